From an optimization exercise on the open Yosys and OpenROAD flow, aimed at small area, a short achievable clock period and few clock cycles per item; shortcuts taken in it are not production practice.
At most, simulation tests tie the RTL to the original design; equivalence was not proved.
Order is by start time. A run may have started before the one above it ended, and the first run may already hold edits.
Some runs may be left out. An edit can pass the tests and still lose a function that they never use.
For run 1, only the layout was checked, not whether the RTL still works.
Power is estimated from default activity; no workload was simulated.

`config.mk`:
```
export PLATFORM = sky130hd
export DESIGN_NAME = core_top
export DESIGN_NICKNAME = core_top
export VERILOG_FILES = /design/flow/design.v
export SDC_FILE = /design/flow/constraint.sdc
export NUM_CORES = 4
export LEC_CHECK = 0
export CAP_MARGIN = 20
export CORE_MARGIN = 2
export CORE_UTILIZATION = 40
export SETUP_SLACK_MARGIN = 4.0
export SLEW_MARGIN = 20
export TNS_END_PERCENT = 10
```
`run.sh`:
```
#!/bin/bash
# synth_recipe.tcl (not shown) runs the flow's synth.tcl, then flattens the netlist and writes it again
# the make line also repeats each setting of config.mk as NAME=value (left out here)
make -C /OpenROAD-flow-scripts/flow DESIGN_CONFIG=/design/flow/config.mk WORK_HOME=/design/flow/orfs CLKGATE_MAP_FILE= SYNTH_SCRIPT=/design/flow/synth_recipe.tcl finish
```
`design.v`:
```
package isa_pkg;
    localparam int XLEN = 32;
    localparam int REG_ID_W = 5;
    localparam int OPCODE_W = 7;
    localparam int FUNCT3_W = 3;
    localparam int FUNCT7_W = 7;
    localparam logic [FUNCT7_W - 1:0] FUNCT7_ALT = 7'b0100000;
    localparam logic [FUNCT3_W - 1:0] F3_BEQ = 3'b000;
    localparam logic [FUNCT3_W - 1:0] F3_BNE = 3'b001;
    typedef enum logic [OPCODE_W - 1:0] {
        OP     = 7'b0110011,
        OP_IMM = 7'b0010011,
        LUI    = 7'b0110111,
        BRANCH = 7'b1100011
    } opcode_e;
    typedef enum logic [FUNCT3_W - 1:0] {
        F3_ADD = 3'b000,
        F3_SLL = 3'b001,
        F3_SLT = 3'b010,
        F3_XOR = 3'b100,
        F3_SRL = 3'b101,
        F3_OR  = 3'b110,
        F3_AND = 3'b111
    } funct3_e;
    typedef enum logic [3:0] {
        ADD,
        SUB,
        AND,
        OR,
        XOR,
        SLT,
        SLL,
        SRL,
        PASS_B
    } alu_op_e;
    typedef enum logic [1:0] {
        NONE,
        EQ,
        NE
    } branch_e;
endpackage
package pipe_pkg;
    localparam int XLEN = 32;
    localparam int REG_ID_W = 5;
    typedef struct packed {
        logic cyc;
        logic stb;
        logic [XLEN - 1:0] adr;
    } wb_req_t;
    typedef struct packed {
        logic ack;
        logic [XLEN - 1:0] dat_r;
    } wb_rsp_t;
    typedef struct packed {
        logic [XLEN - 1:0] pc;
        logic [XLEN - 1:0] instr;
    } fetch_pack_t;
    typedef struct packed {
        logic [XLEN - 1:0] pc;
        logic [3:0] alu_op;
        logic [1:0] branch;
        logic [XLEN - 1:0] op_a;
        logic [XLEN - 1:0] op_b;
        logic [XLEN - 1:0] br_off;
        logic [REG_ID_W - 1:0] rd;
        logic we;
    } decode_pack_t;
    typedef struct packed {
        logic [XLEN - 1:0] pc;
        logic [REG_ID_W - 1:0] rd;
        logic we;
        logic is_branch;
        logic [XLEN - 1:0] value;
        logic [XLEN - 1:0] next_pc;
    } exec_pack_t;
    typedef struct packed {
        logic [XLEN - 1:0] pc;
        logic [REG_ID_W - 1:0] rd;
        logic [XLEN - 1:0] data;
    } retire_t;
endpackage
module core_top #(
    parameter logic [31:0] RESET_PC = '0
)(
    input  logic clk,
    input  logic arst_n,
    input  logic wb_ack_i,
    input  logic [31:0] wb_dat_i,
    output logic wb_cyc_o,
    output logic wb_stb_o,
    output logic [31:0] wb_adr_o,
    output logic retire_valid,
    output logic [31:0] retire_pc,
    output logic [4:0] retire_rd,
    output logic [31:0] retire_data
);
    logic        run;
    logic [31:0] fa;          
    logic        spec;        
    logic        ack;
    logic        kill;        
    logic        accept;      
    assign wb_cyc_o = run;
    assign wb_stb_o = run;
    assign wb_adr_o = fa;
    assign ack = run & wb_ack_i;
    logic        ex_new;      
    logic [31:0] ex_pc;
    logic [31:0] ex_a;
    logic [31:0] ex_b;
    logic        ex_beq;
    logic        ex_bne;
    logic        ex_wr;       
    logic [4:0]  ex_rd;
    logic        ex_sub;
    logic        ex_add, ex_slt, ex_xor, ex_or, ex_and, ex_sll, ex_srl, ex_pass;
    logic        eq;
    logic        taken;
    logic [31:0] pc4;
    assign eq = (ex_a == ex_b);
    assign taken = (ex_beq & eq) | (ex_bne & ~eq);
    assign pc4 = ex_pc + 32'd4;
    assign kill = spec & ~taken;
    assign accept = ack & ~kill;
    logic [31:0] sum;
    logic        slt;
    logic [31:0] alu;
    assign sum = ex_a + (ex_b ^ {32{ex_sub}}) + {31'b0, ex_sub};
    assign slt = (ex_a[31] ^ ex_b[31]) ? ex_a[31] : sum[31];
    assign alu = ({32{ex_add}} & sum)
               | ({32{ex_slt}} & {31'b0, slt})
               | ({32{ex_xor}} & (ex_a ^ ex_b))
               | ({32{ex_or}}  & (ex_a | ex_b))
               | ({32{ex_and}} & (ex_a & ex_b))
               | ({32{ex_sll}} & (ex_a << ex_b[4:0]))
               | ({32{ex_srl}} & (ex_a >> ex_b[4:0]))
               | ({32{ex_pass}} & ex_b);
    logic [31:0] regs [1:31];
    always_ff @(posedge clk) begin
        if (ex_new && ex_wr) begin
            regs[ex_rd] <= alu;
        end
    end
    logic [31:0] w;
    logic [6:0]  opc;
    logic [2:0]  f3;
    logic [6:0]  f7;
    logic [4:0]  rd, rs1, rs2;
    logic        is_op, is_opi, is_lui, is_br;
    logic        op_ok, opi_ok, we;
    logic [31:0] imm_i, imm_u;
    logic [12:0] imm_b;
    logic [31:0] rf1, rf2, a_val, b_val;
    logic [31:0] tgt;
    assign w = wb_dat_i;
    assign opc = w[6:0];
    assign f3 = w[14:12];
    assign f7 = w[31:25];
    assign rd = w[11:7];
    assign rs1 = w[19:15];
    assign rs2 = w[24:20];
    assign is_op  = (opc == 7'b0110011);
    assign is_opi = (opc == 7'b0010011);
    assign is_lui = (opc == 7'b0110111);
    assign is_br  = (opc == 7'b1100011) & (f3[2:1] == 2'b00);
    assign op_ok  = is_op & ((f7 == 7'h00) | ((f7 == 7'h20) & (f3 == 3'd0))) & (f3 != 3'd3);
    assign opi_ok = is_opi & (f3 != 3'd1) & (f3 != 3'd3) & (f3 != 3'd5);
    assign we = op_ok | opi_ok | is_lui;
    assign imm_i = {{20{w[31]}}, w[31:20]};
    assign imm_u = {w[31:12], 12'b0};
    assign imm_b = {w[31], w[7], w[30:25], w[11:8], 1'b0};
    logic [13:0] tgt_lo;
    logic [18:0] fa_hi_inc, fa_hi_dec;
    assign tgt_lo = {1'b0, fa[12:0]} + {1'b0, imm_b};
    assign fa_hi_inc = fa[31:13] + 19'd1;
    assign fa_hi_dec = fa[31:13] - 19'd1;
    assign tgt[12:0] = tgt_lo[12:0];
    assign tgt[31:13] = (tgt_lo[13] & ~imm_b[12]) ? fa_hi_inc
                      : (~tgt_lo[13] & imm_b[12]) ? fa_hi_dec
                      : fa[31:13];
    always_comb begin
        rf1 = '0;
        rf2 = '0;
        for (int r = 1; r < 32; r++) begin
            rf1 = rf1 | ({32{rs1 == 5'(r)}} & regs[r]);
            rf2 = rf2 | ({32{rs2 == 5'(r)}} & regs[r]);
        end
    end
    assign a_val = (ex_wr && ex_rd == rs1) ? alu : rf1;
    assign b_val = is_lui ? imm_u
                 : is_opi ? imm_i
                 : (ex_wr && ex_rd == rs2) ? alu : rf2;
    always_ff @(posedge clk or negedge arst_n) begin
        if (!arst_n) begin
            run <= 1'b0;
            fa <= RESET_PC;
            spec <= 1'b0;
            ex_new <= 1'b0;
        end else begin
            run <= 1'b1;
            ex_new <= accept;
            if (ack) begin
                spec <= accept & is_br;
                if (kill) begin
                    fa <= pc4;
                end else if (is_br) begin
                    fa <= tgt;
                end else begin
                    fa <= fa + 32'd4;
                end
            end
        end
    end
    always_ff @(posedge clk) begin
        if (accept) begin
            ex_pc <= fa;
            ex_a <= a_val;
            ex_b <= b_val;
            ex_beq <= is_br & ~f3[0];
            ex_bne <= is_br & f3[0];
            ex_wr <= we & (rd != 5'd0);
            ex_rd <= rd;
            ex_sub <= (is_op & f7[5]) | (f3 == 3'd2);
            ex_add <= ~is_lui & (f3 == 3'd0);
            ex_slt <= ~is_lui & (f3 == 3'd2);
            ex_xor <= ~is_lui & (f3 == 3'd4);
            ex_or  <= ~is_lui & (f3 == 3'd6);
            ex_and <= ~is_lui & (f3 == 3'd7);
            ex_sll <= ~is_lui & (f3 == 3'd1);
            ex_srl <= ~is_lui & (f3 == 3'd5);
            ex_pass <= is_lui;
        end
    end
    always_ff @(posedge clk or negedge arst_n) begin
        if (!arst_n) retire_valid <= 1'b0;
        else         retire_valid <= ex_new;
    end
    always_ff @(posedge clk) begin
        if (ex_new) begin
            retire_pc <= ex_pc;
            retire_rd <= ex_wr ? ex_rd : 5'd0;
            retire_data <= (ex_beq | ex_bne) ? (taken ? fa : pc4)
                         : (ex_wr ? alu : 32'd0);
        end
    end
endmodule
```
`constraint.sdc`:
```
create_clock -name core_clock -period 8.0 [get_ports {clk}]
set_input_delay 1.6000 -clock core_clock [delete_from_list [all_inputs] [get_ports {clk}]]
set_output_delay 1.6000 -clock core_clock [all_outputs]
set_load 0.01 [all_outputs]
```
==> flow_summary.ini, run 1 <==
[power]
p_per_area_nw_per_um2 = 222
switchingPower_w = 0.00457
ir_worst_vdd_mv = 0.172
internal_power_w = 0.0116
pwr-share-clk = 0.376
p_comb_frac = 0.166
p_sw_frac = 0.282
power.leakage_nw = 25.3
p_seq_frac = 0.457

[grt]
track_usage = 0.376
grt-ovfl-total = 0
grt_max_degree = 72
antenna_found_initial = 23
grt_pass1_wl_mm = 409
grt_pass1_vias = 50600

[die]
core_um2 = 150000
io-pin-count = 139
die_w_um = 394
start_util = 0.404
placementRows = 142
die-height_um = 394
dieArea_um2 = 155000

[sta]
skew_ns = 0.0726
finalSetupViolations = 0
final.setup.tns_ns = 0
worst_pin_slew_ns = 1.20
drv_slew = 0
hold_violations = 0
rsz0062_at_grt = yes
min_period_ns = 4.69
fin_ws_ns = 3.31
fmax_ghz = 0.213
finalCritPeriodShare = 0.586
slew_headroom = 0.198

[critical_path]
rrSetupSlack_ns = 3.49
startpoint = wb_dat_i[30]
criticalPathCategory = in -> reg
reg2reg_depth = 10
cp-end-kind = flip-flop
cp-start-kind = input pin
r2r-end = regs[4][15]$_DFFE_PP_
setup.worst_path.end = fa[26]$_DFFE_PN0P_
critPathMaxFanout = 7
worstPathRequired_ns = 8.65
arrival_ns = 5.34
r2r_start = ex_b[3]$_SDFFCE_PP0P_

[synth]
synth.area.top_cells = edfxtp_1 (58%), a22oi_1 (11%), nand2_1 (2.8%)
syn_avg_cell_area_um2 = 12.2
synth_largest_area_cell = edfxtp_1
synth_comb_area_leader = compound AO/OA/AOI/OAI gates
synth_edf_count = 1174
synth_xor_area_frac = 0.0172
muxShareOfSynthArea = 0.0337
synth_ff_type = edfxtp_1
syn_inst = 4972
synthAdderAreaFrac = 0.0272
synth-async-reset-ratio = 0.0298
synth_cell_types = 94
synth_compound_area_frac = 0.194
synth.top_cell.area_share = 0.581
synth-seq-area-share = 0.595
yosys_warnings = 1
syn_area_um2 = 60700
synth_seq_cells = 1210
synthSimpleGateAreaFrac = 0.103

[cts]
cts_tree = built
numClockSinks = 1210
cts_buffer_depth = 3
cts-buffers-inserted = 130
cts.htree.levels = 4
root_buffer = clkbuf_16
clock_latency_ns = 0.80
hold_buffers = 0
clkTransAtPathRegs_ns = 0.06

[route]
ant_nets = 0
drt_iter0_drc = 12500
vias = 54700
wl_per_cell_um = 40.8
drt-total-wl_mm = 304
vias_per_cell = 7.35
firstDrtPassIters = 12
drc = 0

[place]
place_area_um2 = 65800
dp_hpwl_mm = 182
gp_congestion = 0.992
port_buffers = 138
dp_slack_ns = 1.20

[hold_path]
worstHoldPathCells = 0
min_path_type = reg -> reg

[run]
drv_cap = 0

[final_layout]
nets = 5484
area_growth_pct = 20.4
final_cell_mix = edfxtp_1 (1,174), a22oi_1 (888), nand2_1 (441), buf_4 (304), nor2_1 (204)
fill_cells = 13200
finalInstanceArea_um2 = 73100
final_common_cell = edfxtp_1
final_layout_size_suffix_gt1_frac = 0.179

[status]
status = complete, no violations
==> cell type report <==
type	instances	area (µm²)	share of cell area
multi-input combinational	3313	24500	0.336
inverter	118	475	0.00650
timing repair inverter	6	45.0	0.000616
clock buffer	151	3400	0.0465
timing repair buffer	540	5080	0.0695
tap	2016	2520	0.0345
clock inverter	84	856	0.0117
antenna	11	27.5	0.000377
sequential	1210	36200	0.495
==> flip-flops by register name, indices dropped and copies added, names as in the netlist, 5 cells and up <==
signal and flops:
regs 992, ex_a 32, retire_pc 32, retire_rd 5, retire_data 32, ex_rd 5
ex_pc 32, fa 32, ex_b 32
==> logic make-up after synthesis <==
logic type,count (synthesis)
adders and majority gates,130
muxes,125
other,1
DFF,1210
buffers and inverters,452
AOI/OAI and AO/OA,1604
xor gates and xnor gates,119
and+or+nand+nor,1331
==> worst min-delay path by stage <==
stage                         from                      end  slack [ns]
2_1_floorplan   ex_pc[0]$_DFFE_PP_   retire_pc[0]$_DFFE_PP_        0.45
3_3_place_gp   ex_pc[31]$_DFFE_PP_  retire_pc[31]$_DFFE_PP_        0.47
3_5_place_dp   ex_pc[31]$_DFFE_PP_  retire_pc[31]$_DFFE_PP_        0.47
4_1_cts        ex_pc[31]$_DFFE_PP_  retire_pc[31]$_DFFE_PP_        0.48
5_1_grt        ex_pc[31]$_DFFE_PP_  retire_pc[31]$_DFFE_PP_        0.50
6_report       ex_pc[31]$_DFFE_PP_  retire_pc[31]$_DFFE_PP_        0.49
==> critical path: stages <==
cell	delay (ns)
clkdlybuf4s50_1	0.57
ha_1	0.43
a21o_1	0.21
o21ai_1	0.17
nand2_1	0.10
a21o_1	0.22
ha_4	0.19
inv_8	0.11
buf_12	0.12
ha_4	0.18
a21o_1	0.16
a21oi_2	0.15
o21a_1	0.22
o31ai_4	0.11
o211a_1	0.24
or4_1	0.40
nand2_1	0.08
o21ai_1	0.07
==> cells in the mapped netlist (39+ instances only) <==
cell type,count
a21oi_1,131
a222oi_1,59
a22oi_1,889
a31oi_1,47
and3_1,58
buf_1,39
clkbuf_1,257
edfxtp_1,1174
ha_1,127
inv_1,115
mux2i_1,43
mux4_2,61
nand2_1,448
nand3_1,150
nand4_1,78
nor2_1,283
nor3_1,117
nor4_1,55
o211ai_1,39
o21ai_0,141
xnor2_1,47
xor2_1,72
==> through the flow <==
stage               std cells  utilization  power, W  hold slack [ns]
finish                   7449        0.486    0.0162            0.486
detailed placement       7011        0.438   0.00963            0.468
CTS                      7414        0.482    0.0159            0.484
floorplan                4972            -   0.00868            0.445
global route             7440        0.486    0.0165            0.497
global placement         7007        0.437   0.00962            0.470
==> metal layers <==
layer  track usage  vias to the layer above  routed length [µm]
met2         0.533                     6021              123000
met1         0.470                    26300              103000
met4         0.232                       24               25100
met5       0.00369                        -                 248
li1              -                    20700                   -
met3         0.166                     1660               52600
==> power groups by stage <==
stage               clock network, W  logic [W]  registers [W]
floorplan                          0    0.00122        0.00746
global placement                   0    0.00209        0.00753
detailed placement                 0    0.00210        0.00753
CTS                          0.00607    0.00241        0.00740
global route                 0.00634    0.00279        0.00741
finish                       0.00610    0.00269        0.00741
==> repair_timing <==
action,CTS,global route
gates cloned,9,4
setup buffers,159,19
hold endpoints to repair,0,0
pin swaps,86,41
gates resized for setup,208,127
endpoints found under the setup margin,1076,802
==> inputs of run 2 (changes only) <==
--- a/design.v
+++ b/design.v
@@ -79,6 +79,76 @@
         logic [XLEN - 1:0] data;
     } retire_t;
 endpackage
+module pfx_add #(
+    parameter int W = 32
+)(
+    input  logic [W - 1:0] a,
+    input  logic [W - 1:0] b,
+    input  logic ci,
+    output logic [W - 1:0] s,
+    output logic co
+);
+    localparam int L = $clog2(W);
+    logic [W - 1:0] p0;
+    logic [W - 1:0] g [0:L];
+    logic [W - 1:0] p [0:L];
+    assign p0 = a ^ b;
+    assign g[0] = (a & b) | {{(W - 1){1'b0}}, p0[0] & ci};
+    assign p[0] = p0;
+    for (genvar k = 0; k < L; k++) begin : lvl
+        for (genvar i = 0; i < W; i++) begin : bit_
+            if (i >= (1 << k)) begin : comb
+                assign g[k + 1][i] = g[k][i] | (p[k][i] & g[k][i - (1 << k)]);
+                assign p[k + 1][i] = p[k][i] & p[k][i - (1 << k)];
+            end else begin : pass
+                assign g[k + 1][i] = g[k][i];
+                assign p[k + 1][i] = p[k][i];
+            end
+        end
+    end
+    assign s = p0 ^ {g[L][W - 2:0], ci};
+    assign co = g[L][W - 1];
+endmodule
+module pfx_inc #(
+    parameter int W = 30
+)(
+    input  logic [W - 1:0] x,
+    output logic [W - 1:0] y
+);
+    localparam int L = $clog2(W);
+    logic [W - 1:0] t [0:L];    
+    assign t[0] = x;
+    for (genvar k = 0; k < L; k++) begin : lvl
+        for (genvar i = 0; i < W; i++) begin : bit_
+            if (i >= (1 << k)) begin : comb
+                assign t[k + 1][i] = t[k][i] & t[k][i - (1 << k)];
+            end else begin : pass
+                assign t[k + 1][i] = t[k][i];
+            end
+        end
+    end
+    assign y = x ^ {t[L][W - 2:0], 1'b1};
+endmodule
+module pfx_dec #(
+    parameter int W = 19
+)(
+    input  logic [W - 1:0] x,
+    output logic [W - 1:0] y
+);
+    localparam int L = $clog2(W);
+    logic [W - 1:0] t [0:L];    
+    assign t[0] = ~x;
+    for (genvar k = 0; k < L; k++) begin : lvl
+        for (genvar i = 0; i < W; i++) begin : bit_
+            if (i >= (1 << k)) begin : comb
+                assign t[k + 1][i] = t[k][i] & t[k][i - (1 << k)];
+            end else begin : pass
+                assign t[k + 1][i] = t[k][i];
+            end
+        end
+    end
+    assign y = x ^ {t[L][W - 2:0], 1'b1};
+endmodule
 module core_top #(
     parameter logic [31:0] RESET_PC = '0
 )(
@@ -119,13 +189,17 @@
     logic [31:0] pc4;
     assign eq = (ex_a == ex_b);
     assign taken = (ex_beq & eq) | (ex_bne & ~eq);
-    assign pc4 = ex_pc + 32'd4;
-    assign kill = spec & ~taken;
+    logic [29:0] pc4_hi;
+    pfx_inc #(.W(30)) pc4_inc (.x(ex_pc[31:2]), .y(pc4_hi));
+    assign pc4 = {pc4_hi, ex_pc[1:0]};
+    logic        mis;         
+    assign kill = spec & (ex_new ? ~taken : mis);
     assign accept = ack & ~kill;
     logic [31:0] sum;
     logic        slt;
     logic [31:0] alu;
-    assign sum = ex_a + (ex_b ^ {32{ex_sub}}) + {31'b0, ex_sub};
+    logic sum_co;
+    pfx_add #(.W(32)) alu_add (.a(ex_a), .b(ex_b ^ {32{ex_sub}}), .ci(ex_sub), .s(sum), .co(sum_co));
     assign slt = (ex_a[31] ^ ex_b[31]) ? ex_a[31] : sum[31];
     assign alu = ({32{ex_add}} & sum)
                | ({32{ex_slt}} & {31'b0, slt})
@@ -171,9 +245,11 @@
     assign imm_b = {w[31], w[7], w[30:25], w[11:8], 1'b0};
     logic [13:0] tgt_lo;
     logic [18:0] fa_hi_inc, fa_hi_dec;
-    assign tgt_lo = {1'b0, fa[12:0]} + {1'b0, imm_b};
-    assign fa_hi_inc = fa[31:13] + 19'd1;
-    assign fa_hi_dec = fa[31:13] - 19'd1;
+    logic [29:0] fa4_hi;
+    pfx_add #(.W(13)) tgt_add (.a(fa[12:0]), .b(imm_b), .ci(1'b0), .s(tgt_lo[12:0]), .co(tgt_lo[13]));
+    pfx_inc #(.W(19)) fa_hi_i (.x(fa[31:13]), .y(fa_hi_inc));
+    pfx_dec #(.W(19)) fa_hi_d (.x(fa[31:13]), .y(fa_hi_dec));
+    pfx_inc #(.W(30)) fa4_inc (.x(fa[31:2]), .y(fa4_hi));
     assign tgt[12:0] = tgt_lo[12:0];
     assign tgt[31:13] = (tgt_lo[13] & ~imm_b[12]) ? fa_hi_inc
                       : (~tgt_lo[13] & imm_b[12]) ? fa_hi_dec
@@ -186,10 +262,12 @@
             rf2 = rf2 | ({32{rs2 == 5'(r)}} & regs[r]);
         end
     end
-    assign a_val = (ex_wr && ex_rd == rs1) ? alu : rf1;
+    logic byp;
+    assign byp = ex_new & ex_wr;
+    assign a_val = (byp && ex_rd == rs1) ? alu : rf1;
     assign b_val = is_lui ? imm_u
                  : is_opi ? imm_i
-                 : (ex_wr && ex_rd == rs2) ? alu : rf2;
+                 : (byp && ex_rd == rs2) ? alu : rf2;
     always_ff @(posedge clk or negedge arst_n) begin
         if (!arst_n) begin
             run <= 1'b0;
@@ -206,41 +284,46 @@
                 end else if (is_br) begin
                     fa <= tgt;
                 end else begin
-                    fa <= fa + 32'd4;
+                    fa <= {fa4_hi, fa[1:0]};
                 end
             end
         end
     end
     always_ff @(posedge clk) begin
-        if (accept) begin
+        if (ex_new) begin
+            mis <= ~taken;
+        end
+    end
+    always_ff @(posedge clk) begin
+        if (ack) begin
             ex_pc <= fa;
-            ex_a <= a_val;
-            ex_b <= b_val;
-            ex_beq <= is_br & ~f3[0];
-            ex_bne <= is_br & f3[0];
-            ex_wr <= we & (rd != 5'd0);
-            ex_rd <= rd;
-            ex_sub <= (is_op & f7[5]) | (f3 == 3'd2);
-            ex_add <= ~is_lui & (f3 == 3'd0);
-            ex_slt <= ~is_lui & (f3 == 3'd2);
-            ex_xor <= ~is_lui & (f3 == 3'd4);
-            ex_or  <= ~is_lui & (f3 == 3'd6);
-            ex_and <= ~is_lui & (f3 == 3'd7);
-            ex_sll <= ~is_lui & (f3 == 3'd1);
-            ex_srl <= ~is_lui & (f3 == 3'd5);
-            ex_pass <= is_lui;
-        end
+        end
+    end
+    always_ff @(posedge clk) begin
+        ex_a <= a_val;
+        ex_b <= b_val;
+        ex_beq <= is_br & ~f3[0];
+        ex_bne <= is_br & f3[0];
+        ex_wr <= we & (rd != 5'd0);
+        ex_rd <= rd;
+        ex_sub <= (is_op & f7[5]) | (f3 == 3'd2);
+        ex_add <= ~is_lui & (f3 == 3'd0);
+        ex_slt <= ~is_lui & (f3 == 3'd2);
+        ex_xor <= ~is_lui & (f3 == 3'd4);
+        ex_or  <= ~is_lui & (f3 == 3'd6);
+        ex_and <= ~is_lui & (f3 == 3'd7);
+        ex_sll <= ~is_lui & (f3 == 3'd1);
+        ex_srl <= ~is_lui & (f3 == 3'd5);
+        ex_pass <= is_lui;
     end
     always_ff @(posedge clk or negedge arst_n) begin
         if (!arst_n) retire_valid <= 1'b0;
         else         retire_valid <= ex_new;
     end
     always_ff @(posedge clk) begin
-        if (ex_new) begin
-            retire_pc <= ex_pc;
-            retire_rd <= ex_wr ? ex_rd : 5'd0;
-            retire_data <= (ex_beq | ex_bne) ? (taken ? fa : pc4)
-                         : (ex_wr ? alu : 32'd0);
-        end
+        retire_pc <= ex_pc;
+        retire_rd <= ex_wr ? ex_rd : 5'd0;
+        retire_data <= (ex_beq | ex_bne) ? (taken ? fa : pc4)
+                     : (ex_wr ? alu : 32'd0);
     end
 endmodule
--- a/config.mk
+++ b/config.mk
@@ -7,7 +7,9 @@
 export LEC_CHECK = 0
 export CAP_MARGIN = 20
 export CORE_MARGIN = 2
-export CORE_UTILIZATION = 40
-export SETUP_SLACK_MARGIN = 4.0
+export CORE_UTILIZATION = 45
+export SETUP_SLACK_MARGIN = 4.5
 export SLEW_MARGIN = 20
+export SYNTH_HIERARCHICAL = 1
+export SYNTH_MINIMUM_KEEP_SIZE = 0
 export TNS_END_PERCENT = 10
==> run 2 against run 1 <==
  * Still clean
  * Utilization grew 6.5 points
  * Sequential power grew 3.6%
  * Routed wire length grew 2.8%
  * Worst hold slack lost 0.089 ns
  * Synthesized cell count shrank 1.7%
  * Critical endpoint is now ex_b[22]$_DFF_P_
  * Largest power group unchanged
==> flow_summary.ini, run 2 <==
[status]
status = complete, no violations

[sta]
final.setup.tns_ns = 0
finalSetupViolations = 0
min_period_ns = 4.50
finalCritPeriodShare = 0.563
hold_ws_ns = 0.396
rsz0062_at_grt = yes
fmax_ghz = 0.222
slew_headroom = 0.167
skew_ns = 0.0495
drv_slew = 0
worst_pin_slew_ns = 1.25
hold_violations = 0

[critical_path]
setup.worst_path.end = ex_b[22]$_DFF_P_
slowest_stage = a21oi_2
cp.depth = 9
cp-end-kind = flip-flop
cpPeakStageDelay_ns = 0.70
cp_cell_sequence = clkdlybuf4s50_1 > nand3b_1 > or3_1 > inv_1 > a21oi_2 > nand2_1 > nor4_1 > nand4_1 > o211a_4
startpoint = wb_dat_i[3]
reg2reg_depth = 12
critPathTopFamily = simple AND/OR/NAND/NOR gates
cp-start-kind = input pin
worstPathRequired_ns = 8.66
r2r-end = regs[8][30]$_DFFE_PP_
critPathBufInv = 2
arrival_ns = 5.16
rrSetupSlack_ns = 3.57
criticalPathCategory = in -> reg
r2r_start = ex_a[25]$_DFF_P_
critPathMaxFanout = 10

[synth]
yosys_warnings = 19
syn_inst = 4885
syn_avg_cell_area_um2 = 12.1
syn_area_um2 = 59300

[hold_path]
min_path_type = reg -> reg
hp-start = ex_pc[31]$_DFFE_PP_

[cts]
hold_buffers = 0
cts.htree.levels = 4
cts_tree = built
root_buffer = clkbuf_16
cts_buffer_depth = 3
clkTransAtPathRegs_ns = 0.06
cts-buffers-inserted = 133
clock_latency_ns = 0.82
numClockSinks = 1211

[final_layout]
largest_reg_flops = 992
fill_cells = 11000
nets = 5410
seq_area_um2 = 34700
multi_input_area_um2 = 24900
final_cell_mix = edfxtp_1 (1,024), a22oi_1 (843), nand2_1 (422), buf_4 (324), clkbuf_16 (141)
final_layout_size_suffix_gt1_frac = 0.194
final_common_cell = edfxtp_1
final_util = 0.552
area_growth_pct = 22.0
regMostFlops = regs

[grt]
grt_max_degree = 53
grt_pass1_wl_mm = 414
grt-ovfl-total = 0
track_usage = 0.443
grt_pass1_vias = 50300
antenna_found_initial = 25

[route]
drc = 0
vias_per_cell = 7.62
drt-total-wl_mm = 313
wl_per_cell_um = 43.7
drt_iter0_drc = 12700
vias = 54500
ant_nets = 0
firstDrtPassIters = 12

[die]
die_w_um = 367
dieArea_um2 = 135000
placementRows = 133
die-height_um = 367
core_um2 = 131000
io-pin-count = 139
start_util = 0.452

[place]
dp_hpwl_mm = 184
gp_congestion = 1.01
port_buffers = 138

[power]
power.leakage_nw = 25.8
ir_worst_vdd_mv = 0.216
power_w = 0.0179
p_per_area_nw_per_um2 = 248

[run]
drv_cap = 0
-- run 2: what timing repair did --
action	CTS	global route
pin swaps	55	88
gates cloned	10	14
setup buffers	110	84
endpoints found under the setup margin	1270	1239
resized for setup	151	233
-- run 2: metrics by stage --
step,worst slack (ns),instances,instance area (µm²)
finish,3.50,7152,72300
global route,3.51,7131,72300
CTS,3.53,7024,70300
detailed placement,2.24,6657,63900
global placement,2.32,6657,63900
floorplan,3.47,4886,59400
-- run 2: worst min-delay path by stage --
stage / to / cells past startpoint / slack, ns
after floorplan: retire_valid$_DFF_PN0_ / 0 / 0.35
after global placement: retire_pc[31]$_DFF_P_ / 0 / 0.38
after detailed placement: retire_pc[31]$_DFF_P_ / 0 / 0.38
after CTS: retire_pc[31]$_DFF_P_ / 0 / 0.40
after global routing: retire_pc[31]$_DFF_P_ / 0 / 0.41
final: retire_pc[31]$_DFF_P_ / 0 / 0.40
-- run 2: cell type report --
cell class / count / share of cell area
multi-input cells: 3244 / 0.344
clock buffers: 168 / 0.0504
diodes: 27 / 0.000934
repair inverters: 4 / 0.000467
flip-flops and latches: 1211 / 0.480
inverters: 108 / 0.00597
repair buffers: 556 / 0.0760
clock inverters: 79 / 0.0121
well taps: 1755 / 0.0304
-- run 2: layer usage --
layer  GRT usage  wire length, µm
met1       0.531           103000
met2       0.631           126000
met3       0.203            52900
met4       0.312            30000
met5    0.000712               83
-- run 2: worst register-to-register path: cells and delay by family (launching register included) --
family                     cells  cell delay (ns)
DFF                            1             0.93
and+or+nand+nor                1             0.17
buffers and inverters          2             0.39
AOI/OAI and AO/OA              8             2.22
adders and majority gates      1             0.47
-- run 2: report_power, final --
part	switching (W)	internal [W]	total, W	leakage [nW]
Sequential	0.000368	0.00731	0.00768	11.1
Clock	0.00273	0.00364	0.00637	2.18
Combinational	0.00239	0.00148	0.00387	12.5
Total	0.00549	0.0124	0.0179	25.8
Testbench counts for the RTL of run 2, summed over its fixed seeds: cycles 58,721, items 38,400.
==> inputs of run 3 (changes only) <==
--- a/design.v
+++ b/design.v
@@ -86,14 +86,14 @@
     input  logic [W - 1:0] b,
     input  logic ci,
     output logic [W - 1:0] s,
-    output logic co
+    output logic [W:0] c
 );
     localparam int L = $clog2(W);
     logic [W - 1:0] p0;
     logic [W - 1:0] g [0:L];
     logic [W - 1:0] p [0:L];
     assign p0 = a ^ b;
-    assign g[0] = (a & b) | {{(W - 1){1'b0}}, p0[0] & ci};
+    assign g[0] = a & b;
     assign p[0] = p0;
     for (genvar k = 0; k < L; k++) begin : lvl
         for (genvar i = 0; i < W; i++) begin : bit_
@@ -106,8 +106,56 @@
             end
         end
     end
-    assign s = p0 ^ {g[L][W - 2:0], ci};
-    assign co = g[L][W - 1];
+    assign c[0] = ci;
+    assign c[W:1] = g[L] | (p[L] & {W{ci}});
+    assign s = p0 ^ c[W - 1:0];
+endmodule
+module alu_shift (
+    input  logic [31:0] a,
+    input  logic [4:0] sh,
+    input  logic sll,
+    input  logic srl,
+    output logic [31:0] y
+);
+    assign y = ({32{sll}} & (a << sh)) | ({32{srl}} & (a >> sh));
+endmodule
+module slt_bit (
+    input  logic a31,
+    input  logic b31,
+    input  logic c31,
+    output logic y
+);
+    assign y = (a31 & ~b31) | (~(a31 ^ b31) & ~c31);
+endmodule
+module alu_fin (
+    input  logic [31:0] sa,       
+    input  logic [31:0] ss,       
+    input  logic slt,
+    input  logic add,
+    input  logic sub,
+    input  logic slt_sel,
+    input  logic [31:0] other,
+    output logic [31:0] y
+);
+    assign y[31:1] = ({31{add}} & sa[31:1]) | ({31{sub}} & ss[31:1]) | other[31:1];
+    assign y[0] = (add & sa[0]) | (sub & ss[0]) | (slt_sel & slt) | other[0];
+endmodule
+module byp_fin (
+    input  logic [31:0] sa,
+    input  logic [31:0] ss,
+    input  logic slt,
+    input  logic hit_add,
+    input  logic hit_sub,
+    input  logic hit_slt,
+    input  logic hit,
+    input  logic [31:0] other,
+    input  logic [31:0] rf,
+    output logic [31:0] y
+);
+    logic [31:0] rest;
+    assign rest = hit ? other : rf;
+    assign y[31:1] = ({31{hit_add}} & sa[31:1]) | ({31{hit_sub}} & ss[31:1]) | rest[31:1];
+    assign y[0] = (hit_add & sa[0]) | (hit_sub & ss[0]) | (hit_slt & slt) | rest[0];
 endmodule
 module pfx_inc #(
     parameter int W = 30
@@ -149,6 +197,16 @@
     end
     assign y = x ^ {t[L][W - 2:0], 1'b1};
 endmodule
+module csel #(
+    parameter int W = 19
+)(
+    input  logic s,
+    input  logic [W - 1:0] a,
+    input  logic [W - 1:0] b,
+    output logic [W - 1:0] y
+);
+    assign y = s ? a : b;
+endmodule
 module core_top #(
     parameter logic [31:0] RESET_PC = '0
 )(
@@ -166,13 +224,15 @@
 );
     logic        run;
     logic [31:0] fa;          
+    logic [31:0] fa_nxt;
+    logic [31:0] adr_q;       
     logic        spec;        
     logic        ack;
     logic        kill;        
     logic        accept;      
     assign wb_cyc_o = run;
     assign wb_stb_o = run;
-    assign wb_adr_o = fa;
+    assign wb_adr_o = adr_q;
     assign ack = run & wb_ack_i;
     logic        ex_new;      
     logic [31:0] ex_pc;
@@ -186,33 +246,42 @@
     logic        ex_add, ex_slt, ex_xor, ex_or, ex_and, ex_sll, ex_srl, ex_pass;
     logic        eq;
     logic        taken;
-    logic [31:0] pc4;
+    logic [31:0] ex_alt;      
+    logic        ex_pred;     
+    logic        wrong;
     assign eq = (ex_a == ex_b);
     assign taken = (ex_beq & eq) | (ex_bne & ~eq);
-    logic [29:0] pc4_hi;
-    pfx_inc #(.W(30)) pc4_inc (.x(ex_pc[31:2]), .y(pc4_hi));
-    assign pc4 = {pc4_hi, ex_pc[1:0]};
     logic        mis;         
-    assign kill = spec & (ex_new ? ~taken : mis);
+    assign wrong = taken ^ ex_pred;
+    assign kill = spec & (ex_new ? wrong : mis);
     assign accept = ack & ~kill;
-    logic [31:0] sum;
+    logic [31:0] sa, ss;
+    logic [32:0] ca, cs;
     logic        slt;
+    logic [31:0] sh_out;
+    logic [31:0] other;
     logic [31:0] alu;
-    logic sum_co;
-    pfx_add #(.W(32)) alu_add (.a(ex_a), .b(ex_b ^ {32{ex_sub}}), .ci(ex_sub), .s(sum), .co(sum_co));
-    assign slt = (ex_a[31] ^ ex_b[31]) ? ex_a[31] : sum[31];
-    assign alu = ({32{ex_add}} & sum)
-               | ({32{ex_slt}} & {31'b0, slt})
-               | ({32{ex_xor}} & (ex_a ^ ex_b))
-               | ({32{ex_or}}  & (ex_a | ex_b))
-               | ({32{ex_and}} & (ex_a & ex_b))
-               | ({32{ex_sll}} & (ex_a << ex_b[4:0]))
-               | ({32{ex_srl}} & (ex_a >> ex_b[4:0]))
-               | ({32{ex_pass}} & ex_b);
+    logic [31:0] alu_rf;
+    pfx_add #(.W(32)) add_a (.a(ex_a), .b(ex_b), .ci(1'b0), .s(sa), .c(ca));
+    pfx_add #(.W(32)) add_s (.a(ex_a), .b(~ex_b), .ci(1'b1), .s(ss), .c(cs));
+    slt_bit slt_u (.a31(ex_a[31]), .b31(ex_b[31]), .c31(cs[31]), .y(slt));
+    alu_shift alu_sh (.a(ex_a), .sh(ex_b[4:0]), .sll(ex_sll), .srl(ex_srl), .y(sh_out));
+    assign other = ({32{ex_xor}} & (ex_a ^ ex_b))
+                 | ({32{ex_or}}  & (ex_a | ex_b))
+                 | ({32{ex_and}} & (ex_a & ex_b))
+                 | ({32{ex_pass}} & ex_b)
+                 | sh_out;
+    alu_fin alu_fin_o (.sa(sa), .ss(ss), .slt(slt), .add(ex_add), .sub(ex_sub), .slt_sel(ex_slt),
+                       .other(other), .y(alu));
+    alu_fin alu_fin_r (.sa(sa), .ss(ss), .slt(slt), .add(ex_add), .sub(ex_sub), .slt_sel(ex_slt),
+                       .other(other), .y(alu_rf));
     logic [31:0] regs [1:31];
+    logic [31:1] wsel;
     always_ff @(posedge clk) begin
-        if (ex_new && ex_wr) begin
-            regs[ex_rd] <= alu;
+        for (int r = 1; r < 32; r++) begin
+            if (wsel[r]) begin
+                regs[r] <= alu_rf;
+            end
         end
     end
     logic [31:0] w;
@@ -220,12 +289,12 @@
     logic [2:0]  f3;
     logic [6:0]  f7;
     logic [4:0]  rd, rs1, rs2;
-    logic        is_op, is_opi, is_lui, is_br;
+    logic        is_op, is_opi, is_lui, is_br, pred;
     logic        op_ok, opi_ok, we;
     logic [31:0] imm_i, imm_u;
     logic [12:0] imm_b;
+    logic [13:0] tgt_c;
     logic [31:0] rf1, rf2, a_val, b_val;
-    logic [31:0] tgt;
     assign w = wb_dat_i;
     assign opc = w[6:0];
     assign f3 = w[14:12];
@@ -237,6 +306,7 @@
     assign is_opi = (opc == 7'b0010011);
     assign is_lui = (opc == 7'b0110111);
     assign is_br  = (opc == 7'b1100011) & (f3[2:1] == 2'b00);
+    assign pred   = is_br & (f3[0] ^ (rs1 == rs2));
     assign op_ok  = is_op & ((f7 == 7'h00) | ((f7 == 7'h20) & (f3 == 3'd0))) & (f3 != 3'd3);
     assign opi_ok = is_opi & (f3 != 3'd1) & (f3 != 3'd3) & (f3 != 3'd5);
     assign we = op_ok | opi_ok | is_lui;
@@ -246,14 +316,14 @@
     logic [13:0] tgt_lo;
     logic [18:0] fa_hi_inc, fa_hi_dec;
     logic [29:0] fa4_hi;
-    pfx_add #(.W(13)) tgt_add (.a(fa[12:0]), .b(imm_b), .ci(1'b0), .s(tgt_lo[12:0]), .co(tgt_lo[13]));
+    pfx_add #(.W(13)) tgt_add (.a(fa[12:0]), .b(imm_b), .ci(1'b0), .s(tgt_lo[12:0]), .c(tgt_c));
+    assign tgt_lo[13] = tgt_c[13];
     pfx_inc #(.W(19)) fa_hi_i (.x(fa[31:13]), .y(fa_hi_inc));
     pfx_dec #(.W(19)) fa_hi_d (.x(fa[31:13]), .y(fa_hi_dec));
     pfx_inc #(.W(30)) fa4_inc (.x(fa[31:2]), .y(fa4_hi));
-    assign tgt[12:0] = tgt_lo[12:0];
-    assign tgt[31:13] = (tgt_lo[13] & ~imm_b[12]) ? fa_hi_inc
-                      : (~tgt_lo[13] & imm_b[12]) ? fa_hi_dec
-                      : fa[31:13];
+    logic [18:0] x1, x0;
+    assign x1 = imm_b[12] ? fa[31:13] : fa_hi_inc;
+    assign x0 = imm_b[12] ? fa_hi_dec : fa[31:13];
     always_comb begin
         rf1 = '0;
         rf2 = '0;
@@ -264,10 +334,15 @@
     end
     logic byp;
     assign byp = ex_new & ex_wr;
-    assign a_val = (byp && ex_rd == rs1) ? alu : rf1;
-    assign b_val = is_lui ? imm_u
-                 : is_opi ? imm_i
-                 : (byp && ex_rd == rs2) ? alu : rf2;
+    logic [31:0] rf2i;
+    assign rf2i = is_lui ? imm_u : is_opi ? imm_i : rf2;
+    logic hit1, hit2;
+    assign hit1 = byp && ex_rd == rs1;
+    assign hit2 = byp && ex_rd == rs2 && !is_lui && !is_opi;
+    byp_fin byp_a (.sa(sa), .ss(ss), .slt(slt), .hit_add(hit1 & ex_add), .hit_sub(hit1 & ex_sub),
+                   .hit_slt(hit1 & ex_slt), .hit(hit1), .other(other), .rf(rf1), .y(a_val));
+    byp_fin byp_b (.sa(sa), .ss(ss), .slt(slt), .hit_add(hit2 & ex_add), .hit_sub(hit2 & ex_sub),
+                   .hit_slt(hit2 & ex_slt), .hit(hit2), .other(other), .rf(rf2i), .y(b_val));
     always_ff @(posedge clk or negedge arst_n) begin
         if (!arst_n) begin
             run <= 1'b0;
@@ -277,27 +352,38 @@
         end else begin
             run <= 1'b1;
             ex_new <= accept;
+            fa <= fa_nxt;
             if (ack) begin
                 spec <= accept & is_br;
-                if (kill) begin
-                    fa <= pc4;
-                end else if (is_br) begin
-                    fa <= tgt;
-                end else begin
-                    fa <= {fa4_hi, fa[1:0]};
-                end
             end
         end
     end
+    logic [31:0] fa4;
+    logic [18:0] fh1, fh0, ah1, ah0;
+    logic [12:0] fl_other, al_other;
+    logic [31:0] alt_nxt;
+    assign fa4 = {fa4_hi, fa[1:0]};
+    assign fh1 = !ack ? fa[31:13] : kill ? ex_alt[31:13] : pred ? x1 : fa4[31:13];
+    assign fh0 = !ack ? fa[31:13] : kill ? ex_alt[31:13] : pred ? x0 : fa4[31:13];
+    assign fl_other = !ack ? fa[12:0] : kill ? ex_alt[12:0] : fa4[12:0];
+    csel #(.W(19)) fa_hi_sel (.s(tgt_lo[13]), .a(fh1), .b(fh0), .y(fa_nxt[31:13]));
+    csel #(.W(13)) fa_lo_sel (.s(ack & ~kill & pred), .a(tgt_lo[12:0]), .b(fl_other), .y(fa_nxt[12:0]));
+    assign ah1 = !ack ? ex_alt[31:13] : pred ? fa4[31:13] : x1;
+    assign ah0 = !ack ? ex_alt[31:13] : pred ? fa4[31:13] : x0;
+    assign al_other = !ack ? ex_alt[12:0] : fa4[12:0];
+    csel #(.W(19)) alt_hi_sel (.s(tgt_lo[13]), .a(ah1), .b(ah0), .y(alt_nxt[31:13]));
+    csel #(.W(13)) alt_lo_sel (.s(ack & ~pred), .a(tgt_lo[12:0]), .b(al_other), .y(alt_nxt[12:0]));
+    always_ff @(posedge clk) begin
+        adr_q <= fa_nxt;
+        ex_alt <= alt_nxt;
+    end
     always_ff @(posedge clk) begin
         if (ex_new) begin
-            mis <= ~taken;
+            mis <= wrong;
         end
     end
     always_ff @(posedge clk) begin
-        if (ack) begin
-            ex_pc <= fa;
-        end
+        ex_pc <= fa;
     end
     always_ff @(posedge clk) begin
         ex_a <= a_val;
@@ -306,8 +392,8 @@
         ex_bne <= is_br & f3[0];
         ex_wr <= we & (rd != 5'd0);
         ex_rd <= rd;
-        ex_sub <= (is_op & f7[5]) | (f3 == 3'd2);
-        ex_add <= ~is_lui & (f3 == 3'd0);
+        ex_sub <= ~is_lui & (f3 == 3'd0) & is_op & f7[5];
+        ex_add <= ~is_lui & (f3 == 3'd0) & ~(is_op & f7[5]);
         ex_slt <= ~is_lui & (f3 == 3'd2);
         ex_xor <= ~is_lui & (f3 == 3'd4);
         ex_or  <= ~is_lui & (f3 == 3'd6);
@@ -315,6 +401,16 @@
         ex_sll <= ~is_lui & (f3 == 3'd1);
         ex_srl <= ~is_lui & (f3 == 3'd5);
         ex_pass <= is_lui;
+        ex_pred <= pred;
+    end
+    always_ff @(posedge clk or negedge arst_n) begin
+        if (!arst_n) begin
+            wsel <= '0;
+        end else begin
+            for (int r = 1; r < 32; r++) begin
+                wsel[r] <= accept & we & (rd == 5'(r));
+            end
+        end
     end
     always_ff @(posedge clk or negedge arst_n) begin
         if (!arst_n) retire_valid <= 1'b0;
@@ -323,7 +419,7 @@
     always_ff @(posedge clk) begin
         retire_pc <= ex_pc;
         retire_rd <= ex_wr ? ex_rd : 5'd0;
-        retire_data <= (ex_beq | ex_bne) ? (taken ? fa : pc4)
+        retire_data <= (ex_beq | ex_bne) ? (wrong ? ex_alt : fa)
                      : (ex_wr ? alu : 32'd0);
     end
 endmodule
--- a/config.mk
+++ b/config.mk
@@ -8,8 +8,8 @@
 export CAP_MARGIN = 20
 export CORE_MARGIN = 2
 export CORE_UTILIZATION = 45
-export SETUP_SLACK_MARGIN = 4.5
+export SETUP_SLACK_MARGIN = 4.6
 export SLEW_MARGIN = 20
 export SYNTH_HIERARCHICAL = 1
 export SYNTH_MINIMUM_KEEP_SIZE = 0
-export TNS_END_PERCENT = 10
+export TNS_END_PERCENT = 100
==> run 3 against run 2 <==
  * Clock power up 5.3%
  * Worst setup slack improved by 0.92 ns
  * Sequential share of layout area shrank 3.9 points
  * Clock skew is 0.0032 ns higher
  * Final cell count grew 15%
  * Now fails the layout checks on max-capacitance violations, max-slew violations
  * Routed wire length increased by 12%
  * Largest power group unchanged
  * Critical path type is now reg -> reg
  * Register-to-register slack improved by 0.84 ns
  * Critical path depth increased by 5
  * Total power up 15%
  * Largest cell class unchanged
  * Die area rose by 13%
==> flow_summary.ini, run 3 <==
[place]
dpl.cell_count = 7583
gp_congestion = 0.999
dp_hpwl_mm = 188
dp_slack_ns = 2.11
port_buffers = 138

[cts]
hold_buffers = 0
cts-buffers-inserted = 139
clkTransAtPathRegs_ns = 0.06
numClockSinks = 1307
cts_buffer_depth = 3
clock_latency_ns = 0.83
cts_tree = built
cts.htree.levels = 4
root_buffer = clkbuf_16

[power]
p_comb_frac = 0.282
p_seq_frac = 0.392
p_per_area_nw_per_um2 = 248
pwr-share-clk = 0.326
p_sw_frac = 0.335
switchingPower_w = 0.00690
internal_power_w = 0.0137
power.leakage_nw = 30.1
ir_worst_vdd_mv = 0.176

[final_layout]
final_common_cell = edfxtp_1
fin_cells = 8249
area_growth_pct = 24.1
regMostFlops = regs
final_layout_size_suffix_gt1_frac = 0.246
final_util = 0.562
largest_reg_flops = 992
final_cell_mix = edfxtp_1 (992), a22oi_1 (857), nand2_1 (431), buf_4 (342), dfxtp_1 (197)
nets = 6359

[sta]
final.setup.tns_ns = 0
rsz0062_at_grt = yes
slew_headroom = -0.291
fmax_ghz = 0.279
drv_slew = 234
hold_violations = 0
min_period_ns = 3.59
fin_ws_ns = 4.41
finalSetupViolations = 0
worst_pin_slew_ns = 1.92
skew_ns = 0.0527
finalCritPeriodShare = 0.448

[die]
placementRows = 141
start_util = 0.453
dieArea_um2 = 152000
die-height_um = 389
io-pin-count = 139
core_um2 = 148000
die_w_um = 389

[critical_path]
reg2reg_depth = 14
cp-end-kind = flip-flop
r2r-end = retire_data[30]$_DFF_P_
criticalPathCategory = reg -> reg
cp-start-kind = flip-flop
worstPathRequired_ns = 8.73
critPathMaxFanout = 7
r2r_start = ex_a[8]$_DFF_P_
arrival_ns = 4.31
rrSetupSlack_ns = 4.41

[route]
wl_per_cell_um = 42.5
vias_per_cell = 7.81
vias = 64400
ant_nets = 0
drc = 0
drt_iter0_drc = 15900
drt-total-wl_mm = 351
firstDrtPassIters = 15

[status]
status = failed layout checks
so_faults = max-capacitance violations, max-slew violations

[grt]
grt_pass1_vias = 58200
grt-ovfl-total = 0
antenna_found_initial = 26
track_usage = 0.426
grt_max_degree = 78
grt_pass1_wl_mm = 454

[hold_path]
min_path_type = reg -> reg
worstHoldPathCells = 0
hp-start = ex_pc[4]$_DFF_P_
min_to = retire_pc[4]$_DFF_P_

[synth]
syn_avg_cell_area_um2 = 11.7
yosys_warnings = 20
syn_inst = 5732
syn_area_um2 = 66900

[run]
drv_cap = 5
## run 3: how the worst max path moves through the flow
stage,start,to
final,ex_a[8]$_DFF_P_,retire_data[30]$_DFF_P_
after global routing,ex_b[0]$_DFF_P_,retire_data[24]$_DFF_P_
after CTS,ex_b[1]$_DFF_P_,regs[6][22]$_DFFE_PP_
after detailed placement,wb_dat_i[23],ex_b[11]$_DFF_P_
after global placement,wb_dat_i[23],ex_b[11]$_DFF_P_
after floorplan,wb_dat_i[13],ex_alt[11]$_DFF_P_
## run 3: worst max-delay path, cell delays in order (launching register included)
cell	delay (ns)
dfxtp_4	0.37
buf_6	0.12
ha_4	0.29
and4_4	0.24
and4_4	0.22
o2111ai_4	0.21
a31oi_4	0.36
buf_6	0.15
buf_6	0.09
a21oi_4	0.06
o31ai_4	0.28
xor2_4	0.55
a221o_1	0.35
nand3_1	0.11
o21ai_0	0.10
## run 3: layout make-up
type	count	area, µm²
Inverter	140	539
Clock inverter	73	872
Antenna cell	30	75.1
Sequential cell	1307	36600
Fill cell	11900	64700
Clock buffer	181	3780
Timing Repair Buffer	639	6680
Multi-Input combinational cell	3949	32000
Tap cell	1930	2410
## run 3: per-stage QoR
step                      hold WS [ns]  cell area [µm²]  total power (W)
after global routing             0.330            82900           0.0209
after floorplan                  0.310            67100           0.0105
after global placement           0.310            70600           0.0119
final                            0.323            83000           0.0206
after CTS                        0.326            79700           0.0193
after detailed placement         0.312            70700           0.0120
## run 3: what timing repair did
action / CTS / global route
setup endpoints to repair: 1220 / 1150
setup buffers: 194 / 101
hold endpoints to repair: 0 / 0
pin swaps: 112 / 123
resized for setup: 541 / 345
gates cloned: 34 / 53
## run 3: metal layers
layer | global-route usage | routed length [µm] | vias up
li1 | - | - | 23900
met1 | 0.515 | 115000 | 30800
met2 | 0.601 | 139000 | 7320
met3 | 0.199 | 62600 | 2363
met4 | 0.290 | 33800 | 29
met5 | 0.00606 | 574 | -
## run 3: power groups by stage
stage	logic (W)	clock network (W)	registers, W
after CTS	0.00451	0.00669	0.00808
after floorplan	0.00243	0	0.00810
after global routing	0.00587	0.00697	0.00809
after detailed placement	0.00371	0	0.00826
final	0.00580	0.00671	0.00808
after global placement	0.00367	0	0.00825
Testbench counts for the RTL of run 3, summed over its fixed seeds: cycles 56,841, items 38,400.
==> inputs of run 4 (changes only) <==
--- a/config.mk
+++ b/config.mk
@@ -7,7 +7,8 @@
 export LEC_CHECK = 0
 export CAP_MARGIN = 20
 export CORE_MARGIN = 2
-export CORE_UTILIZATION = 45
+export CORE_UTILIZATION = 55
+export PLACE_DENSITY = 0.7
 export SETUP_SLACK_MARGIN = 4.6
 export SLEW_MARGIN = 20
 export SYNTH_HIERARCHICAL = 1
==> run 4 against run 3 <==
  * Synthesized cell count is the same
  * Area after synthesis is the same
  * The flow now stops in 5_1_grt
==> flow_summary.ini, run 4 <==
[status]
status = aborted with a tool error
failed_stage = 5_1_grt
error = [ERROR GRT-0232] Routing congestion too high. Check the congestion heatmap in the GUI.

[cts]
cts_buffer_depth = 3
hold_buffers = 0
numClockSinks = 1307
cts-buffers-inserted = 135
root_buffer = clkbuf_16
cts.htree.levels = 4

[synth]
syn_avg_cell_area_um2 = 11.7
syn_inst = 5732
yosys_warnings = 20
syn_area_um2 = 66900

[grt]
track_usage = 0.509
grt_max_degree = 71
grt-ovfl-total = 1

[die]
die-height_um = 353
placementRows = 127
start_util = 0.556
io-pin-count = 139
die_w_um = 353

[place]
dp_hpwl_mm = 184
dpl.cell_count = 7250
gp_congestion = 1.05
port_buffers = 138
## run 4: what timing repair did
item                       in CTS
cloned                         43
setup endpoints to repair    1219
gates resized for setup       566
pin swaps                     100
setup buffers                 171
## run 4: worst max-delay path by stage
stage / end / from / cells past startpoint / slack, ns
2_1_floorplan: ex_alt[11]$_DFF_P_ / wb_dat_i[13] / 10 / 4.13
3_3_place_gp: ex_b[29]$_DFF_P_ / wb_dat_i[21] / 10 / 2.33
3_5_place_dp: ex_b[26]$_DFF_P_ / wb_dat_i[6] / 11 / 2.25
4_1_cts: regs[21][27]$_DFFE_PP_ / ex_b[1]$_DFF_P_ / 12 / 4.51
## run 4: metrics by stage
stage / hold slack (ns) / instance area, µm² / utilization / setup WS (ns)
after floorplan: 0.310 / 67100 / - / 4.13
after global placement: 0.310 / 70100 / 0.583 / 2.33
after detailed placement: 0.312 / 70100 / 0.583 / 2.25
after CTS: 0.327 / 78900 / 0.656 / 4.51
## run 4: routing by layer
metal	global-route usage	overflow
met1	0.576	1
met2	0.691	0
met3	0.285	0
met4	0.411	0
met5	0.111	0
## run 4: power by group through the flow
stage          sequential, W  clock (W)  combinational (W)
4_1_cts              0.00808    0.00638            0.00475
3_5_place_dp         0.00827          0            0.00371
3_3_place_gp         0.00826          0            0.00369
2_1_floorplan        0.00810          0            0.00243
==> inputs of run 5 (changes only) <==
--- a/design.v
+++ b/design.v
@@ -119,43 +119,28 @@
 );
     assign y = ({32{sll}} & (a << sh)) | ({32{srl}} & (a >> sh));
 endmodule
-module slt_bit (
-    input  logic a31,
-    input  logic b31,
-    input  logic c31,
-    output logic y
-);
-    assign y = (a31 & ~b31) | (~(a31 ^ b31) & ~c31);
-endmodule
 module alu_fin (
-    input  logic [31:0] sa,       
-    input  logic [31:0] ss,       
-    input  logic slt,
+    input  logic [31:0] sum,
     input  logic add,
-    input  logic sub,
+    input  logic c31,
+    input  logic a31,
+    input  logic b31,
     input  logic slt_sel,
     input  logic [31:0] other,
     output logic [31:0] y
 );
-    assign y[31:1] = ({31{add}} & sa[31:1]) | ({31{sub}} & ss[31:1]) | other[31:1];
-    assign y[0] = (add & sa[0]) | (sub & ss[0]) | (slt_sel & slt) | other[0];
+    logic slt;
+    assign slt = (a31 & ~b31) | (~(a31 ^ b31) & ~c31);
+    assign y[31:1] = ({31{add}} & sum[31:1]) | other[31:1];
+    assign y[0] = (add & sum[0]) | (slt_sel & slt) | other[0];
 endmodule
-module byp_fin (
-    input  logic [31:0] sa,
-    input  logic [31:0] ss,
-    input  logic slt,
-    input  logic hit_add,
-    input  logic hit_sub,
-    input  logic hit_slt,
+module byp_mux (
+    input  logic [31:0] alu,
     input  logic hit,
-    input  logic [31:0] other,
     input  logic [31:0] rf,
     output logic [31:0] y
 );
-    logic [31:0] rest;
-    assign rest = hit ? other : rf;
-    assign y[31:1] = ({31{hit_add}} & sa[31:1]) | ({31{hit_sub}} & ss[31:1]) | rest[31:1];
-    assign y[0] = (hit_add & sa[0]) | (hit_sub & ss[0]) | (hit_slt & slt) | rest[0];
+    assign y = hit ? alu : rf;
 endmodule
 module pfx_inc #(
     parameter int W = 30
@@ -197,16 +182,6 @@
     end
     assign y = x ^ {t[L][W - 2:0], 1'b1};
 endmodule
-module csel #(
-    parameter int W = 19
-)(
-    input  logic s,
-    input  logic [W - 1:0] a,
-    input  logic [W - 1:0] b,
-    output logic [W - 1:0] y
-);
-    assign y = s ? a : b;
-endmodule
 module core_top #(
     parameter logic [31:0] RESET_PC = '0
 )(
@@ -255,26 +230,23 @@
     assign wrong = taken ^ ex_pred;
     assign kill = spec & (ex_new ? wrong : mis);
     assign accept = ack & ~kill;
-    logic [31:0] sa, ss;
-    logic [32:0] ca, cs;
-    logic        slt;
+    logic [31:0] sum;
+    logic [31:0] alu;
+    logic [32:0] sum_c;
     logic [31:0] sh_out;
     logic [31:0] other;
-    logic [31:0] alu;
     logic [31:0] alu_rf;
-    pfx_add #(.W(32)) add_a (.a(ex_a), .b(ex_b), .ci(1'b0), .s(sa), .c(ca));
-    pfx_add #(.W(32)) add_s (.a(ex_a), .b(~ex_b), .ci(1'b1), .s(ss), .c(cs));
-    slt_bit slt_u (.a31(ex_a[31]), .b31(ex_b[31]), .c31(cs[31]), .y(slt));
+    pfx_add #(.W(32)) alu_add (.a(ex_a), .b(ex_b ^ {32{ex_sub}}), .ci(ex_sub), .s(sum), .c(sum_c));
     alu_shift alu_sh (.a(ex_a), .sh(ex_b[4:0]), .sll(ex_sll), .srl(ex_srl), .y(sh_out));
     assign other = ({32{ex_xor}} & (ex_a ^ ex_b))
                  | ({32{ex_or}}  & (ex_a | ex_b))
                  | ({32{ex_and}} & (ex_a & ex_b))
                  | ({32{ex_pass}} & ex_b)
                  | sh_out;
-    alu_fin alu_fin_o (.sa(sa), .ss(ss), .slt(slt), .add(ex_add), .sub(ex_sub), .slt_sel(ex_slt),
-                       .other(other), .y(alu));
-    alu_fin alu_fin_r (.sa(sa), .ss(ss), .slt(slt), .add(ex_add), .sub(ex_sub), .slt_sel(ex_slt),
-                       .other(other), .y(alu_rf));
+    alu_fin alu_fin_o (.sum(sum), .add(ex_add), .c31(sum_c[31]), .a31(ex_a[31]), .b31(ex_b[31]),
+                       .slt_sel(ex_slt), .other(other), .y(alu));
+    alu_fin alu_fin_r (.sum(sum), .add(ex_add), .c31(sum_c[31]), .a31(ex_a[31]), .b31(ex_b[31]),
+                       .slt_sel(ex_slt), .other(other), .y(alu_rf));
     logic [31:0] regs [1:31];
     logic [31:1] wsel;
     always_ff @(posedge clk) begin
@@ -295,6 +267,7 @@
     logic [12:0] imm_b;
     logic [13:0] tgt_c;
     logic [31:0] rf1, rf2, a_val, b_val;
+    logic [31:0] tgt;
     assign w = wb_dat_i;
     assign opc = w[6:0];
     assign f3 = w[14:12];
@@ -321,9 +294,10 @@
     pfx_inc #(.W(19)) fa_hi_i (.x(fa[31:13]), .y(fa_hi_inc));
     pfx_dec #(.W(19)) fa_hi_d (.x(fa[31:13]), .y(fa_hi_dec));
     pfx_inc #(.W(30)) fa4_inc (.x(fa[31:2]), .y(fa4_hi));
-    logic [18:0] x1, x0;
-    assign x1 = imm_b[12] ? fa[31:13] : fa_hi_inc;
-    assign x0 = imm_b[12] ? fa_hi_dec : fa[31:13];
+    assign tgt[12:0] = tgt_lo[12:0];
+    assign tgt[31:13] = (tgt_lo[13] & ~imm_b[12]) ? fa_hi_inc
+                      : (~tgt_lo[13] & imm_b[12]) ? fa_hi_dec
+                      : fa[31:13];
     always_comb begin
         rf1 = '0;
         rf2 = '0;
@@ -336,13 +310,8 @@
     assign byp = ex_new & ex_wr;
     logic [31:0] rf2i;
     assign rf2i = is_lui ? imm_u : is_opi ? imm_i : rf2;
-    logic hit1, hit2;
-    assign hit1 = byp && ex_rd == rs1;
-    assign hit2 = byp && ex_rd == rs2 && !is_lui && !is_opi;
-    byp_fin byp_a (.sa(sa), .ss(ss), .slt(slt), .hit_add(hit1 & ex_add), .hit_sub(hit1 & ex_sub),
-                   .hit_slt(hit1 & ex_slt), .hit(hit1), .other(other), .rf(rf1), .y(a_val));
-    byp_fin byp_b (.sa(sa), .ss(ss), .slt(slt), .hit_add(hit2 & ex_add), .hit_sub(hit2 & ex_sub),
-                   .hit_slt(hit2 & ex_slt), .hit(hit2), .other(other), .rf(rf2i), .y(b_val));
+    byp_mux byp_a (.alu(alu), .hit(byp && ex_rd == rs1), .rf(rf1), .y(a_val));
+    byp_mux byp_b (.alu(alu), .hit(byp && ex_rd == rs2 && !is_lui && !is_opi), .rf(rf2i), .y(b_val));
     always_ff @(posedge clk or negedge arst_n) begin
         if (!arst_n) begin
             run <= 1'b0;
@@ -352,30 +321,19 @@
         end else begin
             run <= 1'b1;
             ex_new <= accept;
-            fa <= fa_nxt;
             if (ack) begin
                 spec <= accept & is_br;
+                fa <= fa_nxt;
             end
         end
     end
-    logic [31:0] fa4;
-    logic [18:0] fh1, fh0, ah1, ah0;
-    logic [12:0] fl_other, al_other;
-    logic [31:0] alt_nxt;
-    assign fa4 = {fa4_hi, fa[1:0]};
-    assign fh1 = !ack ? fa[31:13] : kill ? ex_alt[31:13] : pred ? x1 : fa4[31:13];
-    assign fh0 = !ack ? fa[31:13] : kill ? ex_alt[31:13] : pred ? x0 : fa4[31:13];
-    assign fl_other = !ack ? fa[12:0] : kill ? ex_alt[12:0] : fa4[12:0];
-    csel #(.W(19)) fa_hi_sel (.s(tgt_lo[13]), .a(fh1), .b(fh0), .y(fa_nxt[31:13]));
-    csel #(.W(13)) fa_lo_sel (.s(ack & ~kill & pred), .a(tgt_lo[12:0]), .b(fl_other), .y(fa_nxt[12:0]));
-    assign ah1 = !ack ? ex_alt[31:13] : pred ? fa4[31:13] : x1;
-    assign ah0 = !ack ? ex_alt[31:13] : pred ? fa4[31:13] : x0;
-    assign al_other = !ack ? ex_alt[12:0] : fa4[12:0];
-    csel #(.W(19)) alt_hi_sel (.s(tgt_lo[13]), .a(ah1), .b(ah0), .y(alt_nxt[31:13]));
-    csel #(.W(13)) alt_lo_sel (.s(ack & ~pred), .a(tgt_lo[12:0]), .b(al_other), .y(alt_nxt[12:0]));
+    assign fa_nxt = kill ? ex_alt : pred ? tgt : {fa4_hi, fa[1:0]};
     always_ff @(posedge clk) begin
-        adr_q <= fa_nxt;
-        ex_alt <= alt_nxt;
+        if (!run) begin
+            adr_q <= RESET_PC;
+        end else if (ack) begin
+            adr_q <= fa_nxt;
+        end
     end
     always_ff @(posedge clk) begin
         if (ex_new) begin
@@ -383,7 +341,10 @@
         end
     end
     always_ff @(posedge clk) begin
-        ex_pc <= fa;
+        if (ack) begin
+            ex_pc <= fa;
+            ex_alt <= pred ? {fa4_hi, fa[1:0]} : tgt;
+        end
     end
     always_ff @(posedge clk) begin
         ex_a <= a_val;
@@ -392,8 +353,8 @@
         ex_bne <= is_br & f3[0];
         ex_wr <= we & (rd != 5'd0);
         ex_rd <= rd;
-        ex_sub <= ~is_lui & (f3 == 3'd0) & is_op & f7[5];
-        ex_add <= ~is_lui & (f3 == 3'd0) & ~(is_op & f7[5]);
+        ex_sub <= (is_op & f7[5]) | (f3 == 3'd2);
+        ex_add <= ~is_lui & (f3 == 3'd0);
         ex_slt <= ~is_lui & (f3 == 3'd2);
         ex_xor <= ~is_lui & (f3 == 3'd4);
         ex_or  <= ~is_lui & (f3 == 3'd6);
--- a/config.mk
+++ b/config.mk
@@ -7,8 +7,7 @@
 export LEC_CHECK = 0
 export CAP_MARGIN = 20
 export CORE_MARGIN = 2
-export CORE_UTILIZATION = 55
-export PLACE_DENSITY = 0.7
+export CORE_UTILIZATION = 45
 export SETUP_SLACK_MARGIN = 4.6
 export SLEW_MARGIN = 20
 export SYNTH_HIERARCHICAL = 1
==> run 5 against run 4 <==
  * Area after synthesis fell by 4.3%
  * Synthesized cell count decreased by 10%
  * The run now finishes clean
==> flow_summary.ini, run 5 <==
[power]
p_sw_frac = 0.304
internal_power_w = 0.0131
power.leakage_nw = 28.2
ir_worst_vdd_mv = 0.195
p_per_area_nw_per_um2 = 241
pwr-share-clk = 0.351
switchingPower_w = 0.00574
p_seq_frac = 0.430
p_comb_frac = 0.219

[route]
drc = 0
vias_per_cell = 7.60
drt_iter0_drc = 12900
drt-total-wl_mm = 319
vias = 57300
ant_nets = 0
firstDrtPassIters = 11
wl_per_cell_um = 42.3

[grt]
track_usage = 0.419
grt-ovfl-total = 0
grt_max_degree = 65
grt_pass1_vias = 51900
grt_pass1_wl_mm = 422
antenna_found_initial = 15

[sta]
hold_violations = 0
skew_ns = 0.0649
drv_slew = 0
fin_ws_ns = 4.29
min_period_ns = 3.71
slew_headroom = 0.218
rsz0062_at_grt = yes
finalSetupViolations = 0
fmax_ghz = 0.270
final.setup.tns_ns = 0
worst_pin_slew_ns = 1.17
finalCritPeriodShare = 0.463

[die]
io-pin-count = 139
core_um2 = 141000
start_util = 0.452
dieArea_um2 = 145000
die-height_um = 381
die_w_um = 381
placementRows = 138

[synth]
yosys_warnings = 20
syn_area_um2 = 64000
syn_inst = 5153
syn_avg_cell_area_um2 = 12.4

[critical_path]
worstPathRequired_ns = 8.76
cp-start-kind = input pin
cp_cell_sequence = buf_4 > nand3b_1 > buf_4 > nor2_4 > buf_4 > buf_4 > a22oi_1 > nand2_1 > nor3_1 > a21oi_1 > mux2_2 > mux2_4
reg2reg_depth = 11
cp-end-kind = flip-flop
criticalPathCategory = in -> reg
cpPeakStageDelay_ns = 0.51
r2r_start = ex_b[0]$_DFF_P_
startpoint = wb_dat_i[24]
r2r-end = ex_b[28]$_DFF_P_
arrival_ns = 4.47
setup.worst_path.end = ex_b[19]$_DFF_P_
slowest_stage = a21oi_1
rrSetupSlack_ns = 4.43
critPathMaxFanout = 12
cp_common_cell = buf_4

[final_layout]
final_common_cell = edfxtp_1
largest_reg_flops = 992
final_cell_mix = edfxtp_1 (1,056), a22oi_1 (746), nand2_1 (358), buf_4 (321), clkbuf_16 (146)
area_growth_pct = 22.5
nets = 5670
final_util = 0.554
seq_area_um2 = 37200
fin_cells = 7542
final_layout_size_suffix_gt1_frac = 0.258
finalInstanceArea_um2 = 78400
multi_input_area_um2 = 28000
fill_cells = 11500
regMostFlops = regs

[place]
port_buffers = 138
gp_congestion = 0.976
place_area_um2 = 68600
dp_slack_ns = 1.98
dpl.cell_count = 6993
dp_hpwl_mm = 176

[status]
status = complete, no violations

[cts]
cts.htree.levels = 4
numClockSinks = 1307
clock_latency_ns = 0.82
cts_buffer_depth = 3
clkTransAtPathRegs_ns = 0.07
cts_tree = built
hold_buffers = 0
root_buffer = clkbuf_16
cts-buffers-inserted = 140

[hold_path]
hp-start = ex_pc[21]$_DFFE_PP_
min_path_type = reg -> reg

[run]
drv_cap = 0
## run 5: power groups by stage
| stage | Sequential (W) | Combinational (W) | Clock, W |
|---|---|---|---|
| floorplan | 0.00811 | 0.00201 | 0 |
| global placement | 0.00825 | 0.00304 | 0 |
| detailed placement | 0.00825 | 0.00305 | 0 |
| CTS | 0.00809 | 0.00353 | 0.00663 |
| global route | 0.00812 | 0.00424 | 0.00691 |
| finish | 0.00811 | 0.00414 | 0.00663 |
## run 5: per-layer routing
metal / global-route usage / up-vias / part of all wire
met5: 0.0278 / - / 0.0027
met4: 0.271 / 28 / 0.093
met3: 0.208 / 1890 / 0.17
met2: 0.588 / 6234 / 0.40
met1: 0.503 / 27800 / 0.33
li1: - / 21300 / -
## run 5: worst min path at each step
stage	cells after the start	slack, ns	to
3_5_place_dp	0	0.33	retire_pc[22]$_DFF_P_
3_3_place_gp	0	0.32	retire_pc[23]$_DFF_P_
4_1_cts	0	0.32	retire_pc[21]$_DFF_P_
5_1_grt	0	0.33	retire_pc[21]$_DFF_P_
2_1_floorplan	0	0.32	retire_pc[0]$_DFF_P_
6_report	0	0.32	retire_pc[21]$_DFF_P_
## run 5: layout make-up
| type | count | share of cell area |
|---|---|---|
| clock buffers | 177 | 0.0482 |
| well taps | 1890 | 0.0302 |
| flip-flops and latches | 1307 | 0.474 |
| multi-input cells | 3382 | 0.358 |
| diodes | 21 | 0.000671 |
| inverters | 128 | 0.00626 |
| repair buffers | 560 | 0.0721 |
| clock inverters | 77 | 0.0105 |
## run 5: stage by stage
step,power (W),hold slack [ns]
6_report,0.0189,0.323
5_1_grt,0.0193,0.333
4_1_cts,0.0182,0.320
3_5_place_dp,0.0113,0.328
3_3_place_gp,0.0113,0.324
2_1_floorplan,0.0101,0.323
## run 5: critical path: cells and delay by family
kind / cells / cell delay [ns]
muxes: 2 / 0.41
and+or+nand+nor: 4 / 0.60
buffers and inverters: 4 / 1.15
AOI/OAI and AO/OA: 2 / 0.68
## run 5: what timing repair did
action                                   CTS  global route
resized for setup                        440           241
setup buffers                            187            53
pin swaps                                101            60
endpoints found under the setup margin  1229          1042
gates cloned                              18            16
Testbench counts for the RTL of run 5, summed over its fixed seeds: cycles 56,841, items 38,400.
==> inputs of run 6 (changes only) <==
--- a/config.mk
+++ b/config.mk
@@ -8,8 +8,8 @@
 export CAP_MARGIN = 20
 export CORE_MARGIN = 2
 export CORE_UTILIZATION = 45
-export SETUP_SLACK_MARGIN = 4.6
+export SETUP_SLACK_MARGIN = 4.4
 export SLEW_MARGIN = 20
 export SYNTH_HIERARCHICAL = 1
 export SYNTH_MINIMUM_KEEP_SIZE = 0
-export TNS_END_PERCENT = 100
+export TNS_END_PERCENT = 10
==> run 6 against run 5 <==
  * Highest routed layer unchanged
  * Synthesized cell count stayed put
  * Utilization is 2.4 points lower
  * Combinational power is 16% lower
  * Largest power group unchanged
  * Still clean on timing, DRC and antenna
  * Register-to-register slack worse by 0.23 ns
  * First-iteration DRC count is 0.63% higher
  * Non-clock buffer count is 123 lower
  * Global-route usage is 1.1 points lower
  * Sequential power hardly changed
  * Clock skew is 0.025 ns lower
==> flow_summary.ini, run 6 <==
[critical_path]
critPathBufInv = 3
cpPeakStageDelay_ns = 0.63
arrival_ns = 4.73
critPathMaxFanout = 13
cp_cell_sequence = clkdlybuf4s15_2 > nand3b_1 > buf_4 > nor2_4 > buf_4 > a22oi_1 > nand2_1 > nor4_1 > a21oi_1 > mux2_2 > mux2_4
worstPathRequired_ns = 8.74
r2r_start = ex_b[3]$_DFF_P_
critPathTopFamily = simple AND/OR/NAND/NOR gates
startpoint = wb_dat_i[22]
slowest_stage = nor2_4
cp_common_cell = buf_4
cp-start-kind = input pin
criticalPathCategory = in -> reg
cp-end-kind = flip-flop
rrSetupSlack_ns = 4.20

[sta]
drv_slew = 0
hold_violations = 0
slew_headroom = 0.105
fmax_ghz = 0.251
worst_pin_slew_ns = 1.33
final.setup.tns_ns = 0
min_period_ns = 3.99
rsz0062_at_grt = yes
skew_ns = 0.0404
finalSetupViolations = 0
finalCritPeriodShare = 0.498

[hold_path]
hp-start = ex_pc[15]$_DFFE_PP_
min_path_type = reg -> reg

[synth]
syn_inst = 5153
syn_area_um2 = 64000
yosys_warnings = 20
syn_avg_cell_area_um2 = 12.4

[final_layout]
final_layout_size_suffix_gt1_frac = 0.192
area_growth_pct = 17.2
largest_reg_flops = 992
final_common_cell = edfxtp_1
fin_cells = 7401
final_cell_mix = edfxtp_1 (1,056), a22oi_1 (751), nand2_1 (362), buf_4 (229), dfxtp_1 (167)
nets = 5536
regMostFlops = regs

[place]
port_buffers = 138
gp_congestion = 0.997
dp_hpwl_mm = 175
dpl.cell_count = 6992

[cts]
numClockSinks = 1307
hold_buffers = 0
cts_tree = built
root_buffer = clkbuf_16
clock_latency_ns = 0.82
cts_buffer_depth = 3
clkTransAtPathRegs_ns = 0.06
cts-buffers-inserted = 140
cts.htree.levels = 4

[die]
core_um2 = 141000
placementRows = 138
io-pin-count = 139
start_util = 0.452
die_w_um = 381
dieArea_um2 = 145000
die-height_um = 381

[grt]
grt_pass1_wl_mm = 413
grt_max_degree = 76
antenna_found_initial = 27
track_usage = 0.408
grt-ovfl-total = 0
grt_pass1_vias = 51300

[route]
wl_per_cell_um = 41.5
drc = 0
vias_per_cell = 7.49
ant_nets = 0
vias = 55400
drt-total-wl_mm = 307
firstDrtPassIters = 12
drt_iter0_drc = 13000

[power]
power.leakage_nw = 27.0
p_per_area_nw_per_um2 = 243
ir_worst_vdd_mv = 0.232

[status]
status = complete, no violations

[run]
drv_cap = 0
[run 6: path summary, 6_finish.rpt]
| path | to | cells past startpoint |
|---|---|---|
| worst min-delay path | retire_pc[15]$_DFF_P_ | 0 |
| worst max-delay path | ex_b[27]$_DFF_P_ | 11 |
| worst max register to register | retire_data[23]$_DFF_P_ | 11 |
| worst min register to register | retire_pc[15]$_DFF_P_ | 0 |
| min in group asynchronous | fa[30]$_DFFE_PN0P_ | 1 |
| max in group asynchronous | wsel[1]$_DFF_PN0_ | 1 |
[run 6: metal layers]
layer	GRT usage	routed length (µm)	vias up
met5	0.0139	508	-
met3	0.190	50800	1813
li1	-	-	21000
met1	0.494	104000	26800
met4	0.267	27300	25
met2	0.579	124000	5738
[run 6: what timing repair did]
item | CTS | global route
resized for setup | 182 | 106
pin swaps | 40 | 12
setup endpoints to repair | 1259 | 1196
gates cloned | 7 | 2
setup buffers | 96 | 36
[run 6: where the power goes]
part	internal, W	switching (W)
combinational	0.00117	0.00231
clock	0.00381	0.00284
sequential	0.00785	0.000253
[run 6: stage by stage]
| stage | hold slack [ns] | total power [W] | instance area [µm²] | utilization | setup WS, ns |
|---|---|---|---|---|---|
| 2_1_floorplan | 0.323 | 0.0101 | 64100 | - | 4.30 |
| 4_1_cts | 0.338 | 0.0180 | 74400 | 0.526 | 4.11 |
| 5_1_grt | 0.348 | 0.0186 | 75000 | 0.530 | 4.17 |
| 3_3_place_gp | 0.324 | 0.0113 | 68100 | 0.482 | 2.22 |
| 3_5_place_dp | 0.327 | 0.0113 | 68100 | 0.482 | 2.18 |
| 6_report | 0.339 | 0.0182 | 75000 | 0.531 | 4.01 |
[run 6: cell type report]
cell class / count / area, µm²
tap: 1890 / 2360
fill: 11900 / 66400
clock buffer: 184 / 3840
timing repair buffer: 437 / 4310
timing repair inverter: 1 / 5.00
inverter: 128 / 484
multi-input combinational: 3370 / 26000
clock inverter: 69 / 807
sequential: 1307 / 37100
antenna: 15 / 37.5
==> inputs of run 7 (changes only) <==
--- a/config.mk
+++ b/config.mk
@@ -8,8 +8,8 @@
 export CAP_MARGIN = 20
 export CORE_MARGIN = 2
 export CORE_UTILIZATION = 45
-export SETUP_SLACK_MARGIN = 4.4
+export SETUP_SLACK_MARGIN = 4.5
 export SLEW_MARGIN = 20
 export SYNTH_HIERARCHICAL = 1
 export SYNTH_MINIMUM_KEEP_SIZE = 0
-export TNS_END_PERCENT = 10
+export TNS_END_PERCENT = 100
==> run 7 against run 6 <==
  * Area after synthesis did not move
  * Synthesized cell count unchanged
  * Count of clock-buffer cells in the layout grew 5
  * Total power grew 2.7%
  * Flip-flop and latch count is the same
  * Utilization rose by 0.96 points
  * Combinational power increased by 12%
  * First-iteration DRC count down 1.2%
  * Via count rose by 0.97%
  * Clock power grew 1%
  * Critical endpoint is now ex_b[9]$_DFF_P_
==> flow_summary.ini, run 7 <==
[grt]
grt-ovfl-total = 0
track_usage = 0.411
grt_pass1_wl_mm = 417
antenna_found_initial = 20
grt_max_degree = 65
grt_pass1_vias = 52200

[die]
start_util = 0.452
dieArea_um2 = 145000
io-pin-count = 139
core_um2 = 141000
die_w_um = 381
die-height_um = 381
placementRows = 138

[run]
drv_cap = 0

[sta]
final.setup.tns_ns = 0
finalCritPeriodShare = 0.463
min_period_ns = 3.70
finalSetupViolations = 0
fmax_ghz = 0.270
drv_slew = 0
rsz0062_at_grt = yes
worst_pin_slew_ns = 1.14
slew_headroom = 0.239
hold_violations = 0
skew_ns = 0.0634

[cts]
root_buffer = clkbuf_16
cts_tree = built
numClockSinks = 1307
cts-buffers-inserted = 141
cts.htree.levels = 4
clkTransAtPathRegs_ns = 0.06
cts_buffer_depth = 3
hold_buffers = 0
clock_latency_ns = 0.85

[final_layout]
regMostFlops = regs
seq_area_um2 = 37200
final_cell_mix = edfxtp_1 (1,056), a22oi_1 (749), nand2_1 (358), buf_4 (227), dfxtp_1 (155)
fin_cells = 7435
area_growth_pct = 19.4
final_util = 0.540
final_common_cell = edfxtp_1
largest_reg_flops = 992
multi_input_area_um2 = 27100
fill_cells = 11800
final_layout_size_suffix_gt1_frac = 0.224
nets = 5558

[critical_path]
critPathTopFamily = compound AO/OA/AOI/OAI gates
cp-end-kind = flip-flop
cpPeakStageDelay_ns = 0.69
critPathBufInv = 2
cp-start-kind = input pin
arrival_ns = 4.39
worstPathRequired_ns = 8.69
slowest_stage = o21ai_0
critPathMaxFanout = 6
cp_cell_sequence = clkdlybuf4s50_1 > or3_4 > nand2b_4 > buf_4 > o21ai_0 > a21oi_2 > mux2_4
criticalPathCategory = in -> reg

[route]
vias_per_cell = 7.53
drt-total-wl_mm = 311
vias = 56000
firstDrtPassIters = 12
drc = 0
wl_per_cell_um = 41.8
drt_iter0_drc = 12800
ant_nets = 0

[power]
p_per_area_nw_per_um2 = 245
power.leakage_nw = 27.2
ir_worst_vdd_mv = 0.171

[place]
port_buffers = 138
dp_hpwl_mm = 173
gp_congestion = 0.983
dpl.cell_count = 6976

[synth]
syn_avg_cell_area_um2 = 12.4
syn_inst = 5153
yosys_warnings = 20
syn_area_um2 = 64000

[status]
status = complete, no violations

[hold_path]
min_path_type = reg -> reg
-- run 7: final cells by class --
cell class / count / share of cell area
flip-flops and latches: 1307 / 0.487
multi-input cells: 3374 / 0.355
repair buffers: 455 / 0.0583
clock buffers: 189 / 0.0507
well taps: 1890 / 0.0310
clock inverters: 70 / 0.0115
inverters: 128 / 0.00634
diodes: 22 / 0.000721
-- run 7: path summary, 6_finish.rpt --
check	from	endpoint	slack, ns	cells after the start
worst min register to register	ex_pc[17]$_DFFE_PP_	retire_pc[17]$_DFF_P_	0.34	0
worst max register to register	ex_sub$_DFF_P_	regs[27][0]$_DFFE_PP_	4.40	15
worst min-delay path	ex_pc[17]$_DFFE_PP_	retire_pc[17]$_DFF_P_	0.34	0
max in group asynchronous	arst_n	wsel[2]$_DFF_PN0_	6.16	2
worst max-delay path	wb_dat_i[3]	ex_b[9]$_DFF_P_	4.30	7
min in group asynchronous	arst_n	fa[30]$_DFFE_PN0P_	0.58	1
-- run 7: routing by layer --
metal,wire length (µm),track usage,part of all wire
met5,862,0.00794,0.0028
met4,26700,0.259,0.086
met3,51400,0.193,0.17
met2,126000,0.584,0.41
met1,105000,0.503,0.34
-- run 7: what timing repair did --
action,in CTS,in global routing
pin swaps,69,39
setup buffers,129,35
endpoints found under the setup margin,1221,782
cloned,10,4
resized for setup,394,158
-- run 7: where the power goes --
group	total, W	switching, W	internal (W)
combinational	0.00389	0.00251	0.00138
sequential	0.00811	0.000264	0.00785
clock	0.00673	0.00289	0.00384
total	0.0187	0.00567	0.0131
-- run 7: metrics by stage --
stage	hold WS, ns	total power [W]	setup slack [ns]	cell area, µm²
global route	0.345	0.0191	4.41	76300
detailed placement	0.327	0.0113	2.38	68000
global placement	0.324	0.0113	2.43	68000
floorplan	0.323	0.0101	4.30	64500
finish	0.338	0.0187	4.30	76400
CTS	0.340	0.0183	4.48	75400

separate check: timing with driven ports:
The results above use ideal ports. As a check the final layouts listed here were re-extracted and re-timed, cells and wires unchanged.
Step 1 sets driving cells, clkbuf_16 on the clock port and buf_2 on the other inputs (assumed; they add their load-dependent delay and slew).
Step 2 times the ports against the registers' clock, not the clock port: input delays grow and output delays shrink by t, the midpoint of the rising clock arrivals with the driver on.
Three values: ideal, step 1, step 2; two values: the first two.
run	t (ns)	slack for setup (ns)	worst hold slack (ns)	worst setup path at the end	worst slew at a driven data input, ns
run 1	0.839	3.314 / 3.267 / 2.428	0.486 / 0.486 / 0.486	input to register	0.15
run 2	0.873	3.497 / 3.543 / 2.669	0.396 / 0.396 / 0.396	input to register	0.23
run 3	0.885	4.414 / 4.364 / 3.479	0.323 / 0.323 / 0.323	input to register	0.19
run 5	0.871	4.293 / 4.244 / 3.373	0.323 / 0.323 / 0.323	input to register	0.16
run 6	0.873	4.014 / 3.990 / 3.117	0.339 / 0.339 / 0.339	input to register	0.16
run 7	0.899	4.297 / 4.297 / 3.398	0.338 / 0.338 / 0.338	input to register	0.22
For run 3, which loses most, drivers alone change the setup slack by -0.050 ns; drivers and shift together by -0.935 ns.
